From an optimization exercise on the open Yosys and OpenROAD flow, aimed at small area; shortcuts taken in it are not production practice.
Where RTL was checked, it was by simulation tests only, not by an equivalence proof against the original.
Order is by start time. A run may have started before the one above it ended, and the first run may already hold edits.
Not every run is shown, and edits may drop behaviour that the tests do not exercise.
No functional check of the RTL was part of runs 2 and 4.
Power figures rest on the tool's default switching activity, not on a simulated workload.

`flow/design.v`:
```
package flow_ctrl_pkg;
    localparam int IN_DATA_W    = 48;             
    localparam int IN_LANES     = 4;
    localparam int ENTRY_W      = IN_DATA_W + IN_LANES;
    localparam int OUT_DATA_W   = 96;             
    localparam int OUT_LANES    = 4;
    localparam int BYTE_VALID_W = 12;
    localparam int PIPE_SLOTS   = 8;
    typedef logic [5:0] data_type_t;
    localparam data_type_t DT_RAW8   = 6'h2A;
    localparam data_type_t DT_RAW10  = 6'h2B;
    localparam data_type_t DT_RGB888 = 6'h24;
    typedef logic [1:0] ppc_code_t;
    typedef logic [7:0]  raw8_t;
    typedef logic [9:0]  raw10_t;
    typedef logic [23:0] rgb888_t;
    typedef logic [3:0] fill_t;                   
    localparam logic [7:0] CTRL_ADDR   = 8'h0;
    localparam logic [7:0] STATUS_ADDR = 8'h4;
endpackage
module flow_cfg_apb (
    input  logic                      pixel_clk_i,
    input  logic                      pixel_reset_n_i,
    input  logic                      psel_i,
    input  logic                      penable_i,
    input  logic                      pwrite_i,
    input  logic [7:0]                paddr_i,
    input  logic [31:0]               pwdata_i,
    input  logic                      overflow_pulse_i,
    output logic [31:0]               prdata_o,
    output logic                      pready_o,
    output logic                      pslverr_o,
    output flow_ctrl_pkg::ppc_code_t  ppc_code_o,
    output flow_ctrl_pkg::data_type_t data_type_o
);
    logic access;
    logic ctrl_sel;
    logic status_sel;
    logic overflow_q;
    assign access     = psel_i & penable_i;                   
    assign ctrl_sel   = paddr_i == flow_ctrl_pkg::CTRL_ADDR;
    assign status_sel = paddr_i == flow_ctrl_pkg::STATUS_ADDR;
    assign pready_o  = 1'b1;                                  
    assign pslverr_o = access & ~ctrl_sel & ~status_sel;
    always_comb begin
        prdata_o = '0;
        if (ctrl_sel) begin
            prdata_o[1:0]  = ppc_code_o;
            prdata_o[13:8] = data_type_o;
        end else if (status_sel) begin
            prdata_o[0] = overflow_q;
        end
    end
    always_ff @(posedge pixel_clk_i or negedge pixel_reset_n_i) begin
        if (!pixel_reset_n_i) begin
            ppc_code_o  <= '0;
            data_type_o <= '0;
        end else if (access && pwrite_i && ctrl_sel) begin
            ppc_code_o  <= pwdata_i[1:0];
            data_type_o <= pwdata_i[13:8];
        end
    end
    always_ff @(posedge pixel_clk_i or negedge pixel_reset_n_i) begin
        if (!pixel_reset_n_i) begin
            overflow_q <= 1'b0;
        end else if (overflow_pulse_i) begin
            overflow_q <= 1'b1;                               
        end else if (access && pwrite_i && status_sel && pwdata_i[0]) begin
            overflow_q <= 1'b0;
        end
    end
endmodule
module sync_marker_encoder (
    input  logic                                pixel_clk_i,
    input  logic                                pixel_reset_n_i,
    input  logic                                frame_valid_i,
    input  logic [flow_ctrl_pkg::IN_DATA_W-1:0] byte_data_i,
    input  logic [flow_ctrl_pkg::IN_LANES-1:0]  byte_valid_i,
    output logic [flow_ctrl_pkg::ENTRY_W-1:0]   entry_o,
    output logic                                entry_we_o
);
    logic frame_valid_q;
    logic fv_rise;
    logic fv_fall;
    always_ff @(posedge pixel_clk_i or negedge pixel_reset_n_i) begin
        if (!pixel_reset_n_i) begin
            frame_valid_q <= 1'b0;
        end else begin
            frame_valid_q <= frame_valid_i;
        end
    end
    assign fv_rise = frame_valid_i & ~frame_valid_q;
    assign fv_fall = ~frame_valid_i & frame_valid_q;
    always_comb begin
        entry_o = '0;                                         
        if (fv_rise) begin
            entry_o[flow_ctrl_pkg::IN_LANES-1:0] = '1;        
        end else if (!fv_fall) begin
            entry_o = {byte_data_i, byte_valid_i};
        end
    end
    assign entry_we_o = fv_rise | fv_fall | (|byte_valid_i);
endmodule
module throttle_buffer (
    input  logic                              pixel_clk_i,
    input  logic                              pixel_reset_n_i,
    input  logic [flow_ctrl_pkg::ENTRY_W-1:0] wr_data_i,
    input  logic                              wr_en_i,
    input  logic                              pop_i,
    output logic [flow_ctrl_pkg::ENTRY_W-1:0] rd_data_o,
    output logic                              empty_o,
    output logic                              overflow_pulse_o
);
    localparam int SLOTS = 31;
    logic [flow_ctrl_pkg::ENTRY_W-1:0] mem [SLOTS];
    logic [4:0]                        wr_ptr;
    logic [4:0]                        last_ptr;              
    logic [4:0]                        used;
    logic                              full_q;
    logic                              wr_ok;
    assign empty_o          = used == '0;
    assign wr_ok            = wr_en_i & ~full_q;
    assign overflow_pulse_o = wr_en_i & full_q;               
    always_ff @(posedge pixel_clk_i or negedge pixel_reset_n_i) begin
        if (!pixel_reset_n_i) begin
            wr_ptr   <= '0;
            last_ptr <= 5'd30;
            used     <= '0;
            full_q   <= 1'b0;
        end else begin
            full_q <= used >= 5'd30;
            used   <= used + {4'd0, wr_ok} - {4'd0, pop_i};
            if (wr_ok) begin
                wr_ptr <= (wr_ptr == 5'd30) ? 5'd0 : wr_ptr + 5'd1;
            end
            if (pop_i) begin
                last_ptr <= (last_ptr == 5'd30) ? 5'd0 : last_ptr + 5'd1;
            end
        end
    end
    always_ff @(posedge pixel_clk_i) begin
        if (wr_ok) begin
            mem[wr_ptr] <= wr_data_i;
        end
    end
    assign rd_data_o = mem[last_ptr];
endmodule
module raw_pipe #(
    parameter int PIX_W = 8
) (
    input  logic                               pixel_clk_i,
    input  flow_ctrl_pkg::fill_t               fill_i,        
    input  logic                               extract_i,
    input  logic [2:0]                         shift_i,
    input  logic [flow_ctrl_pkg::IN_DATA_W-1:0] in_data_i,
    input  logic [flow_ctrl_pkg::IN_LANES-1:0]  in_valid_i,
    output logic [4*PIX_W-1:0]                 lanes_o
);
    logic [7:0][PIX_W-1:0] slots_q;
    logic [7:0][PIX_W-1:0] slots_d;
    logic [3:0][PIX_W-1:0] lane;
    logic [3:0][PIX_W-1:0] packed_l;                          
    logic [3:0]            m;
    assign m = in_valid_i;
    always_comb begin
        for (int i = 0; i < 4; i++) lane[i] = in_data_i[i*PIX_W +: PIX_W];
        packed_l[0] = m[0] ? lane[0] : m[1] ? lane[1] : m[2] ? lane[2] : lane[3];
        packed_l[1] = m[0] ? (m[1] ? lane[1] : m[2] ? lane[2] : lane[3]) :
                             ((m[1] & m[2]) ? lane[2] : lane[3]);
        packed_l[2] = (m[0] & m[1] & m[2]) ? lane[2] : lane[3];
        packed_l[3] = lane[3];
    end
    always_comb begin
        for (int j = 0; j < 8; j++) begin
            slots_d[j] = slots_q[j];
            if (j < fill_i) begin
                if (extract_i) begin
                    case (shift_i)
                        3'd1:    if (j + 1 < 8) slots_d[j] = slots_q[j + 1];
                        3'd2:    if (j + 2 < 8) slots_d[j] = slots_q[j + 2];
                        default: if (j + 4 < 8) slots_d[j] = slots_q[j + 4];
                    endcase
                end
            end else begin
                case (fill_i)
                    4'd0: if (j < 4) slots_d[j] = packed_l[j];
                    4'd1: if (j >= 1 && j < 5) slots_d[j] = packed_l[j - 1];
                    4'd2: if (j >= 2 && j < 6) slots_d[j] = packed_l[j - 2];
                    4'd3: if (j >= 3 && j < 7) slots_d[j] = packed_l[j - 3];
                    4'd4: if (j >= 4) slots_d[j] = packed_l[j - 4];
                    default: ;
                endcase
            end
        end
    end
    always_ff @(posedge pixel_clk_i) begin
        slots_q <= slots_d;
    end
    assign lanes_o = slots_q[3:0];
endmodule
module rgb_pipe (
    input  logic                                pixel_clk_i,
    input  logic                                pixel_reset_n_i,
    input  logic                                insert_i,
    input  logic                                extract_i,
    input  flow_ctrl_pkg::fill_t                fill_i,
    input  logic [2:0]                          shift_i,
    input  logic [flow_ctrl_pkg::IN_DATA_W-1:0] in_data_i,
    input  logic [flow_ctrl_pkg::IN_LANES-1:0]  in_valid_i,
    output logic [95:0]                         lanes_o
);
    logic [5:0][23:0] slots_q;
    logic [5:0][23:0] slots_d;
    logic [23:0]      first;
    assign first = in_valid_i[0] ? in_data_i[23:0] : in_data_i[47:24];
    always_comb begin
        for (int j = 0; j < 6; j++) begin
            slots_d[j] = slots_q[j];
            if (extract_i) begin
                case (shift_i)
                    3'd1:    slots_d[j] = (j + 1 < 6) ? slots_q[j + 1] : '0;
                    3'd2:    slots_d[j] = (j + 2 < 6) ? slots_q[j + 2] : '0;
                    default: slots_d[j] = (j + 4 < 6) ? slots_q[j + 4] : '0;
                endcase
            end
            if (insert_i) begin
                if (j == fill_i && (in_valid_i[0] || in_valid_i[1])) begin
                    slots_d[j] = first;
                end
                if (j == fill_i + 1 && in_valid_i[0] && in_valid_i[1]) begin
                    slots_d[j] = in_data_i[47:24];
                end
            end
        end
    end
    always_ff @(posedge pixel_clk_i or negedge pixel_reset_n_i) begin
        if (!pixel_reset_n_i) begin
            slots_q <= '0;
        end else begin
            slots_q <= slots_d;
        end
    end
    assign lanes_o = {slots_q[3], slots_q[2], slots_q[1], slots_q[0]};
endmodule
module stream_output_stage (
    input  logic                                   pixel_clk_i,
    input  logic                                   pixel_reset_n_i,
    input  logic                                   stream_stall_i,
    input  logic                                   empty_i,
    input  logic [flow_ctrl_pkg::ENTRY_W-1:0]      entry_i,
    input  flow_ctrl_pkg::ppc_code_t               ppc_code_i,
    input  flow_ctrl_pkg::data_type_t              data_type_i,
    input  logic [31:0]                          raw8_lanes_i,
    input  logic [39:0]                          raw10_lanes_i,
    input  logic [95:0]                          rgb888_lanes_i,
    output logic                                   pop_o,
    output logic                                   insert_o,
    output logic                                   extract_o,
    output flow_ctrl_pkg::fill_t                   fill_o,
    output logic [2:0]                             shift_o,
    output logic                                   frame_valid_sync_o,
    output logic [flow_ctrl_pkg::OUT_DATA_W-1:0]   pixel_data_o,
    output logic [flow_ctrl_pkg::OUT_LANES-1:0]    pixel_valid_o,
    output logic [flow_ctrl_pkg::BYTE_VALID_W-1:0] byte_valid_o
);
    localparam flow_ctrl_pkg::fill_t POP_LIMIT =
        flow_ctrl_pkg::fill_t'(flow_ctrl_pkg::PIPE_SLOTS - flow_ctrl_pkg::IN_LANES);
    logic                                 entry_valid_q;    
    logic                                 in_frame_q;
    flow_ctrl_pkg::fill_t                 fill_q;
    flow_ctrl_pkg::fill_t                 fill_next;
    flow_ctrl_pkg::fill_t                 ppc_fill;
    flow_ctrl_pkg::fill_t                 insert_cnt;
    logic [flow_ctrl_pkg::IN_LANES-1:0]   mask;
    logic [flow_ctrl_pkg::IN_LANES-1:0]   fit_mask;
    logic                                 is_start;
    logic                                 is_end;
    logic                                 end_pending_q;    
    logic                                 end_seen;
    logic                                 end_done;
    logic                                 type_ok;
    logic [1:0]                           bytes_pp;
    logic [3:0]                           n_bytes;
    logic [flow_ctrl_pkg::OUT_DATA_W-1:0] lanes_mux;
    assign mask = entry_i[flow_ctrl_pkg::IN_LANES-1:0];
    assign is_start = entry_valid_q & ~in_frame_q & (&mask) &
                      (entry_i[flow_ctrl_pkg::ENTRY_W-1:flow_ctrl_pkg::IN_LANES] == '0);
    assign is_end   = entry_valid_q & (mask == '0);
    assign insert_o = entry_valid_q & in_frame_q & ~is_end;
    always_comb begin
        case (ppc_code_i)
            2'd0:    shift_o = 3'd1;
            2'd1:    shift_o = 3'd2;
            default: shift_o = 3'd4;
        endcase
    end
    assign ppc_fill = {1'b0, shift_o};
    always_comb begin
        type_ok   = 1'b1;
        fit_mask  = '1;
        bytes_pp  = 2'd1;
        lanes_mux = '0;
        case (data_type_i)
            flow_ctrl_pkg::DT_RAW8: begin
                lanes_mux[$bits(raw8_lanes_i)-1:0] = raw8_lanes_i;
            end
            flow_ctrl_pkg::DT_RAW10: begin
                bytes_pp = 2'd2;
                lanes_mux[$bits(raw10_lanes_i)-1:0] = raw10_lanes_i;
            end
            flow_ctrl_pkg::DT_RGB888: begin
                bytes_pp  = 2'd3;
                fit_mask  = 4'b0011;                          
                lanes_mux = rgb888_lanes_i;
            end
            default: type_ok = 1'b0;
        endcase
    end
    assign n_bytes = {1'b0, shift_o} * {2'b00, bytes_pp};
    always_comb begin
        insert_cnt = '0;
        for (int i = 0; i < flow_ctrl_pkg::IN_LANES; i++) begin
            insert_cnt = insert_cnt + {3'b000, mask[i] & fit_mask[i]};
        end
    end
    assign extract_o = ~stream_stall_i & (fill_q >= ppc_fill);
    assign fill_o    = extract_o ? fill_q - ppc_fill : fill_q;
    assign end_seen  = is_end | end_pending_q;
    assign end_done  = end_seen & (fill_o < ppc_fill);
    assign fill_next = end_done ? '0 : (insert_o ? fill_o + insert_cnt : fill_o);
    assign pop_o     = ~empty_i & ~stream_stall_i & (fill_next <= POP_LIMIT) &
                       ~(end_seen & ~end_done);
    always_ff @(posedge pixel_clk_i or negedge pixel_reset_n_i) begin
        if (!pixel_reset_n_i) begin
            entry_valid_q      <= 1'b0;
            end_pending_q      <= 1'b0;
            in_frame_q         <= 1'b0;
            fill_q             <= '0;
            frame_valid_sync_o <= 1'b0;
            pixel_valid_o      <= '0;
            byte_valid_o       <= '0;
        end else begin
            entry_valid_q <= pop_o;                           
            fill_q        <= fill_next;                       
            end_pending_q <= end_seen & ~end_done;
            if (is_start) begin
                in_frame_q <= 1'b1;
            end else if (end_done) begin
                in_frame_q <= 1'b0;
            end
            if (!stream_stall_i) begin
                frame_valid_sync_o <= in_frame_q | is_start;  
                pixel_valid_o <= (extract_o && type_ok) ? ~(4'hF << shift_o) : '0;
                byte_valid_o  <= (extract_o && type_ok) ? ~(12'hFFF << n_bytes) : '0;
            end
        end
    end
    always_ff @(posedge pixel_clk_i) begin
        if (!stream_stall_i) begin
            pixel_data_o <= lanes_mux;
        end
    end
endmodule
module flow_control_top (
    input  logic                                   pixel_clk_i,
    input  logic                                   pixel_reset_n_i,
    input  logic                                   psel_i,
    input  logic                                   penable_i,
    input  logic                                   pwrite_i,
    input  logic [7:0]                             paddr_i,
    input  logic [31:0]                            pwdata_i,
    input  logic                                   frame_valid_i,
    input  logic [flow_ctrl_pkg::IN_DATA_W-1:0]    byte_data_i,
    input  logic [flow_ctrl_pkg::IN_LANES-1:0]     byte_valid_i,
    input  logic                                   stream_stall_i,
    output logic [31:0]                            prdata_o,
    output logic                                   pready_o,
    output logic                                   pslverr_o,
    output logic                                   frame_valid_sync_o,
    output logic [flow_ctrl_pkg::OUT_DATA_W-1:0]   pixel_data_o,
    output logic [flow_ctrl_pkg::OUT_LANES-1:0]    pixel_valid_o,
    output logic [flow_ctrl_pkg::BYTE_VALID_W-1:0] byte_valid_o
);
    logic [flow_ctrl_pkg::ENTRY_W-1:0]                wr_entry;
    logic                                             wr_entry_we;
    logic [flow_ctrl_pkg::ENTRY_W-1:0]                rd_entry;
    logic                                             buf_empty;
    logic                                             overflow_pulse;
    logic                                             pop;
    logic                                             insert;
    logic                                             extract;
    flow_ctrl_pkg::fill_t                             fill;
    logic [2:0]                                       shift;
    flow_ctrl_pkg::ppc_code_t                         ppc_code;
    flow_ctrl_pkg::data_type_t                        data_type;
    logic [31:0]        raw8_lanes;
    logic [39:0]       raw10_lanes;
    logic [95:0]      rgb888_lanes;
    flow_cfg_apb cfg_i (
        .pixel_clk_i, .pixel_reset_n_i, .psel_i, .penable_i, .pwrite_i, .paddr_i,
        .pwdata_i, .overflow_pulse_i(overflow_pulse), .prdata_o, .pready_o, .pslverr_o,
        .ppc_code_o(ppc_code), .data_type_o(data_type)
    );
    sync_marker_encoder enc_i (
        .pixel_clk_i, .pixel_reset_n_i, .frame_valid_i, .byte_data_i, .byte_valid_i,
        .entry_o(wr_entry), .entry_we_o(wr_entry_we)
    );
    throttle_buffer buf_i (
        .pixel_clk_i, .pixel_reset_n_i, .wr_data_i(wr_entry), .wr_en_i(wr_entry_we),
        .pop_i(pop), .rd_data_o(rd_entry), .empty_o(buf_empty),
        .overflow_pulse_o(overflow_pulse)
    );
    raw_pipe #(.PIX_W(8)) raw8_pipe_i (
        .pixel_clk_i, .fill_i(fill), .extract_i(extract), .shift_i(shift),
        .in_data_i(rd_entry[flow_ctrl_pkg::ENTRY_W-1:flow_ctrl_pkg::IN_LANES]),
        .in_valid_i(rd_entry[flow_ctrl_pkg::IN_LANES-1:0]), .lanes_o(raw8_lanes)
    );
    raw_pipe #(.PIX_W(10)) raw10_pipe_i (
        .pixel_clk_i, .fill_i(fill), .extract_i(extract), .shift_i(shift),
        .in_data_i(rd_entry[flow_ctrl_pkg::ENTRY_W-1:flow_ctrl_pkg::IN_LANES]),
        .in_valid_i(rd_entry[flow_ctrl_pkg::IN_LANES-1:0]), .lanes_o(raw10_lanes)
    );
    rgb_pipe rgb888_pipe_i (
        .pixel_clk_i, .pixel_reset_n_i, .insert_i(insert), .extract_i(extract),
        .fill_i(fill), .shift_i(shift),
        .in_data_i(rd_entry[flow_ctrl_pkg::ENTRY_W-1:flow_ctrl_pkg::IN_LANES]),
        .in_valid_i(rd_entry[flow_ctrl_pkg::IN_LANES-1:0]), .lanes_o(rgb888_lanes)
    );
    stream_output_stage out_i (
        .pixel_clk_i, .pixel_reset_n_i, .stream_stall_i, .empty_i(buf_empty),
        .entry_i(rd_entry), .ppc_code_i(ppc_code), .data_type_i(data_type),
        .raw8_lanes_i(raw8_lanes), .raw10_lanes_i(raw10_lanes),
        .rgb888_lanes_i(rgb888_lanes), .pop_o(pop), .insert_o(insert),
        .extract_o(extract), .fill_o(fill), .shift_o(shift), .frame_valid_sync_o,
        .pixel_data_o, .pixel_valid_o, .byte_valid_o
    );
endmodule
```
`flow/config.mk`:
```
export PLATFORM = sky130hd
export DESIGN_NAME = flow_control_top
export DESIGN_NICKNAME = flow_control_top
export VERILOG_FILES = /design/flow/design.v
export SDC_FILE = /design/flow/constraint.sdc
export NUM_CORES = 4
export LEC_CHECK = 0
export CAP_MARGIN = 20
export CORE_MARGIN = 2
export CORE_UTILIZATION = 30
export PLACE_DENSITY = 0.5
export SLEW_MARGIN = 20
```
`flow/run.sh`:
```
#!/bin/bash
# synth_recipe.tcl (not shown) runs the flow's synth.tcl, then flattens the netlist and writes it again
# the make line also repeats each setting of config.mk as NAME=value (left out here)
make -C /OpenROAD-flow-scripts/flow DESIGN_CONFIG=/design/flow/config.mk WORK_HOME=/design/flow/orfs CLKGATE_MAP_FILE= SYNTH_SCRIPT=/design/flow/synth_recipe.tcl finish
```
`flow/constraint.sdc`:
```
create_clock -name core_clock -period 12.0 [get_ports {pixel_clk_i}]
set_input_delay 2.4000 -clock core_clock [delete_from_list [all_inputs] [get_ports {pixel_clk_i}]]
set_output_delay 2.4000 -clock core_clock [all_outputs]
set_load 0.01 [all_outputs]
```
==> summary.txt, run 1 <==
Clock transition at path regs 0.08 ns; leakage 34.1 nW; Synth cell types about 110; Die Area 302000 um^2; CTS Sinks 2044; clock buffer depth 4; skew final roughly 0.093 ns; Largest stage delay, worst path 1.22 ns; Post-synth EDFFs between 1500 and 2000; R2R cell count 28; nets 6119; detailed-route DRC error count 0; max cap viols 0; global-route wire length before repair 432000 um; commonest non-fill, non-tap cell in the layout edfxtp_1; CP endpoint buf_i.used[4]; Synth Instances roughly 5800; Max stage delay cell, worst path dfstp_4; Std-Cell Core Area 297000 um^2; Ports 246; final instance area approximately 100000 um^2; Worst Setup Start Kind register; via/cell ratio 5.56; row count 200; layout cell share with drive strength beyond 1 0.162; Mapped Area 89300 um^2; worst hold slack 0.487 ns; hold buffer count at CTS 0; Setup Fix Bufs, Post-CTS 0; CTS buffer count ~220; htree depth 4; most frequent cells in the layout edfxtp_1, nand2_1, mux2i_1, o21ai_0, mux4_2; yosys warns 7; outcome finished clean; syn avg cell area between 15 and 20 um^2; fin crit period approximately 8.3 ns; initial antenna violation count 19; Worst R2R Start buf_i.last_ptr[1]; Worst Path Arrival approximately 9.1 ns; critical path capture point type register; Seq cells post-synth between 2000 and 2500; Slew headroom 0.126; kind of critical path register to register; Synth async-reset ratio 0.0949; Buffers on Ports around 200; post-CTS sizing 0; worst slew pin tran 1.31 ns; Total Routing Usage GR 0.200; Via Count 56200; CTS tree built; fin crit share 0.694; worst vdd ir 0.190 mV; Starting Density 0.301; Die Span X between 500 and 600 um; pin count of the biggest net entering global routing 124; Clk Tree Root Cell clkbuf_16; sequential area share after synthesis 0.676; # setup viols final 0; unrepaired setup endpoints after global routing false; Routed WL per cell just over 30 um; CP Data Required Time between 10 and 15 ns; R2R setup slack 3.68 ns; antenna-violating nets left 0; clk latency of the worst-skew pair 0.91 ns; FF-to-FF End buf_i.used[4]; cell repeated most along the worst path nor2_1; CP Max Fanout between 50 and 60; crit path from buf_i.last_ptr[1]; worst min-delay path category register to register; Setup TNS Final 0 ns; final slew viol count 0; gr ovfl total 0; DP Area 95900 um^2; dpl cells just under 10000; FMAX 120 MHz; Chip Height ~550 um; WL final 309000 um; PD cells ~290 nW/um^2; non-filler cells, final 10100; number of global-route vias before repair about 54000; HPWL after DPL 183000 um; Final Hold Fails 0; gpl congestion 0.882; Area Overhead vs Synth 15.3%; Main synth FF type edfxtp_1; fillers 28400; DRT iter0 DRCs ~6600; 1st-pass router iterations 8; total power 30.3 mW
-- layer usage --
metal  track usage  up-vias  routed length (um)  part of all wire
li1              -    23500                   -                 -
met1         0.285    29600              134000              0.43
met2         0.313     2638              142000              0.46
met3        0.0303      453               23300             0.076
met4        0.0593        0                9470             0.031
met5             0        -                   0                 0
-- critical path, delay by kind of cell, from the launching register on --
kind | cells | cell delay (ns)
flops | 1 | 1.22
fa+ha+maj | 5 | 1.52
compound gates | 7 | 1.55
simple gates | 7 | 1.01
mux | 2 | 0.81
xor+xnor | 1 | 0.15
buf+inv | 6 | 1.80
-- layout make-up --
| cell class | instances | area (um^2) | share of cell area |
|---|---|---|---|
| clock buffers | 266 | 5760 | 0.0559 |
| flip-flops and latches | 2044 | 60400 | 0.587 |
| clock inverters | 131 | 1320 | 0.0128 |
| diodes | 2 | 5.00 | 0.0000486 |
| repair buffers | 394 | 3550 | 0.0344 |
| inverters | 49 | 186 | 0.00181 |
| well taps | 3939 | 4930 | 0.0478 |
| multi-input cells | 3277 | 26800 | 0.261 |
-- cells in the mapped netlist, types with 34 or more instances --
| library cell | number | share of area |
|---|---|---|
| mux4_2 | 265 | 0.067 |
| a21oi_1 | 262 | 0.015 |
| buf_4 | 59 | 0.0050 |
| o21ai_0 | 283 | 0.016 |
| mux2i_1 | 383 | 0.043 |
| buf_1 | 37 | 0.0016 |
| nand3_1 | 81 | 0.0045 |
| mux2_2 | 74 | 0.0093 |
| o22ai_1 | 157 | 0.011 |
| edfxtp_1 | 1850 | 0.62 |
| o211ai_1 | 72 | 0.0060 |
| clkbuf_1 | 224 | 0.0094 |
| and3_1 | 46 | 0.0032 |
| and2_1 | 128 | 0.0090 |
| dfrtp_1 | 190 | 0.053 |
| a211oi_1 | 65 | 0.0055 |
| a221oi_1 | 63 | 0.0062 |
| buf_6 | 38 | 0.0048 |
| a32oi_1 | 34 | 0.0033 |
| buf_2 | 67 | 0.0038 |
| nor2_1 | 220 | 0.0092 |
| inv_1 | 43 | 0.0018 |
| nand2_1 | 428 | 0.018 |
| nor3_1 | 76 | 0.0043 |
| a22oi_1 | 178 | 0.015 |
-- sequential cells by signal, summed over array words and instances, names as in the netlist, 2 cells and up --
register and count:
buf_i.last_ptr 5, buf_i.mem 1612, buf_i.used 5, buf_i.wr_ptr 5, cfg_i.data_type_o 6, cfg_i.ppc_code_o 2
out_i.byte_valid_o 12, out_i.fill_q 4, out_i.pixel_data_o 96, out_i.pixel_valid_o 4, raw10_pipe_i.slots_q 79, raw8_pipe_i.slots_q 63
rgb888_pipe_i.slots_q 144
-- worst min-delay path by stage --
stage	start	to	slack, ns	depth (start not counted)
2_1_floorplan	buf_i.full_q	cfg_i.overflow_q	0.44	2
3_3_place_gp	out_i.byte_valid_o[0]	out_i.byte_valid_o[0]	0.47	1
3_5_place_dp	out_i.pixel_valid_o[0]	out_i.pixel_valid_o[0]	0.47	2
4_1_cts	out_i.byte_valid_o[10]	out_i.byte_valid_o[10]	0.49	2
5_1_grt	out_i.byte_valid_o[1]	out_i.byte_valid_o[1]	0.51	1
6_report	out_i.byte_valid_o[0]	out_i.byte_valid_o[0]	0.49	1
-- power by group --
group	internal (mW)	switching, mW
sequential	9.33	0.854
clock	3.96	2.87
combinational	3.98	9.29
total	17.3	13.0
-- metrics by stage --
step	util	worst slack (ns)
4_1_cts	0.347	3.67
6_report	0.347	3.68
5_1_grt	0.347	3.22
3_3_place_gp	0.323	3.43
3_5_place_dp	0.323	3.55
2_1_floorplan	-	4.19
-- kinds of logic (layout without fill, tap and decap cells) --
logic type | Yosys count | count (layout) | synth area share
flops | 2044 | 2044 | 0.676
compound gates | 1328 | 1328 | 0.0982
simple gates | 1126 | 1126 | 0.0602
mux | 754 | 754 | 0.128
buf+inv | 497 | 840 | 0.0307
fa+ha+maj | 37 | 37 | 0.00555
xor+xnor | 7 | 7 | 0.000686
other cells | 2 | 27 | 0.0000841
==> inputs of run 2 (changes only) <==
--- a/flow/design.v
+++ b/flow/design.v
@@ -118,6 +118,7 @@
     logic [4:0]                        used;
     logic                              full_q;
     logic                              wr_ok;
+    logic [SLOTS-1:0]                  rd_sel;
     assign empty_o          = used == '0;
     assign wr_ok            = wr_en_i & ~full_q;
     assign overflow_pulse_o = wr_en_i & full_q;               
@@ -143,54 +144,107 @@
             mem[wr_ptr] <= wr_data_i;
         end
     end
-    assign rd_data_o = mem[last_ptr];
+    always_comb begin
+        for (int i = 0; i < SLOTS; i++) rd_sel[i] = last_ptr == 5'(i);
+    end
+    for (genvar b = 0; b < flow_ctrl_pkg::ENTRY_W; b++) begin : g_rd
+        logic [SLOTS-1:0] col;
+        for (genvar i = 0; i < SLOTS; i++) begin : g_col
+            assign col[i] = mem[i][b];
+        end
+        ao_sel #(.N(SLOTS)) rd_or_i (.sel_i(rd_sel), .d_i(col), .y_o(rd_data_o[b]));
+    end
+endmodule
+module ao_sel #(
+    parameter int N = 8
+) (
+    input  logic [N-1:0] sel_i,
+    input  logic [N-1:0] d_i,
+    output logic         y_o
+);
+    localparam int T = N / 3;                                 
+    localparam int G = T + N % 3;                             
+    if (N <= 2) begin : g_small
+        assign y_o = |(sel_i & d_i);
+    end else begin : g_tree
+        logic [G-1:0] g_n;                                    
+        for (genvar k = 0; k < T; k++) begin : g_grp
+            aoi222 aoi_i (
+                .a1(sel_i[3*k]),   .a2(d_i[3*k]),
+                .b1(sel_i[3*k+1]), .b2(d_i[3*k+1]),
+                .c1(sel_i[3*k+2]), .c2(d_i[3*k+2]),
+                .y(g_n[k])
+            );
+        end
+        for (genvar k = T; k < G; k++) begin : g_one
+            assign g_n[k] = ~(sel_i[3*T+k-T] & d_i[3*T+k-T]);
+        end
+        if (G <= 4) begin : g_last
+            assign y_o = ~(&g_n);
+        end else begin : g_two
+            logic [(G+3)/4-1:0] part;
+            for (genvar q = 0; q < (G + 3) / 4; q++) begin : g_part
+                localparam int HI = (4 * q + 3 < G) ? 4 * q + 3 : G - 1;
+                assign part[q] = ~(&g_n[HI:4*q]);
+            end
+            assign y_o = |part;
+        end
+    end
+endmodule
+module aoi222 (
+    input  logic a1, a2, b1, b2, c1, c2,
+    output logic y
+);
+    assign y = ~((a1 & a2) | (b1 & b2) | (c1 & c2));
 endmodule
 module raw_pipe #(
     parameter int PIX_W = 8
 ) (
-    input  logic                               pixel_clk_i,
-    input  flow_ctrl_pkg::fill_t               fill_i,        
-    input  logic                               extract_i,
-    input  logic [2:0]                         shift_i,
+    input  logic                                pixel_clk_i,
+    input  logic [7:0]                          hold_i,
+    input  logic [7:0]                          sh1_i,
+    input  logic [7:0]                          sh2_i,
+    input  logic [7:0]                          sh4_i,
+    input  logic [7:0][3:0]                     lane_sel_i,
     input  logic [flow_ctrl_pkg::IN_DATA_W-1:0] in_data_i,
-    input  logic [flow_ctrl_pkg::IN_LANES-1:0]  in_valid_i,
-    output logic [4*PIX_W-1:0]                 lanes_o
+    output logic [4*PIX_W-1:0]                  lanes_o
 );
     logic [7:0][PIX_W-1:0] slots_q;
     logic [7:0][PIX_W-1:0] slots_d;
-    logic [3:0][PIX_W-1:0] lane;
-    logic [3:0][PIX_W-1:0] packed_l;                          
-    logic [3:0]            m;
-    assign m = in_valid_i;
-    always_comb begin
-        for (int i = 0; i < 4; i++) lane[i] = in_data_i[i*PIX_W +: PIX_W];
-        packed_l[0] = m[0] ? lane[0] : m[1] ? lane[1] : m[2] ? lane[2] : lane[3];
-        packed_l[1] = m[0] ? (m[1] ? lane[1] : m[2] ? lane[2] : lane[3]) :
-                             ((m[1] & m[2]) ? lane[2] : lane[3]);
-        packed_l[2] = (m[0] & m[1] & m[2]) ? lane[2] : lane[3];
-        packed_l[3] = lane[3];
-    end
-    always_comb begin
-        for (int j = 0; j < 8; j++) begin
-            slots_d[j] = slots_q[j];
-            if (j < fill_i) begin
-                if (extract_i) begin
-                    case (shift_i)
-                        3'd1:    if (j + 1 < 8) slots_d[j] = slots_q[j + 1];
-                        3'd2:    if (j + 2 < 8) slots_d[j] = slots_q[j + 2];
-                        default: if (j + 4 < 8) slots_d[j] = slots_q[j + 4];
-                    endcase
-                end
-            end else begin
-                case (fill_i)
-                    4'd0: if (j < 4) slots_d[j] = packed_l[j];
-                    4'd1: if (j >= 1 && j < 5) slots_d[j] = packed_l[j - 1];
-                    4'd2: if (j >= 2 && j < 6) slots_d[j] = packed_l[j - 2];
-                    4'd3: if (j >= 3 && j < 7) slots_d[j] = packed_l[j - 3];
-                    4'd4: if (j >= 4) slots_d[j] = packed_l[j - 4];
-                    default: ;
-                endcase
+    for (genvar j = 0; j < 8; j++) begin : g_slot
+        localparam int NSH = (j + 1 <= 7 ? 1 : 0) + (j + 2 <= 7 ? 1 : 0) + (j + 4 <= 7 ? 1 : 0);
+        localparam int LO  = (j > 4) ? j - 4 : 0;
+        localparam int N   = 1 + NSH + 4 - LO;
+        logic [N-1:0] sel;
+        assign sel[0] = hold_i[j];
+        if (NSH >= 1) begin : g_s1
+            assign sel[1] = sh1_i[j];
+        end
+        if (NSH >= 2) begin : g_s2
+            assign sel[2] = sh2_i[j];
+        end
+        if (NSH >= 3) begin : g_s4
+            assign sel[3] = sh4_i[j];
+        end
+        for (genvar i = LO; i < 4; i++) begin : g_lsel
+            assign sel[1 + NSH + i - LO] = lane_sel_i[j][i];
+        end
+        for (genvar b = 0; b < PIX_W; b++) begin : g_bit
+            logic [N-1:0] col;
+            assign col[0] = slots_q[j][b];
+            if (NSH >= 1) begin : g_s1
+                assign col[1] = slots_q[(j + 1) % 8][b];
+            end
+            if (NSH >= 2) begin : g_s2
+                assign col[2] = slots_q[(j + 2) % 8][b];
+            end
+            if (NSH >= 3) begin : g_s4
+                assign col[3] = slots_q[(j + 4) % 8][b];
             end
+            for (genvar i = LO; i < 4; i++) begin : g_ln
+                assign col[1 + NSH + i - LO] = in_data_i[i*PIX_W + b];
+            end
+            ao_sel #(.N(N)) ao_i (.sel_i(sel), .d_i(col), .y_o(slots_d[j][b]));
         end
     end
     always_ff @(posedge pixel_clk_i) begin
@@ -201,36 +255,53 @@
 module rgb_pipe (
     input  logic                                pixel_clk_i,
     input  logic                                pixel_reset_n_i,
-    input  logic                                insert_i,
-    input  logic                                extract_i,
-    input  flow_ctrl_pkg::fill_t                fill_i,
-    input  logic [2:0]                          shift_i,
+    input  logic [5:0]                          hold_i,
+    input  logic [5:0]                          sh1_i,
+    input  logic [5:0]                          sh2_i,
+    input  logic [5:0]                          sh4_i,
+    input  logic [5:0]                          l0_sel_i,
+    input  logic [5:0]                          l1_sel_i,
     input  logic [flow_ctrl_pkg::IN_DATA_W-1:0] in_data_i,
-    input  logic [flow_ctrl_pkg::IN_LANES-1:0]  in_valid_i,
     output logic [95:0]                         lanes_o
 );
     logic [5:0][23:0] slots_q;
     logic [5:0][23:0] slots_d;
-    logic [23:0]      first;
-    assign first = in_valid_i[0] ? in_data_i[23:0] : in_data_i[47:24];
-    always_comb begin
-        for (int j = 0; j < 6; j++) begin
-            slots_d[j] = slots_q[j];
-            if (extract_i) begin
-                case (shift_i)
-                    3'd1:    slots_d[j] = (j + 1 < 6) ? slots_q[j + 1] : '0;
-                    3'd2:    slots_d[j] = (j + 2 < 6) ? slots_q[j + 2] : '0;
-                    default: slots_d[j] = (j + 4 < 6) ? slots_q[j + 4] : '0;
-                endcase
-            end
-            if (insert_i) begin
-                if (j == fill_i && (in_valid_i[0] || in_valid_i[1])) begin
-                    slots_d[j] = first;
-                end
-                if (j == fill_i + 1 && in_valid_i[0] && in_valid_i[1]) begin
-                    slots_d[j] = in_data_i[47:24];
-                end
+    for (genvar j = 0; j < 6; j++) begin : g_slot
+        localparam int NSH = (j + 1 <= 5 ? 1 : 0) + (j + 2 <= 5 ? 1 : 0) + (j + 4 <= 5 ? 1 : 0);
+        localparam int NL  = (j <= 4) ? 2 : 1;
+        localparam int N   = 1 + NSH + NL;
+        logic [N-1:0] sel;
+        assign sel[0] = hold_i[j];
+        if (NSH >= 1) begin : g_s1
+            assign sel[1] = sh1_i[j];
+        end
+        if (NSH >= 2) begin : g_s2
+            assign sel[2] = sh2_i[j];
+        end
+        if (NSH >= 3) begin : g_s4
+            assign sel[3] = sh4_i[j];
+        end
+        if (NL == 2) begin : g_l0
+            assign sel[1 + NSH] = l0_sel_i[j];
+        end
+        assign sel[N - 1] = l1_sel_i[j];
+        for (genvar b = 0; b < 24; b++) begin : g_bit
+            logic [N-1:0] col;
+            assign col[0] = slots_q[j][b];
+            if (NSH >= 1) begin : g_s1
+                assign col[1] = slots_q[(j + 1) % 6][b];
+            end
+            if (NSH >= 2) begin : g_s2
+                assign col[2] = slots_q[(j + 2) % 6][b];
+            end
+            if (NSH >= 3) begin : g_s4
+                assign col[3] = slots_q[(j + 4) % 6][b];
             end
+            if (NL == 2) begin : g_l0
+                assign col[1 + NSH] = in_data_i[b];
+            end
+            assign col[N - 1] = in_data_i[24 + b];
+            ao_sel #(.N(N)) ao_i (.sel_i(sel), .d_i(col), .y_o(slots_d[j][b]));
         end
     end
     always_ff @(posedge pixel_clk_i or negedge pixel_reset_n_i) begin
@@ -250,14 +321,21 @@
     input  logic [flow_ctrl_pkg::ENTRY_W-1:0]      entry_i,
     input  flow_ctrl_pkg::ppc_code_t               ppc_code_i,
     input  flow_ctrl_pkg::data_type_t              data_type_i,
-    input  logic [31:0]                          raw8_lanes_i,
-    input  logic [39:0]                          raw10_lanes_i,
-    input  logic [95:0]                          rgb888_lanes_i,
+    input  logic [31:0]                            raw8_lanes_i,
+    input  logic [39:0]                            raw10_lanes_i,
+    input  logic [95:0]                            rgb888_lanes_i,
     output logic                                   pop_o,
-    output logic                                   insert_o,
-    output logic                                   extract_o,
-    output flow_ctrl_pkg::fill_t                   fill_o,
-    output logic [2:0]                             shift_o,
+    output logic [7:0]                             raw_hold_o,
+    output logic [7:0]                             raw_sh1_o,
+    output logic [7:0]                             raw_sh2_o,
+    output logic [7:0]                             raw_sh4_o,
+    output logic [7:0][3:0]                        raw_lane_sel_o,
+    output logic [5:0]                             rgb_hold_o,
+    output logic [5:0]                             rgb_sh1_o,
+    output logic [5:0]                             rgb_sh2_o,
+    output logic [5:0]                             rgb_sh4_o,
+    output logic [5:0]                             rgb_l0_sel_o,
+    output logic [5:0]                             rgb_l1_sel_o,
     output logic                                   frame_valid_sync_o,
     output logic [flow_ctrl_pkg::OUT_DATA_W-1:0]   pixel_data_o,
     output logic [flow_ctrl_pkg::OUT_LANES-1:0]    pixel_valid_o,
@@ -268,9 +346,13 @@
     logic                                 entry_valid_q;    
     logic                                 in_frame_q;
     flow_ctrl_pkg::fill_t                 fill_q;
+    flow_ctrl_pkg::fill_t                 fill_o;           
     flow_ctrl_pkg::fill_t                 fill_next;
     flow_ctrl_pkg::fill_t                 ppc_fill;
     flow_ctrl_pkg::fill_t                 insert_cnt;
+    logic [2:0]                           shift;
+    logic                                 insert;
+    logic                                 extract;
     logic [flow_ctrl_pkg::IN_LANES-1:0]   mask;
     logic [flow_ctrl_pkg::IN_LANES-1:0]   fit_mask;
     logic                                 is_start;
@@ -279,57 +361,68 @@
     logic                                 end_seen;
     logic                                 end_done;
     logic                                 type_ok;
+    logic                                 is_raw8;
+    logic                                 is_raw10;
+    logic                                 is_rgb;
     logic [1:0]                           bytes_pp;
     logic [3:0]                           n_bytes;
-    logic [flow_ctrl_pkg::OUT_DATA_W-1:0] lanes_mux;
+    logic [3:0][3:0]                      lane_pos;         
     assign mask = entry_i[flow_ctrl_pkg::IN_LANES-1:0];
     assign is_start = entry_valid_q & ~in_frame_q & (&mask) &
                       (entry_i[flow_ctrl_pkg::ENTRY_W-1:flow_ctrl_pkg::IN_LANES] == '0);
     assign is_end   = entry_valid_q & (mask == '0);
-    assign insert_o = entry_valid_q & in_frame_q & ~is_end;
+    assign insert   = entry_valid_q & in_frame_q & ~is_end;
     always_comb begin
         case (ppc_code_i)
-            2'd0:    shift_o = 3'd1;
-            2'd1:    shift_o = 3'd2;
-            default: shift_o = 3'd4;
-        endcase
-    end
-    assign ppc_fill = {1'b0, shift_o};
-    always_comb begin
-        type_ok   = 1'b1;
-        fit_mask  = '1;
-        bytes_pp  = 2'd1;
-        lanes_mux = '0;
-        case (data_type_i)
-            flow_ctrl_pkg::DT_RAW8: begin
-                lanes_mux[$bits(raw8_lanes_i)-1:0] = raw8_lanes_i;
-            end
-            flow_ctrl_pkg::DT_RAW10: begin
-                bytes_pp = 2'd2;
-                lanes_mux[$bits(raw10_lanes_i)-1:0] = raw10_lanes_i;
-            end
-            flow_ctrl_pkg::DT_RGB888: begin
-                bytes_pp  = 2'd3;
-                fit_mask  = 4'b0011;                          
-                lanes_mux = rgb888_lanes_i;
-            end
-            default: type_ok = 1'b0;
+            2'd0:    shift = 3'd1;
+            2'd1:    shift = 3'd2;
+            default: shift = 3'd4;
         endcase
     end
-    assign n_bytes = {1'b0, shift_o} * {2'b00, bytes_pp};
+    assign ppc_fill = {1'b0, shift};
+    assign is_raw8  = data_type_i == flow_ctrl_pkg::DT_RAW8;
+    assign is_raw10 = data_type_i == flow_ctrl_pkg::DT_RAW10;
+    assign is_rgb   = data_type_i == flow_ctrl_pkg::DT_RGB888;
+    assign type_ok  = is_raw8 | is_raw10 | is_rgb;
+    assign fit_mask = is_rgb ? 4'b0011 : 4'b1111;             
+    assign bytes_pp = is_rgb ? 2'd3 : is_raw10 ? 2'd2 : 2'd1;
+    assign n_bytes = {1'b0, shift} * {2'b00, bytes_pp};
     always_comb begin
         insert_cnt = '0;
         for (int i = 0; i < flow_ctrl_pkg::IN_LANES; i++) begin
             insert_cnt = insert_cnt + {3'b000, mask[i] & fit_mask[i]};
         end
     end
-    assign extract_o = ~stream_stall_i & (fill_q >= ppc_fill);
-    assign fill_o    = extract_o ? fill_q - ppc_fill : fill_q;
+    assign extract   = ~stream_stall_i & (fill_q >= ppc_fill);
+    assign fill_o    = extract ? fill_q - ppc_fill : fill_q;
     assign end_seen  = is_end | end_pending_q;
     assign end_done  = end_seen & (fill_o < ppc_fill);
-    assign fill_next = end_done ? '0 : (insert_o ? fill_o + insert_cnt : fill_o);
+    assign fill_next = end_done ? '0 : (insert ? fill_o + insert_cnt : fill_o);
     assign pop_o     = ~empty_i & ~stream_stall_i & (fill_next <= POP_LIMIT) &
                        ~(end_seen & ~end_done);
+    always_comb begin
+        lane_pos[0] = fill_o;
+        lane_pos[1] = fill_o + {3'd0, mask[0]};
+        lane_pos[2] = fill_o + {3'd0, mask[0]} + {3'd0, mask[1]};
+        lane_pos[3] = fill_o + {3'd0, mask[0]} + {3'd0, mask[1]} + {3'd0, mask[2]};
+        for (int j = 0; j < 8; j++) begin
+            raw_hold_o[j] = (4'(j) < fill_o) & ~extract;
+            raw_sh1_o[j]  = (4'(j) < fill_o) & extract & shift[0];
+            raw_sh2_o[j]  = (4'(j) < fill_o) & extract & shift[1];
+            raw_sh4_o[j]  = (4'(j) < fill_o) & extract & shift[2];
+            for (int i = 0; i < 4; i++) begin
+                raw_lane_sel_o[j][i] = mask[i] & (lane_pos[i] == 4'(j));
+            end
+        end
+        for (int j = 0; j < 6; j++) begin
+            rgb_l0_sel_o[j] = insert & mask[0] & (lane_pos[0] == 4'(j));
+            rgb_l1_sel_o[j] = insert & mask[1] & (lane_pos[1] == 4'(j));
+            rgb_hold_o[j]   = ~rgb_l0_sel_o[j] & ~rgb_l1_sel_o[j] & ~extract;
+            rgb_sh1_o[j]    = ~rgb_l0_sel_o[j] & ~rgb_l1_sel_o[j] & extract & shift[0];
+            rgb_sh2_o[j]    = ~rgb_l0_sel_o[j] & ~rgb_l1_sel_o[j] & extract & shift[1];
+            rgb_sh4_o[j]    = ~rgb_l0_sel_o[j] & ~rgb_l1_sel_o[j] & extract & shift[2];
+        end
+    end
     always_ff @(posedge pixel_clk_i or negedge pixel_reset_n_i) begin
         if (!pixel_reset_n_i) begin
             entry_valid_q      <= 1'b0;
@@ -350,16 +443,39 @@
             end
             if (!stream_stall_i) begin
                 frame_valid_sync_o <= in_frame_q | is_start;  
-                pixel_valid_o <= (extract_o && type_ok) ? ~(4'hF << shift_o) : '0;
-                byte_valid_o  <= (extract_o && type_ok) ? ~(12'hFFF << n_bytes) : '0;
+                pixel_valid_o <= (extract && type_ok) ? ~(4'hF << shift) : '0;
+                byte_valid_o  <= (extract && type_ok) ? ~(12'hFFF << n_bytes) : '0;
             end
         end
     end
-    always_ff @(posedge pixel_clk_i) begin
-        if (!stream_stall_i) begin
-            pixel_data_o <= lanes_mux;
+    logic [3:0] out_sel;
+    logic [95:0] pixel_data_d;
+    assign out_sel = {stream_stall_i, ~stream_stall_i & is_raw8,
+                      ~stream_stall_i & is_raw10, ~stream_stall_i & is_rgb};
+    for (genvar b = 0; b < 96; b++) begin : g_out
+        if (b < 32) begin : g4
+            ao_sel #(.N(4)) ao_i (
+                .sel_i(out_sel),
+                .d_i({pixel_data_o[b], raw8_lanes_i[b], raw10_lanes_i[b], rgb888_lanes_i[b]}),
+                .y_o(pixel_data_d[b])
+            );
+        end else if (b < 40) begin : g3
+            ao_sel #(.N(3)) ao_i (
+                .sel_i({out_sel[3], out_sel[1:0]}),
+                .d_i({pixel_data_o[b], raw10_lanes_i[b], rgb888_lanes_i[b]}),
+                .y_o(pixel_data_d[b])
+            );
+        end else begin : g2
+            ao_sel #(.N(2)) ao_i (
+                .sel_i({out_sel[3], out_sel[0]}),
+                .d_i({pixel_data_o[b], rgb888_lanes_i[b]}),
+                .y_o(pixel_data_d[b])
+            );
         end
     end
+    always_ff @(posedge pixel_clk_i) begin
+        pixel_data_o <= pixel_data_d;
+    end
 endmodule
 module flow_control_top (
     input  logic                                   pixel_clk_i,
@@ -387,10 +503,6 @@
     logic                                             buf_empty;
     logic                                             overflow_pulse;
     logic                                             pop;
-    logic                                             insert;
-    logic                                             extract;
-    flow_ctrl_pkg::fill_t                             fill;
-    logic [2:0]                                       shift;
     flow_ctrl_pkg::ppc_code_t                         ppc_code;
     flow_ctrl_pkg::data_type_t                        data_type;
     logic [31:0]        raw8_lanes;
@@ -410,28 +522,36 @@
         .pop_i(pop), .rd_data_o(rd_entry), .empty_o(buf_empty),
         .overflow_pulse_o(overflow_pulse)
     );
+    logic [7:0]      raw_hold, raw_sh1, raw_sh2, raw_sh4;
+    logic [7:0][3:0] raw_lane_sel;
+    logic [5:0]      rgb_hold, rgb_sh1, rgb_sh2, rgb_sh4, rgb_l0_sel, rgb_l1_sel;
     raw_pipe #(.PIX_W(8)) raw8_pipe_i (
-        .pixel_clk_i, .fill_i(fill), .extract_i(extract), .shift_i(shift),
+        .pixel_clk_i, .hold_i(raw_hold), .sh1_i(raw_sh1), .sh2_i(raw_sh2), .sh4_i(raw_sh4),
+        .lane_sel_i(raw_lane_sel),
         .in_data_i(rd_entry[flow_ctrl_pkg::ENTRY_W-1:flow_ctrl_pkg::IN_LANES]),
-        .in_valid_i(rd_entry[flow_ctrl_pkg::IN_LANES-1:0]), .lanes_o(raw8_lanes)
+        .lanes_o(raw8_lanes)
     );
     raw_pipe #(.PIX_W(10)) raw10_pipe_i (
-        .pixel_clk_i, .fill_i(fill), .extract_i(extract), .shift_i(shift),
+        .pixel_clk_i, .hold_i(raw_hold), .sh1_i(raw_sh1), .sh2_i(raw_sh2), .sh4_i(raw_sh4),
+        .lane_sel_i(raw_lane_sel),
         .in_data_i(rd_entry[flow_ctrl_pkg::ENTRY_W-1:flow_ctrl_pkg::IN_LANES]),
-        .in_valid_i(rd_entry[flow_ctrl_pkg::IN_LANES-1:0]), .lanes_o(raw10_lanes)
+        .lanes_o(raw10_lanes)
     );
     rgb_pipe rgb888_pipe_i (
-        .pixel_clk_i, .pixel_reset_n_i, .insert_i(insert), .extract_i(extract),
-        .fill_i(fill), .shift_i(shift),
+        .pixel_clk_i, .pixel_reset_n_i, .hold_i(rgb_hold), .sh1_i(rgb_sh1), .sh2_i(rgb_sh2),
+        .sh4_i(rgb_sh4), .l0_sel_i(rgb_l0_sel), .l1_sel_i(rgb_l1_sel),
         .in_data_i(rd_entry[flow_ctrl_pkg::ENTRY_W-1:flow_ctrl_pkg::IN_LANES]),
-        .in_valid_i(rd_entry[flow_ctrl_pkg::IN_LANES-1:0]), .lanes_o(rgb888_lanes)
+        .lanes_o(rgb888_lanes)
     );
     stream_output_stage out_i (
         .pixel_clk_i, .pixel_reset_n_i, .stream_stall_i, .empty_i(buf_empty),
         .entry_i(rd_entry), .ppc_code_i(ppc_code), .data_type_i(data_type),
         .raw8_lanes_i(raw8_lanes), .raw10_lanes_i(raw10_lanes),
-        .rgb888_lanes_i(rgb888_lanes), .pop_o(pop), .insert_o(insert),
-        .extract_o(extract), .fill_o(fill), .shift_o(shift), .frame_valid_sync_o,
-        .pixel_data_o, .pixel_valid_o, .byte_valid_o
+        .rgb888_lanes_i(rgb888_lanes), .pop_o(pop),
+        .raw_hold_o(raw_hold), .raw_sh1_o(raw_sh1), .raw_sh2_o(raw_sh2), .raw_sh4_o(raw_sh4),
+        .raw_lane_sel_o(raw_lane_sel),
+        .rgb_hold_o(rgb_hold), .rgb_sh1_o(rgb_sh1), .rgb_sh2_o(rgb_sh2), .rgb_sh4_o(rgb_sh4),
+        .rgb_l0_sel_o(rgb_l0_sel), .rgb_l1_sel_o(rgb_l1_sel),
+        .frame_valid_sync_o, .pixel_data_o, .pixel_valid_o, .byte_valid_o
     );
 endmodule
--- a/flow/config.mk
+++ b/flow/config.mk
@@ -10,3 +10,5 @@
 export CORE_UTILIZATION = 30
 export PLACE_DENSITY = 0.5
 export SLEW_MARGIN = 20
+export SYNTH_HIERARCHICAL = 1
+export SYNTH_MINIMUM_KEEP_SIZE = 0
==> run 2 against run 1 <==
Synthesized cell count fell by 21%. Utilization increased by 0.78 points. Cell count is 15% lower. Final area is 11% lower. Critical path type unchanged. Largest cell class unchanged. Highest routed layer is now met5.
==> summary.txt, run 2 <==
outcome finished clean; most frequent cells in the layout edfxtp_1, a222oi_1, nand2_1, dfxtp_1, clkbuf_16; dpl cells a little over 8000; top flop regs buf_i.mem: 1612 flops, rgb888_pipe_i.slots_q: 144 flops, out_i.pixel_data_o: 96 flops; critical path capture point type register; Mapped Area 78100 um^2; Final Hold Fails 0; antenna-violating nets left 0; R2R cell count 23; Largest stage delay, worst path approximately 0.73 ns; non-filler cells, final about 8600; unrepaired setup endpoints after global routing false; DRT iter0 DRCs 10400; cell repeated most along the worst path fa_1; CP Cell Sequence nand2b_1, nor2_4, buf_4, a222oi_1, nand4_1, a2111o_1, inv_1, fa_1, fa_1, fa_1, nand2_1, and3_1, o21ai_0, nand4_1, a211oi_4, ha_1, inv_1, ha_1, inv_1, fa_1, nand2b_1, a21oi_1, xnor2_1; worst vdd ir 0.196 mV; DP Area roughly 85000 um^2; worst min-delay path category register to register; max cap viols 0; final slew viol count 0; syn avg cell area 17.1 um^2; gr ovfl total 0; Buf/Inv on CP 4; Setup Fix Bufs, Post-CTS 0; max reg flops approximately 1600; # setup viols final 0; critical path depth in cells 23; HPWL after DPL 161000 um; switching share of total power 0.384; R2R setup slack 4.19 ns; hold path startpoint out_i.pixel_data_o[18]; WL final 266000 um; Die Span X just over 500 um; skew final 0.0800 ns; initial antenna violation count 9; layout cell share with drive strength beyond 1 0.136; via/cell ratio 5.98; global-route wire length before repair between 300000 and 400000 um; total power 22.8 mW; nets between 5000 and 6000; Clk Tree Root Cell clkbuf_16; Switching Power 8.75 mW; CP Max Fanout 27; worst slew pin tran 1.25 ns; detailed-route DRC error count 0; Clock transition at path regs about 0.060 ns; CTS Sinks ~2000; leakage around 32 nW; PD cells 247 nW/um^2; 1st-pass router iterations 15; final instance area between 90000 and 100000 um^2; CP Data Required Time 12.76 ns; pin count of the biggest net entering global routing 97; clk latency of the worst-skew pair 0.89 ns; Ports between 200 and 250; Synth Instances 4560; Starting Density 0.301; yosys warns 13; fin crit period 7.81 ns; Std-Cell Core Area between 200000 and 300000 um^2; fin crit share 0.651; Crit path max-delay family adder cells; worst hold stages 1; Die Area around 260000 um^2; combinational fraction of design power 0.319; row count 187; Routed WL per cell 31.1 um; Chip Height roughly 500 um; Largest Register buf_i.mem; Max stage delay cell, worst path nand2b_1; Worst R2R Start buf_i.last_ptr[3]; Area Overhead vs Synth 17.9%; Via Count just over 50000; htree depth 4; internal power 14.0 mW; post-CTS sizing 0; Total Routing Usage GR 0.194; Endpoint, Worst Hold out_i.pixel_data_o[18]; Worst Path Arrival 8.57 ns; CTS tree built; number of global-route vias before repair roughly 50000; Setup TNS Final 0 ns; CTS buffer count 210; Reg power frac 0.387; gpl congestion 0.863; Buffers on Ports around 200; FF-to-FF End buf_i.used[4]; Clk network pwr share 0.294; hold buffer count at CTS 0; clock buffer depth 3; commonest non-fill, non-tap cell in the layout edfxtp_1; kind of critical path register to register; Slew headroom 0.169; Worst Setup Start Kind register; FMAX around 130 MHz
-- run 2: power by group through the flow --
stage / registers, mW / logic [mW] / clock network [mW]
floorplan: 8.85 / 3.62 / 0
global placement: 8.93 / 6.94 / 0
detailed placement: 8.95 / 7.00 / 0
CTS: 8.80 / 7.03 / 6.80
global route: 8.86 / 7.55 / 7.08
finish: 8.82 / 7.26 / 6.69
-- run 2: worst max-delay path by stage --
stage                          endpoint              start  slack (ns)
after global routing      buf_i.used[4]  buf_i.last_ptr[3]        3.84
after detailed placement  buf_i.used[4]  buf_i.last_ptr[3]        3.97
after global placement    buf_i.used[4]  buf_i.last_ptr[3]        3.96
final                     buf_i.used[4]  buf_i.last_ptr[3]        4.19
after floorplan           buf_i.used[4]  buf_i.last_ptr[1]        5.06
after CTS                 buf_i.used[4]  buf_i.last_ptr[3]        3.97
-- run 2: stage by stage --
step | setup slack, ns | util | hold slack (ns)
2_1_floorplan | 5.06 | - | 0.456
3_3_place_gp | 3.96 | 0.327 | 0.438
5_1_grt | 3.84 | 0.355 | 0.470
4_1_cts | 3.97 | 0.355 | 0.457
6_report | 4.19 | 0.355 | 0.454
3_5_place_dp | 3.97 | 0.327 | 0.443
-- run 2: layout make-up --
type	instances	area, um^2
diodes	3	7.51
clock buffers	258	5650
clock inverters	139	1490
fillers	24500	167000
inverters	42	158
multi-input cells	2274	19000
flip-flops and latches	2046	58100
well taps	3402	4260
repair buffers	394	3480
-- run 2: per-layer routing --
metal	up-vias	wire length (um)	GRT usage
li1	21300	-	-
met1	26600	112000	0.274
met2	2937	121000	0.302
met3	358	25100	0.0354
met4	2	7880	0.0588
met5	-	11	0
==> inputs of run 3 (changes only) <==
--- a/flow/design.v
+++ b/flow/design.v
@@ -262,10 +262,13 @@
     input  logic [5:0]                          l0_sel_i,
     input  logic [5:0]                          l1_sel_i,
     input  logic [flow_ctrl_pkg::IN_DATA_W-1:0] in_data_i,
-    output logic [95:0]                         lanes_o
+    output logic [95:0]                         lanes_o,
+    output logic [3:0]                          lane_zero_o   
 );
     logic [5:0][23:0] slots_q;
     logic [5:0][23:0] slots_d;
+    logic [5:0]       zero_q;
+    logic [5:0]       zero_d;
     for (genvar j = 0; j < 6; j++) begin : g_slot
         localparam int NSH = (j + 1 <= 5 ? 1 : 0) + (j + 2 <= 5 ? 1 : 0) + (j + 4 <= 5 ? 1 : 0);
         localparam int NL  = (j <= 4) ? 2 : 1;
@@ -304,14 +307,27 @@
             ao_sel #(.N(N)) ao_i (.sel_i(sel), .d_i(col), .y_o(slots_d[j][b]));
         end
     end
+    always_comb begin
+        for (int j = 0; j < 6; j++) begin
+            zero_d[j] = ~(l0_sel_i[j] | l1_sel_i[j]) &
+                        ~(hold_i[j] & ~zero_q[j]) &
+                        ~(sh1_i[j] & (j + 1 <= 5) & ~zero_q[(j + 1) % 6]) &
+                        ~(sh2_i[j] & (j + 2 <= 5) & ~zero_q[(j + 2) % 6]) &
+                        ~(sh4_i[j] & (j + 4 <= 5) & ~zero_q[(j + 4) % 6]);
+        end
+    end
     always_ff @(posedge pixel_clk_i or negedge pixel_reset_n_i) begin
         if (!pixel_reset_n_i) begin
-            slots_q <= '0;
+            zero_q <= '1;
         end else begin
-            slots_q <= slots_d;
+            zero_q <= zero_d;
         end
     end
-    assign lanes_o = {slots_q[3], slots_q[2], slots_q[1], slots_q[0]};
+    always_ff @(posedge pixel_clk_i) begin
+        slots_q <= slots_d;
+    end
+    assign lanes_o     = {slots_q[3], slots_q[2], slots_q[1], slots_q[0]};
+    assign lane_zero_o = zero_q[3:0];
 endmodule
 module stream_output_stage (
     input  logic                                   pixel_clk_i,
@@ -324,6 +340,7 @@
     input  logic [31:0]                            raw8_lanes_i,
     input  logic [39:0]                            raw10_lanes_i,
     input  logic [95:0]                            rgb888_lanes_i,
+    input  logic [3:0]                             rgb888_zero_i,   
     output logic                                   pop_o,
     output logic [7:0]                             raw_hold_o,
     output logic [7:0]                             raw_sh1_o,
@@ -448,26 +465,29 @@
             end
         end
     end
-    logic [3:0] out_sel;
+    logic [2:0]  out_sel;
+    logic [3:0]  rgb_sel;                                     
     logic [95:0] pixel_data_d;
-    assign out_sel = {stream_stall_i, ~stream_stall_i & is_raw8,
-                      ~stream_stall_i & is_raw10, ~stream_stall_i & is_rgb};
+    assign out_sel = {stream_stall_i, ~stream_stall_i & is_raw8, ~stream_stall_i & is_raw10};
+    always_comb begin
+        for (int k = 0; k < 4; k++) rgb_sel[k] = ~stream_stall_i & is_rgb & ~rgb888_zero_i[k];
+    end
     for (genvar b = 0; b < 96; b++) begin : g_out
         if (b < 32) begin : g4
             ao_sel #(.N(4)) ao_i (
-                .sel_i(out_sel),
+                .sel_i({out_sel, rgb_sel[b / 24]}),
                 .d_i({pixel_data_o[b], raw8_lanes_i[b], raw10_lanes_i[b], rgb888_lanes_i[b]}),
                 .y_o(pixel_data_d[b])
             );
         end else if (b < 40) begin : g3
             ao_sel #(.N(3)) ao_i (
-                .sel_i({out_sel[3], out_sel[1:0]}),
+                .sel_i({out_sel[2], out_sel[0], rgb_sel[b / 24]}),
                 .d_i({pixel_data_o[b], raw10_lanes_i[b], rgb888_lanes_i[b]}),
                 .y_o(pixel_data_d[b])
             );
         end else begin : g2
             ao_sel #(.N(2)) ao_i (
-                .sel_i({out_sel[3], out_sel[0]}),
+                .sel_i({out_sel[2], rgb_sel[b / 24]}),
                 .d_i({pixel_data_o[b], rgb888_lanes_i[b]}),
                 .y_o(pixel_data_d[b])
             );
@@ -508,6 +528,7 @@
     logic [31:0]        raw8_lanes;
     logic [39:0]       raw10_lanes;
     logic [95:0]      rgb888_lanes;
+    logic [3:0]       rgb888_zero;
     flow_cfg_apb cfg_i (
         .pixel_clk_i, .pixel_reset_n_i, .psel_i, .penable_i, .pwrite_i, .paddr_i,
         .pwdata_i, .overflow_pulse_i(overflow_pulse), .prdata_o, .pready_o, .pslverr_o,
@@ -541,13 +562,14 @@
         .pixel_clk_i, .pixel_reset_n_i, .hold_i(rgb_hold), .sh1_i(rgb_sh1), .sh2_i(rgb_sh2),
         .sh4_i(rgb_sh4), .l0_sel_i(rgb_l0_sel), .l1_sel_i(rgb_l1_sel),
         .in_data_i(rd_entry[flow_ctrl_pkg::ENTRY_W-1:flow_ctrl_pkg::IN_LANES]),
-        .lanes_o(rgb888_lanes)
+        .lanes_o(rgb888_lanes),
+        .lane_zero_o(rgb888_zero)
     );
     stream_output_stage out_i (
         .pixel_clk_i, .pixel_reset_n_i, .stream_stall_i, .empty_i(buf_empty),
         .entry_i(rd_entry), .ppc_code_i(ppc_code), .data_type_i(data_type),
         .raw8_lanes_i(raw8_lanes), .raw10_lanes_i(raw10_lanes),
-        .rgb888_lanes_i(rgb888_lanes), .pop_o(pop),
+        .rgb888_lanes_i(rgb888_lanes), .rgb888_zero_i(rgb888_zero), .pop_o(pop),
         .raw_hold_o(raw_hold), .raw_sh1_o(raw_sh1), .raw_sh2_o(raw_sh2), .raw_sh4_o(raw_sh4),
         .raw_lane_sel_o(raw_lane_sel),
         .rgb_hold_o(rgb_hold), .rgb_sh1_o(rgb_sh1), .rgb_sh2_o(rgb_sh2), .rgb_sh4_o(rgb_sh4),
==> flow/flow/run.sh (new file) <==
#!/bin/bash
# Layout flow: the standard layout (standard.sh) with a lighter clock tree
# (no dummy loads, clkbuf_8 leaf clusters of up to 14 sinks) and single-drive
# port buffers. standard.sh's own output goes to standard_flow.log; ORFS keeps
# each step's log under orfs/logs.
set -euo pipefail
export CTS_ARGS="-sink_clustering_enable -repair_clock_nets -dont_use_dummy_load -buf_list sky130_fd_sc_hd__clkbuf_8 -sink_clustering_size 14 -sink_clustering_max_diameter 50"
export BUFFER_PORTS_ARGS="-buffer_cell sky130_fd_sc_hd__buf_1"
bash standard.sh > standard_flow.log 2>&1
==> flow/standard.sh (new file) <==
#!/bin/bash
# synth_recipe.tcl (not shown) runs the flow's synth.tcl, then flattens the netlist and writes it again
# the make line also repeats each setting of config.mk as NAME=value (left out here)
make -C /OpenROAD-flow-scripts/flow DESIGN_CONFIG=/design/flow/config.mk WORK_HOME=/design/flow/orfs CLKGATE_MAP_FILE= SYNTH_SCRIPT=/design/flow/synth_recipe.tcl "${@:-finish}"
--- a/flow/config.mk
+++ b/flow/config.mk
@@ -7,8 +7,8 @@
 export LEC_CHECK = 0
 export CAP_MARGIN = 20
 export CORE_MARGIN = 2
-export CORE_UTILIZATION = 30
-export PLACE_DENSITY = 0.5
+export CORE_UTILIZATION = 35
+export PLACE_DENSITY = 0.55
 export SLEW_MARGIN = 20
 export SYNTH_HIERARCHICAL = 1
 export SYNTH_MINIMUM_KEEP_SIZE = 0
removed: flow/run.sh
==> run 3 against run 2 <==
Still clean on timing, DRC and antenna. Sequential share of layout area up 4.1 points. Non-clock buffer count down 6. Register-to-register slack worse by 0.20 ns. Synthesized area down 0.37%. Critical path type unchanged. Critical endpoint unchanged. Highest routed layer is now met4.
==> summary.txt, run 3 <==
commonest non-fill, non-tap cell in the layout edfxtp_1; hold path startpoint out_i.pixel_data_o[25]; via/cell ratio 6.50; Place WS 4.17 ns; Via Count 51700; worst vdd ir approximately 0.22 mV; Ports 246; fin crit share 0.668; Clock transition at path regs 0.06 ns; number of global-route vias before repair ~49000; skew final 0.183 ns; post-CTS sizing 0; syn avg cell area 16.9 um^2; Starting Density 0.351; WL final 265000 um; cell repeated most along the worst path fa_1; CP Cell Sequence nand2b_1, nor2_4, buf_4, a222oi_1, nand2_1, a2111o_1, inv_1, fa_1, fa_1, fa_1, nand2_1, and3_1, o21ai_0, nand4b_1, a211oi_2, ha_1, inv_1, ha_1, inv_1, fa_1, nand2b_1, a21oi_1, xnor2_1; top flop regs buf_i.mem: 1612 flops, rgb888_pipe_i.slots_q: 144 flops, out_i.pixel_data_o: 96 flops; fillers 20500; Layout Utilization 0.386; 1st-pass router iterations 15; Mapped Area just under 80000 um^2; Chip Height 476 um; PD cells between 200 and 250 nW/um^2; Routed WL per cell 33.2 um; Max stage delay cell, worst path a211oi_2; antenna-violating nets left 0; Die Area between 200000 and 250000 um^2; Final Hold Fails 0; max cap viols 0; # setup viols final 0; Die Span X 476 um; gr ovfl total 0; FMAX 125 MHz; yosys warns 13; Area Overhead vs Synth 10.0%; worst slew pin tran 1.18 ns; crit path from buf_i.last_ptr[2]; fin crit period between 8 and 9 ns; CP Max Fanout 39; Buffers on Ports 196; Clk Tree Root Cell clkbuf_8; htree depth 4; outcome finished clean; most frequent cells in the layout edfxtp_1, a222oi_1, dfxtp_1, nand2_1, buf_1; Crit path max-delay family adder cells; critical path capture point type register; pin count of the biggest net entering global routing 82; Total Routing Usage GR 0.226; worst min-delay path category register to register; final slew viol count 0; row count roughly 170; Worst Setup Start Kind register; Worst R2R Start buf_i.last_ptr[2]; Largest Register buf_i.mem; HPWL after DPL 151000 um; Slew headroom 0.209; Buf/Inv on CP 4; hold buffer count at CTS 0; clk latency of the worst-skew pair 1.01 ns; DRT iter0 DRCs 12400; fin worst setup slack between 3 and 4 ns; kind of critical path register to register; max reg flops 1612; detailed-route DRC error count 0; CTS tree built; initial antenna violation count 12; gpl congestion 0.851; CP Data Required Time 12.82 ns; Setup TNS Final 0 ns; global-route wire length before repair 370000 um; layout cell share with drive strength beyond 1 0.115; Std-Cell Core Area 222000 um^2; CTS buffer count about 190; CTS Sinks 2052; nets 5121; Setup Fix Bufs, Post-CTS 0; clock buffer depth 3; leakage 28.3 nW; unrepaired setup endpoints after global routing false; Worst Path Arrival 8.84 ns; Largest stage delay, worst path 0.77 ns; Synth Instances around 4600
run 3: changes by cell type in the layout (fill, tap and decap cells not counted), sizes merged, moves of 8 or more:
cell,before,now
clkdlybuf4s50,194,0
buf,200,386
dfrtp,190,46
dfxtp,240,384
clkinv,110,0
clkbuf,258,194
nor2,150,117
nor3,12,41
bufinv,19,0
mux2i,1,13
o21ai,34,23
diode,3,12
nand3,106,115
nand2,256,248
run 3: worst reg2reg max path, cell delays in order, from the launching register on:
cell      delay [ns]
dfstp_2         0.60
nand2b_1        0.50
nor2_4          0.72
buf_4           0.76
a222oi_1        0.21
nand2_1         0.18
a2111o_1        0.35
inv_1           0.20
fa_1            0.54
fa_1            0.48
fa_1            0.52
nand2_1         0.07
and3_1          0.17
o21ai_0         0.17
nand4b_1        0.16
a211oi_2        0.77
ha_1            0.36
inv_1           0.06
ha_1            0.16
inv_1           0.06
fa_1            0.42
nand2b_1        0.16
a21oi_1         0.17
xnor2_1         0.13
run 3: path summary, 6_finish.rpt:
path / endpoint / slack, ns / depth (start not counted)
worst max-delay path: buf_i.used[4] / 3.99 / 23
worst min-delay path: out_i.pixel_data_o[25] / 0.45 / 1
worst max register to register: buf_i.used[4] / 3.99 / 23
worst min register to register: out_i.pixel_data_o[25] / 0.45 / 1
max in group asynchronous: buf_i.wr_ptr[1] / 9.68 / 1
min in group asynchronous: out_i.byte_valid_o[7] / 1.63 / 1
run 3: cell type report:
type	count	area (um^2)	area share
antenna	12	30.0	0.000351
clock buffer	192	2640	0.0309
inverter	48	180	0.00210
multi-input combinational	2297	19300	0.226
sequential	2052	57500	0.672
tap	2975	3720	0.0435
timing repair buffer	388	2220	0.0259
run 3: metal layers:
metal	GRT usage	share of wire	routed length (um)
met1	0.311	0.39	105000
met2	0.358	0.46	122000
met3	0.0479	0.12	31000
met4	0.0691	0.029	7570
met5	0	0	0
run 3: where the power goes:
group / switching [mW] / internal [mW] / total [mW]
Sequential: 0.301 / 8.56 / 8.87
Combinational: 6.29 / 2.09 / 8.39
Clock: 2.24 / 1.42 / 3.65
Total: 8.83 / 12.1 / 20.9
run 3: per-stage QoR:
step | instances | hold WS (ns) | power, mW | cell area, um^2
2_1_floorplan | 4631 | 0.464 | 13.4 | 77900
3_3_place_gp | 7756 | 0.434 | 17.0 | 82800
3_5_place_dp | 7756 | 0.440 | 17.1 | 82900
4_1_cts | 7948 | 0.457 | 20.7 | 85500
5_1_grt | 7958 | 0.474 | 21.6 | 85600
6_report | 7964 | 0.453 | 20.9 | 85600
==> inputs of run 4 (changes only) <==
--- a/flow/design.v
+++ b/flow/design.v
@@ -139,9 +139,25 @@
             end
         end
     end
-    always_ff @(posedge pixel_clk_i) begin
-        if (wr_ok) begin
-            mem[wr_ptr] <= wr_data_i;
+    logic [SLOTS-1:0] row_we;
+    logic [SLOTS-1:0] row_keep;
+    always_comb begin
+        for (int i = 0; i < SLOTS; i++) begin
+            row_we[i]   = wr_ok & (wr_ptr == 5'(i));
+            row_keep[i] = ~row_we[i];
+        end
+    end
+    for (genvar i = 0; i < SLOTS; i++) begin : g_row
+        logic [flow_ctrl_pkg::ENTRY_W-1:0] row_d;
+        for (genvar b = 0; b < flow_ctrl_pkg::ENTRY_W; b++) begin : g_bit
+            ao_sel #(.N(2)) hold_i (
+                .sel_i({row_we[i], row_keep[i]}),
+                .d_i({wr_data_i[b], mem[i][b]}),
+                .y_o(row_d[b])
+            );
+        end
+        always_ff @(posedge pixel_clk_i) begin
+            mem[i] <= row_d;
         end
     end
     always_comb begin
==> run 4 against run 3 <==
Global-route usage up 4.5 points. Total power up 8.7%. Critical path type unchanged. Critical endpoint unchanged. Routed wire length up 20%. Largest power group unchanged. Still clean on timing, DRC and antenna. Register-to-register slack better by 0.65 ns. Maximum frequency up 8.8%. Critical path depth up 2.
==> summary.txt, run 4 <==
most frequent cells in the layout dfxtp_1, a22o_1, a222oi_1, nand2_1, buf_4; worst hold stages 1; Worst Setup Start Kind register; Total Routing Usage GR 0.271; Area Overhead vs Synth 10.1%; Place WS 4.15 ns; Largest Register buf_i.mem; Setup TNS Final 0 ns; DRT iter0 DRCs between 10000 and 15000; Routed WL per cell 33.3 um; Std-Cell Core Area 215000 um^2; HPWL after DPL approximately 180000 um; detailed-route DRC error count 0; critical path capture point type register; final instance area roughly 84000 um^2; Layout Utilization 0.388; pin count of the biggest net entering global routing 84; worst min-delay path category register to register; Worst Path Arrival between 8 and 9 ns; worst hold slack about 0.46 ns; CTS Sinks 2052; Mapped Area 75900 um^2; layout cell share with drive strength beyond 1 0.0921; worst vdd ir 0.161 mV; post-CTS sizing 0; Clk Tree Root Cell clkbuf_8; R2R cell count 25; WL final 316000 um; worst slew pin tran between 1 and 1.5 ns; Ports 246; CTS buffer count approximately 180; commonest non-fill, non-tap cell in the layout dfxtp_1; PD cells 272 nW/um^2; leakage 32.3 nW; row count 170; Buffers on Ports 196; max reg flops 1612; skew final 0.132 ns; CP Max Fanout 32; clock buffer depth 3; gr ovfl total 0; Via Count 66800; antenna-violating nets left 0; yosys warns 14; clk latency of the worst-skew pair 0.99 ns; Starting Density 0.353; syn avg cell area 12.1 um^2; global-route wire length before repair 456000 um; Chip Height 470 um; via/cell ratio 7.03; hold buffer count at CTS 0; Die Area 221000 um^2; fin worst setup slack 4.64 ns; Die Span X 470 um; Setup Fix Bufs, Post-CTS 0; final slew viol count 0; initial antenna violation count 11; Clock transition at path regs about 0.090 ns; htree depth 4; nets 6799; number of global-route vias before repair 65100; fin crit period between 7 and 8 ns; Synth Instances 6255; 1st-pass router iterations 14; gpl congestion 0.844; max cap viols 0; top flop regs buf_i.mem: 1612 flops, rgb888_pipe_i.slots_q: 144 flops, out_i.pixel_data_o: 96 flops; CTS tree built; CP Data Required Time 12.79 ns; # setup viols final 0; kind of critical path register to register; R2R setup slack ~4.6 ns; outcome finished clean; fin crit share 0.614; FMAX 136 MHz; Slew headroom 0.199; Final Hold Fails 0; DP Area 81000 um^2; unrepaired setup endpoints after global routing false
## run 4: stage by stage
| stage | std cells | total power, mW |
|---|---|---|
| 3_3_place_gp | 9308 | 18.6 |
| 6_report | 9499 | 22.7 |
| 4_1_cts | 9492 | 22.4 |
| 2_1_floorplan | 6278 | 15.4 |
| 3_5_place_dp | 9308 | 18.8 |
| 5_1_grt | 9496 | 23.6 |
## run 4: path summary, 6_finish.rpt
path | start | to
hold / removal | out_i.pixel_data_o[19] | out_i.pixel_data_o[19]
hold reg to reg | out_i.pixel_data_o[19] | out_i.pixel_data_o[19]
max in group asynchronous | pixel_reset_n_i | buf_i.full_q
setup / recovery | buf_i.last_ptr[1] | buf_i.used[4]
min in group asynchronous | pixel_reset_n_i | out_i.byte_valid_o[9]
setup reg to reg | buf_i.last_ptr[1] | buf_i.used[4]
## run 4: layout make-up
cell class                      instances  area (um^2)
Sequential cell                      2052        41400
Tap cell                             2838         3550
Inverter                               66          248
Clock buffer                          184         2530
Antenna cell                            7         17.5
Timing Repair Buffer                  429         2490
Multi-Input combinational cell       3923        33300
Fill cell                           20700       132000
## run 4: power breakdown
part	internal [mW]	leakage [nW]	switching [mW]
Combinational	3.03	13.8	5.39
Sequential	9.25	17.2	1.37
Clock	1.36	1.32	2.32
## run 4: metal layers
| metal | vias up | wire (um) | track usage |
|---|---|---|---|
| met4 | 4 | 13300 | 0.112 |
| met3 | 793 | 34300 | 0.0598 |
| met1 | 33800 | 127000 | 0.355 |
| met2 | 4350 | 142000 | 0.432 |
| met5 | - | 27 | 0 |
| li1 | 27800 | - | - |
## run 4: critical path, stage by stage, from the launching register on
cell and delay [ns]:
dfstp_2 0.57, inv_1 0.07, ha_1 0.19, nand2_1 0.34, nor2_4 0.04, buf_4 0.32, a222oi_1 0.46, nand4_1 0.56
a2111o_1 0.66, inv_1 0.20, fa_1 0.46, fa_1 0.47, fa_1 0.51, a21oi_1 0.07, a21boi_0 0.20, o31ai_1 0.12
a211oi_2 0.22, buf_4 0.28, ha_1 0.27, inv_1 0.06, ha_1 0.16, inv_1 0.06, fa_1 0.42, nand2b_1 0.16
a21oi_1 0.16, xnor2_1 0.13
==> inputs of run 5 (changes only) <==
--- a/flow/design.v
+++ b/flow/design.v
@@ -124,18 +124,18 @@
     assign overflow_pulse_o = wr_en_i & full_q;               
     always_ff @(posedge pixel_clk_i or negedge pixel_reset_n_i) begin
         if (!pixel_reset_n_i) begin
-            wr_ptr   <= '0;
-            last_ptr <= 5'd30;
+            wr_ptr   <= 5'b00001;
+            last_ptr <= 5'b10000;                             
             used     <= '0;
             full_q   <= 1'b0;
         end else begin
             full_q <= used >= 5'd30;
             used   <= used + {4'd0, wr_ok} - {4'd0, pop_i};
             if (wr_ok) begin
-                wr_ptr <= (wr_ptr == 5'd30) ? 5'd0 : wr_ptr + 5'd1;
+                wr_ptr <= {wr_ptr[3:0], wr_ptr[4] ^ wr_ptr[2]};
             end
             if (pop_i) begin
-                last_ptr <= (last_ptr == 5'd30) ? 5'd0 : last_ptr + 5'd1;
+                last_ptr <= {last_ptr[3:0], last_ptr[4] ^ last_ptr[2]};
             end
         end
     end
@@ -143,7 +143,7 @@
     logic [SLOTS-1:0] row_keep;
     always_comb begin
         for (int i = 0; i < SLOTS; i++) begin
-            row_we[i]   = wr_ok & (wr_ptr == 5'(i));
+            row_we[i]   = wr_ok & (wr_ptr == 5'(i + 1));
             row_keep[i] = ~row_we[i];
         end
     end
@@ -161,7 +161,7 @@
         end
     end
     always_comb begin
-        for (int i = 0; i < SLOTS; i++) rd_sel[i] = last_ptr == 5'(i);
+        for (int i = 0; i < SLOTS; i++) rd_sel[i] = last_ptr == 5'(i + 1);
     end
     for (genvar b = 0; b < flow_ctrl_pkg::ENTRY_W; b++) begin : g_rd
         logic [SLOTS-1:0] col;
==> run 5 against run 4 <==
Synthesized cell count about the same. Critical path type unchanged. Clock-buffer cell count rose by 4. Critical endpoint unchanged. Largest cell class unchanged. Synthesized area is essentially flat. Via count barely moved. Sequential cell count unchanged.
==> summary.txt, run 5 <==
Routed WL per cell 34.2 um; cell repeated most along the worst path fa_1; skew final 0.132 ns; worst min-delay path category register to register; Starting Density 0.353; critical path capture point type register; outcome finished clean; CTS buffer count 188; Total Routing Usage GR 0.279; worst hold stages 1; gpl congestion 0.900; Std-Cell Core Area 215000 um^2; CP Max Fanout 18; fillers ~20000; global-route wire length before repair 465000 um; max cap viols 0; R2R setup slack 4.74 ns; top flop regs buf_i.mem: 1612 flops, rgb888_pipe_i.slots_q: 144 flops, out_i.pixel_data_o: 96 flops; Slew headroom 0.179; kind of critical path register to register; Worst R2R Start buf_i.last_ptr[1]; crit path from buf_i.last_ptr[1]; max reg flops 1612; htree depth 4; commonest non-fill, non-tap cell in the layout dfxtp_1; CTS tree built; Die Area 220000 um^2; Largest stage delay, worst path 0.74 ns; row count 170; Ports 246; Buffers on Ports 196; hold buffer count at CTS 0; Largest Register buf_i.mem; unrepaired setup endpoints after global routing false; WL final roughly 320000 um; nets between 6000 and 7000; dpl cells 9298; Crit path max-delay family compound AO/OA/AOI/OAI gates; final slew viol count 0; Die Span X 470 um; leakage 32.1 nW; Setup TNS Final 0 ns; yosys warns 14; post-CTS sizing 0; Final Hold Fails 0; number of global-route vias before repair 65200; initial antenna violation count 17; clk latency of the worst-skew pair 1.02 ns; hold path startpoint out_i.pixel_data_o[1]; 1st-pass router iterations 16; detailed-route DRC error count 0; Mapped Area 75900 um^2; Area Overhead vs Synth 10.3%; CP Data Required Time 12.81 ns; worst slew pin tran around 1.2 ns; R2R cell count 23; fin crit share 0.605; FF+latch area just over 40000 um^2; Endpoint, Worst Hold out_i.pixel_data_o[1]; Worst Setup Start Kind register; Clk Tree Root Cell clkbuf_8; clock buffer depth 3; FF-to-FF End buf_i.used[4]; syn avg cell area 12.1 um^2; Max stage delay cell, worst path nand2b_1; Chip Height ~470 um; CP Cell Sequence nand2b_1, nor2_4, buf_4, a222oi_1, nand4_1, a2111o_1, inv_1, fa_1, fa_1, nor2b_1, o21ai_0, o32ai_1, o211a_1, o211ai_1, a211oi_1, buf_4, ha_1, inv_1, ha_1, fa_1, a21oi_1, o21bai_1, xnor2_1; Place WS 4.51 ns; antenna-violating nets left 0; fin crit period slightly above 7 ns; via/cell ratio 7.02; non-filler cells, final 9505; DRT iter0 DRCs 13100; HPWL after DPL about 190000 um; PD cells 278 nW/um^2; Synth Instances between 6000 and 7000; pin count of the biggest net entering global routing 124; # setup viols final 0; layout cell share with drive strength beyond 1 0.0943; worst hold slack 0.454 ns; Worst Path Arrival 8.07 ns; worst vdd ir 0.191 mV; Setup Fix Bufs, Post-CTS 0; area of the multi-input gates approximately 33000 um^2; Via Count between 60000 and 70000; fin worst setup slack 4.74 ns; CTS Sinks 2052; gr ovfl total 0; total power 23.2 mW; Clock transition at path regs 0.09 ns; Buf/Inv on CP 4; most frequent cells in the layout dfxtp_1, a22o_1, a222oi_1, nand2_1, buf_4; FMAX 138 MHz
-- run 5: cell count changes in the layout (fill, tap and decap cells not counted), sizes merged, moves of 13 or more --
cell   before  now
nor3       43   26
nand3     119  105
nor2      107  143
nand2     263  278
inv        66   39
and2       74   61
-- run 5: worst max path at each step --
stage               depth (start not counted)            end
floorplan                                  22  buf_i.used[4]
global placement                           19  buf_i.used[4]
detailed placement                         19  buf_i.used[4]
CTS                                        23  buf_i.used[4]
global route                               24  buf_i.used[4]
finish                                     23  buf_i.used[4]
-- run 5: report_power, final --
| part | total, mW | switching, mW | leakage, nW | internal [mW] |
|---|---|---|---|---|
| Combinational | 8.94 | 5.80 | 13.6 | 3.14 |
| Clock | 3.70 | 2.31 | 1.35 | 1.39 |
| Sequential | 10.6 | 1.36 | 17.1 | 9.24 |
| Total | 23.2 | 9.47 | 32.1 | 13.8 |
-- run 5: area by class of cell --
cell class | instances | share of cell area
flip-flops and latches | 2052 | 0.494
repair buffers | 425 | 0.0298
inverters | 40 | 0.00179
diodes | 17 | 0.000508
clock buffers | 188 | 0.0309
well taps | 2838 | 0.0424
multi-input cells | 3945 | 0.400
-- run 5: stage by stage --
step | util | area (um^2)
6_report | 0.389 | 83700
5_1_grt | 0.389 | 83700
4_1_cts | 0.389 | 83600
3_5_place_dp | 0.377 | 81000
3_3_place_gp | 0.376 | 80900
2_1_floorplan | - | 75900
-- run 5: metal layers --
layer	wire [um]	track usage	vias up
met1	128000	0.362	33400
li1	-	-	27800
met2	142000	0.429	4607
met4	15900	0.131	4
met5	26	0	-
met3	38800	0.0759	897
==> inputs of run 6 (changes only) <==
--- a/flow/design.v
+++ b/flow/design.v
@@ -399,6 +399,8 @@
     logic                                 is_rgb;
     logic [1:0]                           bytes_pp;
     logic [3:0]                           n_bytes;
+    logic [2:0]                           pixel_valid_q;    
+    assign pixel_valid_o = {pixel_valid_q[2], pixel_valid_q};
     logic [3:0][3:0]                      lane_pos;         
     assign mask = entry_i[flow_ctrl_pkg::IN_LANES-1:0];
     assign is_start = entry_valid_q & ~in_frame_q & (&mask) &
@@ -419,7 +421,22 @@
     assign type_ok  = is_raw8 | is_raw10 | is_rgb;
     assign fit_mask = is_rgb ? 4'b0011 : 4'b1111;             
     assign bytes_pp = is_rgb ? 2'd3 : is_raw10 ? 2'd2 : 2'd1;
-    assign n_bytes = {1'b0, shift} * {2'b00, bytes_pp};
+    logic [1:0] beat_bpp_q;
+    always_ff @(posedge pixel_clk_i) begin
+        if (!stream_stall_i) begin
+            beat_bpp_q <= bytes_pp;
+        end
+    end
+    always_comb begin
+        n_bytes = '0;
+        case (pixel_valid_o)
+            4'b0001: n_bytes = {2'b00, beat_bpp_q};
+            4'b0011: n_bytes = {1'b0, beat_bpp_q, 1'b0};
+            4'b1111: n_bytes = {beat_bpp_q, 2'b00};
+            default: n_bytes = '0;
+        endcase
+        byte_valid_o = ~(12'hFFF << n_bytes);
+    end
     always_comb begin
         insert_cnt = '0;
         for (int i = 0; i < flow_ctrl_pkg::IN_LANES; i++) begin
@@ -463,8 +480,7 @@
             in_frame_q         <= 1'b0;
             fill_q             <= '0;
             frame_valid_sync_o <= 1'b0;
-            pixel_valid_o      <= '0;
-            byte_valid_o       <= '0;
+            pixel_valid_q      <= '0;
         end else begin
             entry_valid_q <= pop_o;                           
             fill_q        <= fill_next;                       
@@ -476,8 +492,7 @@
             end
             if (!stream_stall_i) begin
                 frame_valid_sync_o <= in_frame_q | is_start;  
-                pixel_valid_o <= (extract && type_ok) ? ~(4'hF << shift) : '0;
-                byte_valid_o  <= (extract && type_ok) ? ~(12'hFFF << n_bytes) : '0;
+                pixel_valid_q <= (extract && type_ok) ? {shift[2], |shift[2:1], 1'b1} : '0;
             end
         end
     end
==> run 6 against run 5 <==
Still clean. Routed wire length is 2.7% lower. Non-clock buffer count is 15 lower. Worst hold slack better by 0.0015 ns. Sequential power hardly changed. Clock skew is 0.015 ns higher. Final area is 1.0% lower. Combinational power is 2% higher. Global-route usage is 0.31 points lower. Critical path type unchanged. Critical endpoint unchanged. Largest cell class unchanged.
==> summary.txt, run 6 <==
Clk network pwr share 0.156; max cap viols 0; global-route wire length before repair 454000 um; Die Area about 220000 um^2; total power 23.5 mW; top flop regs buf_i.mem: 1612 flops, rgb888_pipe_i.slots_q: 144 flops, out_i.pixel_data_o: 96 flops; Area Overhead vs Synth 10.1%; final slew viol count 0; # setup viols final 0; CTS buffer count 186; Total Routing Usage GR 0.276; fillers 20600; worst vdd ir 0.180 mV; critical path capture point type register; Place WS 4.25 ns; Slew headroom 0.226; most frequent cells in the layout dfxtp_1, a22o_1, a222oi_1, nand2_1, buf_4; dpl cells 9220; Mapped Area between 70000 and 80000 um^2; Clock transition at path regs 0.09 ns; layout cell share with drive strength beyond 1 0.0917; nets 6700; gr ovfl total 0; switching share of total power 0.407; commonest non-fill, non-tap cell in the layout dfxtp_1; Final Hold Fails 0; fin worst setup slack 4.96 ns; CTS Sinks roughly 2000; pin count of the biggest net entering global routing 96; DP Area 80200 um^2; met3 WL 33800 um; Routed WL per cell 33.6 um; final instance area 82800 um^2; syn avg cell area 12.2 um^2; Chip Height 468 um; clock buffer depth 3; Layout Utilization 0.387; worst hold slack 0.455 ns; row count 170; top metal layer carrying routed signals met5; Switching Power between 9 and 10 mW; WL final 316000 um; internal power 14.0 mW; CP Cell Sequence nand2b_1, nor2_4, buf_4, a222oi_1, nand4_1, a2111o_1, inv_1, fa_1, fa_1, fa_1, a21oi_1, nand2_1, o2111ai_1, a211oi_1, buf_4, ha_1, inv_1, ha_1, fa_1, a21oi_1, o21bai_1, xnor2_1; FMAX 142 MHz; clk latency of the worst-skew pair about 0.98 ns; Std-Cell Core Area 214000 um^2; Buffers on Ports 196; number of global-route vias before repair 64400; Crit path max-delay family adder cells; unrepaired setup endpoints after global routing false; Via Count 65700; via/cell ratio roughly 7; Met1 Wirelength 127000 um; htree depth 4; HPWL after DPL approximately 180000 um; CTS tree built; hold buffer count at CTS 0; skew final 0.146 ns; Ports 246; Setup Fix Bufs, Post-CTS 0; combinational fraction of design power 0.387; detailed-route DRC error count 0; cell repeated most along the worst path fa_1; WL met2 142000 um; Clk Tree Root Cell clkbuf_8; gpl congestion 0.893; Setup TNS Final 0 ns; non-filler cells, final 9410; Die Span X 468 um; leakage 31.8 nW; Synth Instances 6185; outcome finished clean; PD cells between 200 and 300 nW/um^2; kind of critical path register to register; Worst Setup Start Kind register; antenna-violating nets left 0; 1st-pass router iterations 17; post-CTS sizing 0; CP Max Fanout 32; fin crit period 7.04 ns; Reg power frac 0.458; Max stage delay cell, worst path nand2b_1; Starting Density 0.351; DRT iter0 DRCs 12200; Largest Register buf_i.mem; Worst Path Arrival 7.85 ns; Largest stage delay, worst path roughly 0.74 ns; yosys warns 14; worst slew pin tran 1.16 ns; fin crit share 0.586; CP Data Required Time 12.81 ns; worst min-delay path category register to register; max reg flops 1612; initial antenna violation count 7; Buf/Inv on CP 4
-- run 6: area by class of cell --
| cell class | instances | area, um^2 | area share |
|---|---|---|---|
| Antenna cell | 4 | 10.0 | 0.000121 |
| Timing Repair Buffer | 410 | 2350 | 0.0284 |
| Inverter | 44 | 165 | 0.00199 |
| Tap cell | 2838 | 3550 | 0.0429 |
| Sequential cell | 2041 | 41100 | 0.496 |
| Multi-Input combinational cell | 3887 | 33100 | 0.399 |
| Clock buffer | 186 | 2560 | 0.0309 |
-- run 6: worst paths after layout --
path	start	to	slack, ns	cells after the start
setup / recovery	buf_i.last_ptr[4]	buf_i.used[4]	4.96	22
hold / removal	out_i.pixel_data_o[2]	out_i.pixel_data_o[2]	0.46	1
setup reg to reg	buf_i.last_ptr[4]	buf_i.used[4]	4.96	22
hold reg to reg	out_i.pixel_data_o[2]	out_i.pixel_data_o[2]	0.46	1
max in group asynchronous	pixel_reset_n_i	out_i.fill_q[3]	9.80	2
min in group asynchronous	pixel_reset_n_i	buf_i.used[2]	1.63	2
-- run 6: routing by layer --
metal | track usage | vias to the layer above
met4 | 0.113 | 2
li1 | - | 27500
met2 | 0.440 | 4290
met5 | 0 | -
met1 | 0.362 | 33100
met3 | 0.0576 | 838
-- run 6: power groups by stage --
stage               logic (mW)  registers [mW]  clock network, mW
floorplan                 5.47            10.4                  0
global placement          8.66            10.7                  0
detailed placement        8.83            10.8                  0
CTS                       8.85            10.7               3.70
global route              9.51            11.0               3.97
finish                    9.10            10.8               3.67
==> inputs of run 7 (changes only) <==
==> flow/config.mk (replaced) <==
export PLATFORM = sky130hd
export DESIGN_NAME = flow_control_top
export DESIGN_NICKNAME = flow_control_top
export VERILOG_FILES = /design/flow/design.v
export SDC_FILE = /design/flow/constraint.sdc
export NUM_CORES = 4
export LEC_CHECK = 0
export CAP_MARGIN = 10
export CORE_MARGIN = 2
export CORE_UTILIZATION = 38
export PLACE_DENSITY = 0.58
export SLEW_MARGIN = 10
export SYNTH_HIERARCHICAL = 1
export SYNTH_MINIMUM_KEEP_SIZE = 0
==> run 7 against run 6 <==
Clock-buffer cell count is 1 higher. Utilization is 3.3 points higher. Maximum frequency is 1.0% lower. Highest routed layer unchanged. Global-route usage is 3.5 points higher. First-iteration DRC count is 11% higher. Die area is 7.8% lower. Via count is 2.6% higher. Total power is 1.2% higher. Synthesized cell count stayed put. Worst hold slack worse by 0.0033 ns. Synthesized area stayed put.
==> summary.txt, run 7 <==
outcome finished clean; final instance area 82700 um^2; critical path capture point type register; Starting Density 0.382; Routed WL per cell 35.8 um; Buffers on Ports 196; Reg power frac 0.453; Final Hold Fails 0; FF-to-FF End buf_i.used[4]; 1st-pass router iterations 17; CTS tree built; Largest stage delay, worst path 0.74 ns; Ports 246; Max stage delay cell, worst path nand2b_1; # setup viols final 0; commonest non-fill, non-tap cell in the layout dfxtp_1; WL final 330000 um; top flop regs buf_i.mem: 1612 flops, rgb888_pipe_i.slots_q: 144 flops, out_i.pixel_data_o: 96 flops; DP Area 80100 um^2; hold buffer count at CTS 0; max reg flops 1612; switching share of total power 0.412; Total Routing Usage GR 0.311; Switching Power ~10 mW; worst hold stages 1; via/cell ratio 7.32; max cap viols 0; Std-Cell Core Area 197000 um^2; number of global-route vias before repair 65300; Area Overhead vs Synth 9.96%; layout cell share with drive strength beyond 1 0.0921; PD cells 288 nW/um^2; Die Area 201000 um^2; HPWL after DPL 186000 um; fillers 18500; leakage 31.8 nW; Clock transition at path regs 0.09 ns; Synth Instances 6185; Setup Fix Bufs, Post-CTS 0; combinational fraction of design power 0.393; total power 23.8 mW; dpl cells 9021; R2R setup slack 4.89 ns; Die Span X 449 um; nets 6701; FMAX 141 MHz; clk latency of the worst-skew pair 1.02 ns; CTS Sinks roughly 2000; Largest Register buf_i.mem; Clk network pwr share 0.154; gr ovfl total 0; htree depth 4; clock buffer depth 3; Worst Path Arrival slightly below 8 ns; CP Max Fanout 44; Clk Tree Root Cell clkbuf_8; CP Data Required Time 12.80 ns; Chip Height 449 um; Worst R2R Start buf_i.last_ptr[1]; CP Cell Sequence nand2b_1, nor2_4, buf_4, a222oi_1, nand4_1, a2111o_1, nand2_1, fa_1, fa_1, fa_1, a21oi_1, nand2_1, o2111ai_1, a211oi_1, buf_4, ha_1, inv_1, ha_1, fa_1, a21oi_1, o21bai_1, xnor2_1; Endpoint, Worst Hold out_i.pixel_data_o[21]; R2R cell count 22; CTS buffer count ~190; row count around 160; worst slew pin tran 1.37 ns; Slew headroom 0.0845; global-route wire length before repair ~470000 um; yosys warns 14; gpl congestion 0.950; internal power roughly 14 mW; non-filler cells, final 9220; syn avg cell area 12.2 um^2; final slew viol count 0; worst vdd ir 0.159 mV; fin crit share 0.593; most frequent cells in the layout dfxtp_1, a22o_1, a222oi_1, nand2_1, buf_4; worst min-delay path category register to register; cell repeated most along the worst path fa_1; Setup TNS Final 0 ns; Via Count 67500; DRT iter0 DRCs around 14000; pin count of the biggest net entering global routing 83; detailed-route DRC error count 0; antenna-violating nets left 0; Worst Setup Start Kind register; post-CTS sizing 0; initial antenna violation count 8; skew final 0.139 ns; Mapped Area ~75000 um^2; hold path startpoint out_i.pixel_data_o[21]; unrepaired setup endpoints after global routing false; fin crit period a little over 7 ns; kind of critical path register to register
## run 7: cell type report
cell class / instances / area [um^2] / share of cell area
antenna: 11 / 27.5 / 0.000333
clock buffer: 187 / 2570 / 0.0311
inverter: 44 / 165 / 0.00200
multi-input combinational: 3887 / 33100 / 0.401
sequential: 2041 / 41100 / 0.497
tap: 2640 / 3300 / 0.0399
timing repair buffer: 410 / 2390 / 0.0289
## run 7: routing by layer
metal  vias to the layer above  part of all wire  track usage
met3                      1072              0.13       0.0819
met4                         2             0.060        0.171
met1                     33600              0.38        0.398
met2                      5239              0.43        0.475
met5                         -          0.000036     0.000473
li1                      27600                 -            -
## run 7: critical path, delay by kind of cell, from the launching register on
| family | cells | cell delay, ns |
|---|---|---|
| XOR/XNOR | 1 | 0.13 |
| flip-flops | 1 | 0.42 |
| adder cells (fa/ha/maj) | 6 | 2.24 |
| AND/OR/NAND/NOR | 5 | 1.54 |
| buffers and inverters | 3 | 0.72 |
| AO/OA/AOI/OAI | 7 | 1.88 |
## run 7: worst max-delay path by stage
stage	from	to	cells after the start
finish	buf_i.last_ptr[1]	buf_i.used[4]	22
global route	buf_i.last_ptr[1]	buf_i.used[4]	22
CTS	buf_i.last_ptr[1]	buf_i.used[4]	22
detailed placement	stream_stall_i	buf_i.used[4]	19
global placement	stream_stall_i	buf_i.used[4]	19
floorplan	buf_i.last_ptr[3]	buf_i.used[4]	22
## run 7: power by group through the flow
stage | logic [mW] | clock network [mW] | registers, mW
after floorplan | 5.47 | 0 | 10.4
after global placement | 8.81 | 0 | 10.7
after global routing | 9.68 | 3.95 | 11.0
after detailed placement | 8.95 | 0 | 10.8
final | 9.36 | 3.67 | 10.8
after CTS | 8.98 | 3.69 | 10.7
## run 7: metrics by stage
step | setup WS (ns) | hold slack [ns] | util
6_report | 4.89 | 0.452 | 0.420
5_1_grt | 4.53 | 0.473 | 0.420
4_1_cts | 5.02 | 0.456 | 0.419
3_5_place_dp | 4.10 | 0.440 | 0.406
3_3_place_gp | 4.14 | 0.434 | 0.406
2_1_floorplan | 4.80 | 0.448 | -
==> inputs of run 8 (changes only) <==
==> flow/flow/run.sh (replaced) <==
#!/bin/bash
# Layout flow: the standard layout (standard.sh) with a lighter clock tree
# (no dummy loads, clkbuf_8 leaf clusters of up to 14 sinks, clkbuf_4 above them) and single-drive
# port buffers. standard.sh's own output goes to standard_flow.log; ORFS keeps
# each step's log under orfs/logs.
set -euo pipefail
export CTS_ARGS="-sink_clustering_enable -repair_clock_nets -dont_use_dummy_load -buf_list sky130_fd_sc_hd__clkbuf_4 -sink_clustering_buffer sky130_fd_sc_hd__clkbuf_8 -sink_clustering_size 14 -sink_clustering_max_diameter 50"
export BUFFER_PORTS_ARGS="-buffer_cell sky130_fd_sc_hd__buf_1"
bash standard.sh > standard_flow.log 2>&1
--- a/flow/config.mk
+++ b/flow/config.mk
@@ -7,8 +7,8 @@
 export LEC_CHECK = 0
 export CAP_MARGIN = 10
 export CORE_MARGIN = 2
-export CORE_UTILIZATION = 38
-export PLACE_DENSITY = 0.58
+export CORE_UTILIZATION = 45
+export PLACE_DENSITY = 0.65
 export SLEW_MARGIN = 10
 export SYNTH_HIERARCHICAL = 1
 export SYNTH_MINIMUM_KEEP_SIZE = 0
==> run 8 against run 7 <==
Combinational power hardly changed. Register-to-register slack worse by 0.61 ns. Clock skew is 0.088 ns higher. Sequential share of layout area is 0.50 points higher. Final area is 1.0% lower. Critical path depth stayed put. Critical endpoint unchanged. Routed wire length is 5.2% lower. Die area is 15% lower. Critical path type unchanged. Still clean.
==> summary.txt, run 8 <==
outcome finished clean; Worst Path Arrival 8.81 ns; Routed WL per cell around 36 um; Max stage delay cell, worst path nand2b_1; Mapped Area 75200 um^2; max cap viols 0; Starting Density 0.451; Largest stage delay, worst path 0.76 ns; CP Cell Sequence nand2b_1, nor2_4, buf_4, a222oi_1, nand4_1, a2111o_1, inv_1, fa_1, fa_1, fa_1, a21oi_1, nand2_1, o2111ai_1, a211oi_1, buf_4, ha_1, inv_1, ha_1, fa_1, a21oi_1, o21bai_1, xnor2_1; syn avg cell area between 10 and 15 um^2; worst slew pin tran 1.36 ns; yosys warns 14; unrepaired setup endpoints after global routing false; Std-Cell Core Area 167000 um^2; fin crit period 7.72 ns; skew final 0.227 ns; commonest non-fill, non-tap cell in the layout dfxtp_1; hold buffer count at CTS 0; nets 6699; total power 23.7 mW; Die Area ~170000 um^2; cell repeated most along the worst path fa_1; worst hold slack 0.459 ns; global-route wire length before repair 445000 um; gr busiest metal met2; worst min-delay path category register to register; met2 usage 0.522; Slew headroom 0.0910; Worst Setup Start Kind register; detailed-route DRC error count 0; dpl cells around 8600; GR Layer Usage met3 0.107; via/cell ratio 7.68; htree depth 4; Via Count approximately 67000; FMAX 129 MHz; Final Hold Fails 0; post-CTS sizing 0; CP Data Required Time around 13 ns; layout cell share with drive strength beyond 1 0.0911; Clock transition at path regs roughly 0.09 ns; Synth Instances 6185; Chip Height 413 um; CP Max Fanout 41; top flop regs buf_i.mem: 1612 flops, rgb888_pipe_i.slots_q: 144 flops, out_i.pixel_data_o: 96 flops; number of global-route vias before repair 64800; # setup viols final 0; Buf/Inv on CP 4; Setup TNS Final 0 ns; kind of critical path register to register; Total Routing Usage GR 0.348; antenna-violating nets left 0; max reg flops 1612; final slew viol count 0; critical path capture point type register; fin crit share 0.644; Ports 246; met1 Usage GRT 0.440; CTS buffer count about 190; gpl congestion around 0.97; row count 150; most frequent cells in the layout dfxtp_1, a22o_1, a222oi_1, nand2_1, buf_4; Clk Tree Root Cell clkbuf_4; Largest Register buf_i.mem; pin count of the biggest net entering global routing 83; WL final approximately 310000 um; Crit path max-delay family adder cells; 1st-pass router iterations 15; PD cells 289 nW/um^2; DRT iter0 DRCs 14800; clk latency of the worst-skew pair 1.42 ns; initial antenna violation count 7; clock buffer depth 3; CTS Sinks 2041; CTS tree built; HPWL after DPL around 170000 um; Die Span X 413 um; Area Overhead vs Synth 8.86%; Setup Fix Bufs, Post-CTS 0; gr ovfl total 0; non-filler cells, final 8781; Buffers on Ports 196; worst vdd ir between 0.15 and 0.2 mV; leakage 31.7 nW
## run 8: cell count changes in the layout (fill, tap and decap cells not counted), sizes merged
cell    delta
clkbuf     -2
diode      -1
## run 8: worst paths after layout
kind	cells past startpoint	startpoint	endpoint	slack (ns)
worst max-delay path	22	buf_i.last_ptr[4]	buf_i.used[4]	4.28
worst min-delay path	1	out_i.pixel_data_o[4]	out_i.pixel_data_o[4]	0.46
worst max register to register	22	buf_i.last_ptr[4]	buf_i.used[4]	4.28
worst min register to register	1	out_i.pixel_data_o[4]	out_i.pixel_data_o[4]	0.46
max in group asynchronous	2	pixel_reset_n_i	cfg_i.data_type_o[1]	9.99
min in group asynchronous	2	pixel_reset_n_i	buf_i.last_ptr[3]	1.22
## run 8: final cells by class
class / instances / area, um^2
antenna: 10 / 25.0
clock buffer: 185 / 2440
fill: 14900 / 84800
inverter: 44 / 165
multi-input combinational: 3887 / 33000
sequential: 2041 / 41100
tap: 2204 / 2760
timing repair buffer: 410 / 2350
## run 8: report_power, final
| group | internal (mW) | switching, mW | total [mW] |
|---|---|---|---|
| logic | 3.28 | 6.05 | 9.33 |
| registers | 9.33 | 1.45 | 10.8 |
| clock network | 1.29 | 2.26 | 3.55 |
| total | 13.9 | 9.76 | 23.7 |
## run 8: per-stage QoR
step / util / setup WS [ns] / area [um^2]
floorplan: - / 4.80 / 75300
global placement: 0.476 / 4.04 / 79400
detailed placement: 0.476 / 4.02 / 79400
CTS: 0.491 / 4.55 / 81800
global route: 0.491 / 3.96 / 81800
finish: 0.491 / 4.28 / 81900
## run 8: metal layers
layer	vias to the layer above	wire length, um
li1	27500	-
met1	33400	117000
met2	5397	133000
met3	1148	41900
met4	4	21200
met5	-	27
==> inputs of run 9 (changes only) <==
--- a/flow/config.mk
+++ b/flow/config.mk
@@ -5,10 +5,10 @@
 export SDC_FILE = /design/flow/constraint.sdc
 export NUM_CORES = 4
 export LEC_CHECK = 0
-export CAP_MARGIN = 10
+export CAP_MARGIN = 20
 export CORE_MARGIN = 2
 export CORE_UTILIZATION = 45
 export PLACE_DENSITY = 0.65
-export SLEW_MARGIN = 10
+export SLEW_MARGIN = 20
 export SYNTH_HIERARCHICAL = 1
 export SYNTH_MINIMUM_KEEP_SIZE = 0
==> run 9 against run 8 <==
Total power barely moved. Worst hold slack got worse by 0.0064 ns. Sequential power barely moved. Final area barely moved. Clock-buffer cell count fell by 1. Synthesized area did not move. First-iteration DRC count fell by 3.2%. Still clean. Register-to-register slack improved by 0.08 ns. Worst setup slack improved by 0.081 ns. Largest power group unchanged. Global-route usage barely moved. Clock power barely moved.
==> summary.txt, run 9 <==
Crit path max-delay family adder cells; 1st-pass router iterations 15; hold buffer count at CTS 0; met3 WL 42800 um; CTS tree built; WL final 313000 um; Synth Instances 6185; antenna-violating nets left 0; global-route wire length before repair 444000 um; dpl cells 8586; Setup Fix Bufs, Post-CTS 0; Ports ~250; clk latency of the worst-skew pair 1.38 ns; top metal layer carrying routed signals met5; fillers 15000; row count 150; cell repeated most along the worst path fa_1; FMAX 131 MHz; Total Routing Usage GR 0.348; CP Max Fanout 29; commonest non-fill, non-tap cell in the layout dfxtp_1; leakage roughly 32 nW; Max stage delay cell, worst path nor2_4; gr ovfl total 0; worst hold slack 0.453 ns; Slew headroom 0.142; via/cell ratio 7.67; Clk Tree Root Cell clkbuf_4; unrepaired setup endpoints after global routing false; CTS buffer count 184; PD cells 289 nW/um^2; outcome finished clean; detailed-route DRC error count 0; Routed WL per cell 35.6 um; Clock transition at path regs ~0.1 ns; Buffers on Ports between 150 and 200; pin count of the biggest net entering global routing 83; Area Overhead vs Synth 8.87%; Met1 Wirelength 115000 um; HPWL after DPL around 170000 um; Largest stage delay, worst path around 0.89 ns; CP Data Required Time 13.11 ns; fin crit share 0.637; Mapped Area 75200 um^2; Worst Path Arrival 8.75 ns; Largest Register buf_i.mem; Std-Cell Core Area 167000 um^2; DRT iter0 DRCs ~14000; switching share of total power 0.412; Die Span X 413 um; max reg flops about 1600; clock buffer depth 3; fin crit period 7.64 ns; Reg power frac 0.456; Die Area 170000 um^2; Setup TNS Final 0 ns; Chip Height 413 um; Switching Power 9.74 mW; Clk network pwr share 0.150; worst min-delay path category register to register; # setup viols final 0; skew final 0.164 ns; yosys warns 14; Place WS roughly 4 ns; max cap viols 0; combinational fraction of design power 0.394; worst slew pin tran 1.29 ns; kind of critical path register to register; fin worst setup slack 4.36 ns; most frequent cells in the layout dfxtp_1, a22o_1, a222oi_1, nand2_1, buf_4; initial antenna violation count 6; CTS Sinks a little over 2000; WL met2 134000 um; top flop regs buf_i.mem: 1612 flops, rgb888_pipe_i.slots_q: 144 flops, out_i.pixel_data_o: 96 flops; gpl congestion 0.970; internal power between 10 and 15 mW; number of global-route vias before repair approximately 65000; Starting Density 0.451; Buf/Inv on CP 3; critical path depth in cells 22; Worst Setup Start Kind register; post-CTS sizing 0; Via Count 67300; CP Cell Sequence nand2_1, nor2_4, buf_4, a222oi_1, nand4_1, a2111o_1, nand2_1, fa_1, fa_1, fa_1, a21oi_1, nand2_1, o2111ai_1, a211oi_1, buf_4, ha_1, inv_1, ha_1, fa_1, a21oi_1, o21bai_1, xnor2_1; final slew viol count 0; worst hold stages 2; worst vdd ir roughly 0.19 mV; Final Hold Fails 0; critical path capture point type register; DP Area 79400 um^2; layout cell share with drive strength beyond 1 0.0921; syn avg cell area about 12 um^2; nets about 6700; final instance area around 82000 um^2; htree depth 4; non-filler cells, final 8781; R2R cell count 22
-- run 9: metal layers --
layer  vias up  global-route usage
met1     33200               0.437
met4         2               0.207
met3      1165               0.103
li1      27500                   -
met2      5410               0.526
met5         -                   0
-- run 9: area by class of cell --
| type | count | area, um^2 | share of cell area |
|---|---|---|---|
| clock buffer | 184 | 2430 | 0.0296 |
| timing repair buffer | 411 | 2360 | 0.0288 |
| multi-input combinational | 3887 | 33000 | 0.403 |
| tap | 2204 | 2760 | 0.0337 |
| antenna | 10 | 25.0 | 0.000306 |
| sequential | 2041 | 41100 | 0.502 |
| inverter | 44 | 165 | 0.00202 |
-- run 9: worst paths after layout --
kind                                           start                        to  slack (ns)
setup / recovery                   buf_i.last_ptr[4]             buf_i.used[4]        4.36
hold / removal             rgb888_pipe_i.slots_q[26]  rgb888_pipe_i.slots_q[2]        0.45
max in group asynchronous            pixel_reset_n_i      cfg_i.data_type_o[1]       10.07
min in group asynchronous            pixel_reset_n_i         buf_i.last_ptr[3]        1.23
hold reg to reg            rgb888_pipe_i.slots_q[26]  rgb888_pipe_i.slots_q[2]        0.45
setup reg to reg                   buf_i.last_ptr[4]             buf_i.used[4]        4.36
-- run 9: power by group through the flow --
stage / clock, mW / sequential, mW / combinational, mW
after global routing: 3.79 / 11.0 / 9.58
after detailed placement: 0 / 10.8 / 8.85
after CTS: 3.54 / 10.7 / 8.86
after floorplan: 0 / 10.4 / 5.47
after global placement: 0 / 10.7 / 8.66
final: 3.55 / 10.8 / 9.31
-- run 9: per-stage QoR --
stage | power, mW | util
detailed placement | 19.7 | 0.476
floorplan | 15.9 | -
global placement | 19.4 | 0.476
global route | 24.4 | 0.491
finish | 23.6 | 0.491
CTS | 23.1 | 0.491
-- run 9: worst min-delay path, stage by stage (launching register included) --
cell and delay, ns:
dfxtp_1 0.37, a222oi_1 0.08, nand2_1 0.07

[static timing again, ports no longer ideal]
Ports are ideal in the flow. The routed layouts listed here were re-timed in OpenROAD.
Step 1, drivers: a clkbuf_16 drives pixel_clk_i and a buf_2 each remaining input, both assumed.
Step 2 adds t to the input delays and takes it off the output delays; t is the mean of the earliest and latest rising clock arrival at the registers after step 1. Input paths then give back, and output paths get back, about the clock's delay inside the block.
a / b / c = ideal ports / drivers / drivers and shift; a / b = the first two.
run	t (ns)	setup WS [ns]	worst hold slack (ns)	latest minus earliest clock arrival (ns)	worst register clock-pin slew, ns
run 1	0.951	3.677 / 3.677 / 3.420	0.487 / 0.487 / 0.487	0.093 / 0.093	0.08 / 0.08
run 2	0.945	4.189 / 4.189 / 4.189	0.454 / 0.454 / 0.454	0.080 / 0.081	0.07 / 0.07
run 3	1.006	3.987 / 3.987 / 3.987	0.453 / 0.453 / 0.453	0.185 / 0.185	0.10 / 0.10
run 4	1.013	4.635 / 4.635 / 4.106	0.457 / 0.457 / 0.457	0.134 / 0.134	0.10 / 0.10
run 5	1.038	4.742 / 4.742 / 4.431	0.454 / 0.454 / 0.454	0.134 / 0.133	0.10 / 0.10
run 6	0.997	4.963 / 4.963 / 4.242	0.455 / 0.455 / 0.455	0.146 / 0.146	0.10 / 0.10
run 7	1.025	4.889 / 4.889 / 3.989	0.452 / 0.452 / 0.452	0.159 / 0.160	0.10 / 0.10
run 8	1.380	4.276 / 4.276 / 3.937	0.459 / 0.459 / 0.459	0.230 / 0.230	0.10 / 0.10
run 9	1.384	4.356 / 4.356 / 3.906	0.453 / 0.453 / 0.453	0.178 / 0.179	0.10 / 0.10
After both steps setup and hold are still met in every run listed. The setup slack of run 7, which loses most, moves by 0.000 ns with the drivers and by -0.900 ns with both steps.
